Source: an optimization exercise on an open RTL-to-GDS flow (aim: small area, a short achievable clock period and few clock cycles per item). Production flows keep margins and buffers that such runs may drop.
Function was checked by simulation only, so behaviour that the tests miss may differ from the original.
Order is by start time. A run may have started before the one above it ended, and the first run may already hold edits.
Not every run is shown, and edits may drop behaviour that the tests do not exercise.

<file path="design.v">
`timescale 1ns / 1ps
`default_nettype none
package pse_pkg;
  localparam int InDataW = 96;
  localparam int OutDataW = 136;
  localparam logic CfgWidth = 1'b0;
  localparam logic CfgColor = 1'b1;
  localparam logic [31:0] WidthReset = 32'h0001_0000;
  localparam logic [31:0] ColorReset = 32'hFFFF_FFFF;
  typedef struct packed {
    logic load_in;      
    logic start_a;      
    logic start_b;      
    logic shift_hist;   
  } pse_cmd_t;
  typedef struct packed {
    logic busy;
    logic done;
    logic nonzero;
    logic same_pt;      
  } pse_sts_t;
endpackage
`default_nettype wire
`timescale 1ns / 1ps
`default_nettype none
module pse_datapath (
  input  wire logic              clk,
  input  wire logic              rst,
  input  wire pse_pkg::pse_cmd_t cmd,
  output pse_pkg::pse_sts_t      sts,
  input  wire logic [31:0]       in_x,
  input  wire logic [31:0]       in_h,
  input  wire logic [31:0]       in_z,
  input  wire logic              first_dir,
  input  wire logic [31:0]       stroke_width,
  output logic signed [32:0]     off_x,
  output logic signed [32:0]     off_z,
  output logic signed [31:0]     base_x,
  output logic signed [31:0]     base_z,
  output logic [31:0]            base_h
);
  localparam logic [2:0] S_IDLE = 3'd0;
  localparam logic [2:0] S_NORM = 3'd1;
  localparam logic [2:0] S_SQRT = 3'd2;
  localparam logic [2:0] S_MULX = 3'd3;
  localparam logic [2:0] S_DIV  = 3'd4;
  localparam logic [2:0] S_DONE = 3'd5;
  logic signed [31:0] cur_x, cur_z, cur_h;
  logic signed [31:0] pend_x, pend_z, pend_h, prior_x, prior_z;
  logic [2:0] st;
  logic [32:0] ax, az;
  logic sx, sz;
  logic [61:0] rad;
  logic [31:0] root;
  logic [4:0] cnt;
  logic [31:0] num;
  logic [32:0] rem;
  logic [31:0] quo, qx;
  logic sel_z;
  logic nz;
  logic signed [32:0] dx, dz;
  always_comb begin
    if (cmd.start_b) begin
      dx = 33'(cur_x) - 33'(pend_x);
      dz = 33'(cur_z) - 33'(pend_z);
    end else if (first_dir) begin
      dx = 33'(cur_x) - 33'(pend_x);
      dz = 33'(cur_z) - 33'(pend_z);
    end else begin
      dx = 33'(cur_x) - 33'(prior_x);
      dz = 33'(cur_z) - 33'(prior_z);
    end
  end
  logic [32:0] mx;
  assign mx = (ax > az) ? ax : az;
  logic [33:0] trial;
  logic [33:0] rem_sq;
  logic [33:0] rem_sq_sh;
  assign rem_sq_sh = {rem_sq[31:0], rad[61:60]};
  assign trial = {root, 2'b01};
  logic [33:0] dshift;
  logic [33:0] dden;
  assign dshift = {rem, num[31]};
  assign dden = {1'b0, root, 1'b0};
  logic [29:0] mul_a;
  logic [31:0] len_add;
  logic [63:0] num_load;
  assign mul_a = (st == S_DIV) ? az[29:0] : ax[29:0];
  assign len_add = (st == S_DIV) ? root : {root[30:0], rem_sq_sh >= trial};
  assign num_load = 64'(mul_a * stroke_width) + 64'(len_add);
  always_ff @(posedge clk) begin
    if (rst) begin
      st <= S_IDLE;
    end else begin
      unique case (st)
        S_IDLE: if (cmd.start_a || cmd.start_b) begin
          ax <= dx[32] ? 33'(-dx) : 33'(dx);
          az <= dz[32] ? 33'(-dz) : 33'(dz);
          sx <= dx[32];
          sz <= dz[32];
          nz <= (dx != 0) || (dz != 0);
          st <= ((dx != 0) || (dz != 0)) ? S_NORM : S_DONE;
        end
        S_NORM: begin
          if (mx >= 33'h4000_0000) begin
            ax <= ax >> 1;
            az <= az >> 1;
          end else if (mx < 33'h2000_0000) begin
            ax <= ax << 1;
            az <= az << 1;
          end else begin
            st <= S_MULX;
            cnt <= 5'd0;
          end
        end
        S_MULX: begin
          if (cnt == 5'd0) begin
            rad <= 62'(ax[29:0] * ax[29:0]);
            cnt <= 5'd1;
          end else begin
            rad <= rad + 62'(az[29:0] * az[29:0]);
            root <= '0;
            rem_sq <= '0;
            cnt <= 5'd30;
            st <= S_SQRT;
          end
        end
        S_SQRT: begin
          if (rem_sq_sh >= trial) begin
            rem_sq <= rem_sq_sh - trial;
            root <= {root[30:0], 1'b1};
          end else begin
            rem_sq <= rem_sq_sh;
            root <= {root[30:0], 1'b0};
          end
          rad <= {rad[59:0], 2'b00};
          if (cnt == 5'd0) begin
            sel_z <= 1'b0;
            st <= S_DIV;
            cnt <= 5'd31;
            rem <= 33'(num_load[63:32]);
            num <= num_load[31:0];
          end else begin
            cnt <= cnt - 5'd1;
          end
        end
        S_DIV: begin
          if (dshift >= dden) begin
            rem <= 33'(dshift - dden);
            quo <= {quo[30:0], 1'b1};
          end else begin
            rem <= dshift[32:0];
            quo <= {quo[30:0], 1'b0};
          end
          num <= {num[30:0], 1'b0};
          if (cnt == 5'd0) begin
            cnt <= 5'd31;
            if (!sel_z) begin
              sel_z <= 1'b1;
              qx <= (dshift >= dden) ? {quo[30:0], 1'b1} : {quo[30:0], 1'b0};
              rem <= 33'(num_load[63:32]);
              num <= num_load[31:0];
            end else begin
              st <= S_DONE;
            end
          end else begin
            cnt <= cnt - 5'd1;
          end
        end
        S_DONE: st <= S_IDLE;
        default: st <= S_IDLE;
      endcase
    end
  end
  logic [31:0] qz;
  assign qz = quo;
  always_comb begin
    off_x = sz ? $signed({1'b0, qz}) : -$signed({1'b0, qz});
    off_z = sx ? -$signed({1'b0, qx}) : $signed({1'b0, qx});
  end
  always_ff @(posedge clk) begin
    if (cmd.load_in) begin
      cur_x <= in_x;
      cur_z <= in_z;
      cur_h <= in_h;
    end
    if (cmd.start_a) begin
      base_x <= pend_x;
      base_z <= pend_z;
      base_h <= pend_h;
    end
    if (cmd.start_b) begin
      base_x <= cur_x;
      base_z <= cur_z;
      base_h <= cur_h;
    end
    if (cmd.shift_hist) begin
      prior_x <= pend_x;
      prior_z <= pend_z;
      pend_x <= cur_x;
      pend_z <= cur_z;
      pend_h <= cur_h;
    end
  end
  assign sts.busy = (st != S_IDLE);
  assign sts.done = (st == S_DONE);
  assign sts.nonzero = nz;
  assign sts.same_pt = (cur_x == pend_x) && (cur_z == pend_z);
endmodule
`default_nettype wire
`timescale 1ns / 1ps
`default_nettype none
module pse_ctrl (
  input  wire logic              clk,
  input  wire logic              rst,
  input  wire logic              in_valid,
  output logic                   in_ready,
  input  wire logic              in_last,
  output pse_pkg::pse_cmd_t      cmd,
  input  wire pse_pkg::pse_sts_t sts,
  output logic                   first_dir,
  output logic                   out_valid,
  input  wire logic              out_ready,
  output logic                   out_side,
  output logic                   out_last
);
  localparam logic [2:0] C_IDLE = 3'd0;
  localparam logic [2:0] C_RUNA = 3'd1;
  localparam logic [2:0] C_EMTA = 3'd2;
  localparam logic [2:0] C_RUNB = 3'd3;
  localparam logic [2:0] C_EMTB = 3'd4;
  localparam logic [2:0] C_WAIT = 3'd5;
  localparam logic [2:0] C_HOLD = 3'd6;
  logic [2:0] state;
  logic [1:0] seen;
  logic last_q, side, kick;
  assign in_ready = (state == C_IDLE);
  assign first_dir = (seen == 2'd1);
  assign out_valid = (state == C_EMTA) || (state == C_EMTB);
  assign out_side = side;
  assign out_last = side && ((state == C_EMTB) || !last_q || sts.same_pt);
  always_comb begin
    cmd = '0;
    cmd.load_in = in_valid && in_ready;
    cmd.start_a = (state == C_WAIT) && !kick;
    cmd.start_b = (state == C_WAIT) && kick;
    cmd.shift_hist = (state == C_HOLD)
                  || ((state == C_RUNA) && sts.done && !sts.nonzero && !last_q)
                  || ((state == C_EMTA) && out_ready && side && !last_q);
  end
  always_ff @(posedge clk) begin
    if (rst) begin
      state <= C_IDLE;
      seen <= 2'd0;
      side <= 1'b0;
      last_q <= 1'b0;
      kick <= 1'b0;
    end else begin
      unique case (state)
        C_IDLE: if (in_valid) begin
          last_q <= in_last;
          if (seen == 2'd0) begin
            if (!in_last) begin
              seen <= 2'd1;
              state <= C_HOLD;
            end
          end else begin
            kick <= 1'b0;
            state <= C_WAIT;
          end
        end
        C_HOLD: state <= C_IDLE;
        C_WAIT: state <= kick ? C_RUNB : C_RUNA;
        C_RUNA: if (sts.done) begin
          side <= 1'b0;
          state <= sts.nonzero ? C_EMTA : (last_q ? C_WAIT : C_IDLE);
          kick <= last_q;
          if (!sts.nonzero && !last_q) seen <= 2'd2;
        end
        C_EMTA: if (out_ready) begin
          side <= ~side;
          if (side) begin
            kick <= last_q;
            state <= last_q ? C_WAIT : C_IDLE;
            if (!last_q) seen <= 2'd2;
          end
        end
        C_RUNB: if (sts.done) begin
          side <= 1'b0;
          state <= sts.nonzero ? C_EMTB : C_IDLE;
          if (!sts.nonzero) seen <= 2'd0;
        end
        C_EMTB: if (out_ready) begin
          side <= ~side;
          if (side) begin
            state <= C_IDLE;
            seen <= 2'd0;
          end
        end
        default: state <= C_IDLE;
      endcase
    end
  end
endmodule
`default_nettype wire
`timescale 1ns / 1ps
`default_nettype none
module polyline_stroke_extrude_unit (
  input  wire logic                           clk,
  input  wire logic                           rst,
  input  wire logic                           s_axis_tvalid,
  output logic                                s_axis_tready,
  input  wire logic [pse_pkg::InDataW-1:0]    s_axis_tdata,
  input  wire logic                           s_axis_tlast,
  output logic                                m_axis_tvalid,
  input  wire logic                           m_axis_tready,
  output logic [pse_pkg::OutDataW-1:0]        m_axis_tdata,
  output logic                                m_axis_tlast,
  input  wire logic                           cfg_we,
  input  wire logic                           cfg_index,
  input  wire logic [31:0]                    cfg_data
);
  pse_pkg::pse_cmd_t cmd;
  pse_pkg::pse_sts_t sts;
  logic first_dir, side;
  logic [31:0] stroke_width, stroke_color, base_h;
  logic signed [31:0] base_x, base_z;
  logic signed [32:0] off_x, off_z;
  always_ff @(posedge clk) begin
    if (rst) begin
      stroke_width <= pse_pkg::WidthReset;
      stroke_color <= pse_pkg::ColorReset;
    end else if (cfg_we) begin
      if (cfg_index == pse_pkg::CfgWidth) stroke_width <= cfg_data;
      else stroke_color <= cfg_data;
    end
  end
  pse_ctrl u_ctrl (
    .clk, .rst,
    .in_valid(s_axis_tvalid), .in_ready(s_axis_tready), .in_last(s_axis_tlast),
    .cmd, .sts, .first_dir,
    .out_valid(m_axis_tvalid), .out_ready(m_axis_tready),
    .out_side(side), .out_last(m_axis_tlast)
  );
  pse_datapath u_dp (
    .clk, .rst, .cmd, .sts,
    .in_x(s_axis_tdata[31:0]), .in_h(s_axis_tdata[63:32]),
    .in_z(s_axis_tdata[95:64]),
    .first_dir, .stroke_width,
    .off_x, .off_z, .base_x, .base_z, .base_h
  );
  logic signed [32:0] vx, vz;
  logic [31:0] sx, sz;
  assign vx = side ? 33'(base_x) - off_x : 33'(base_x) + off_x;
  assign vz = side ? 33'(base_z) - off_z : 33'(base_z) + off_z;
  assign sx = (vx[32] != vx[31]) ? {vx[32], {31{~vx[32]}}} : vx[31:0];
  assign sz = (vz[32] != vz[31]) ? {vz[32], {31{~vz[32]}}} : vz[31:0];
  assign m_axis_tdata = {7'd0, stroke_color, side, sz, base_h, sx};
endmodule
`default_nettype wire
</file>
<file path="run.sh">
#!/bin/bash
# synth_recipe.tcl (not shown) runs the flow's synth.tcl, then flattens the netlist and writes it again
# the make line also repeats each setting of config.mk as NAME=value (left out here)
make -C /OpenROAD-flow-scripts/flow DESIGN_CONFIG=/design/flow/config.mk WORK_HOME=/design/flow/orfs CLKGATE_MAP_FILE= SYNTH_SCRIPT=/design/flow/synth_recipe.tcl finish
</file>
<file path="config.mk">
export PLATFORM = sky130hd
export DESIGN_NAME = polyline_stroke_extrude_unit
export DESIGN_NICKNAME = polyline_stroke_extrude_unit
export VERILOG_FILES = /design/flow/design.v
export SDC_FILE = /design/flow/constraint.sdc
export NUM_CORES = 4
export LEC_CHECK = 0
export CAP_MARGIN = 20
export CORE_MARGIN = 2
export CORE_UTILIZATION = 40
export SLEW_MARGIN = 20
</file>
<file path="constraint.sdc">
create_clock -name core_clock -period 11.0 [get_ports {clk}]
set_input_delay 2.2000 -clock core_clock [delete_from_list [all_inputs] [get_ports {clk}]]
set_output_delay 2.2000 -clock core_clock [all_outputs]
set_load 0.01 [all_outputs]
</file>
==> results of run 1 <==
## state kept, by name (all words and copies together) (netlist names), 33 cells and up
name / flops
u_dp.rem: 33
u_dp.ax: 33
u_dp.rad: 62
u_dp.az: 33
## path summary, 6_finish.rpt
check | start | slack (ns) | endpoint | depth (start not counted)
worst max register to register | u_dp.st[0]$_SDFFE_PP0P_ | 0.43 | u_dp.rem[27]$_DFFE_PP_ | 34
worst max-delay path | u_dp.qx[0]$_DFFE_PP_ | 0.34 | m_axis_tdata[83] | 26
worst min-delay path | u_dp.cur_h[16]$_DFFE_PP_ | 0.44 | u_dp.pend_h[16]$_DFFE_PP_ | 0
worst min register to register | u_dp.cur_h[16]$_DFFE_PP_ | 0.44 | u_dp.pend_h[16]$_DFFE_PP_ | 0
## per-layer routing
metal / GRT usage, % / vias up
met5: 0 / -
met4: 8.97 / 4
met3: 2.31 / 555
met1: 32.5 / 52400
li1: - / 48100
met2: 40.1 / 2872
## repair_timing
action                                 4_1_cts  5_1_grt
cloned                                       0        2
setup buffers                                2       18
endpoints found under the hold margin        0        0
setup endpoints to repair                    1       59
pin swaps                                    0       10
gates resized for setup                      0       84
## area by class of cell
cell class	instances	area [sq um]	area share, %
Timing Repair Buffer	626	5610	3.75
Clock buffer	107	2490	1.66
Timing Repair inverter	1	7.51	0.00502
Tap cell	4536	5680	3.80
Multi-Input combinational cell	10700	102000	68.2
Clock inverter	73	791	0.529
Inverter	2894	10900	7.28
Sequential cell	757	22000	14.7
Antenna cell	16	40.0	0.0268
## metrics by stage
stage / setup TNS [ns] / util [%] / area, sq um / hold WS, ns / setup slack [ns]
after floorplan: 0 / - / 137000 / 0.422 / 0.548
after detailed placement: 0 / 42.8 / 146000 / 0.431 / 0.0226
after global routing: -0.0127 / 44.0 / 149000 / 0.451 / -0.00762
after global placement: 0 / 42.8 / 146000 / 0.423 / 0.0673
after CTS: 0 / 43.8 / 149000 / 0.443 / 0.0288
final: 0 / 44.0 / 149000 / 0.440 / 0.338
## cell usage after synthesis (39+ instances only)
cell type,instances
a211o_1,46
a211oi_1,90
a21o_1,272
a21oi_1,767
a31oi_1,96
and2_1,628
and3_1,107
buf_1,52
clkbuf_1,603
dfxtp_1,75
edfxtp_1,682
fa_1,2236
ha_1,1150
inv_1,2878
mux2_2,106
mux2i_1,89
nand2_1,1490
nand2b_1,84
nand3_1,148
nand4_1,107
nor2_1,883
nor2b_1,223
nor3_1,122
nor4_1,41
o211ai_1,49
o21a_1,79
o21ai_0,546
o21bai_1,62
o31ai_1,47
or2_2,39
or3_1,54
xnor2_1,429
xor2_1,255
## cells by family after synthesis
kind of cell | synth area share [%]
flops | 16.1
other cells | 0.00274
compound gates | 10.7
mux | 1.52
fa+ha+maj | 43.4
simple gates | 14.0
xor+xnor | 4.40
buf+inv | 9.87
==> results.json, run 1 <==
{
  "status": "finished clean",
  "timing.final.max_slew_violations": 0,
  "fmaxAchievable_mhz": 93.8,
  "number_of_unique_standard_cell_types_used_by_synthesis": 106,
  "detail_route.first_pass.iterations": 6,
  "buffer_ports.inserted": 266,
  "synth.top_cell.area_share_pct": 32.7,
  "topRoutingLayerUsed": "met5",
  "cp_top_family": "simple AND/OR/NAND/NOR gates",
  "clock_path_buffers": 3,
  "ctsRootBufferMaster": "clkbuf_16",
  "fp.dieW_microns": 589,
  "total_clock_sinks": 757,
  "worstSkewPairLatency_ns": 0.76,
  "die_height_microns": 589,
  "maxCapViolations": 0,
  "dieArea_sq_um": 347000,
  "critPathLaunchType": "flip-flop",
  "syn_to_final_growth_pct": 9.21,
  "synth_area_sq_um": 137000,
  "core-area_sq_um": 340000,
  "synth_area_per_cell_sq_um": 9.12,
  "postSynthRegisterBits": 757,
  "start_util_pct": 40.2,
  "pin_count_of_the_biggest_net_entering_global_routing": 108,
  "global_route.overflow_total": 0,
  "synth_top_cell_by_area": "fa_1",
  "cts-hold-fix-buffers": 0,
  "final_net_count": 18600,
  "syn-instance-count": 15000,
  "timing.critical_path.buf_inv": 3,
  "initial_antenna_violation_count": 31,
  "vias_per_cell": 5.28,
  "wirelength_microns": 418000,
  "std_cell_rows": 214,
  "setup-violations-final": 0,
  "final_common_cell": "inv_1",
  "final-hold-violation-count": 0,
  "ys_warn_count": 3,
  "cts_inserted_buffers": 98,
  "ios": 274,
  "post_synth_arst_share_pct": 0,
  "period_share_pct": 96.9,
  "final_cell_mix": "inv_1 (2873), fa_1 (2236), nand2_1 (1484)",
  "critical_path.max_stage_delay_ns": 0.72,
  "grt_util_all_layers_pct": 24.1,
  "arrival_ns": 8.46,
  "ant_nets": 0,
  "post_layout_nonfiller_instances": 19700,
  "met2RoutedLength_microns": 197000,
  "drt_iter0_drc": 7275,
  "layout-drive-gt1-share_pct": 5.58,
  "reg_clk_slew_reported_paths_ns": 0.06,
  "vias": 104000,
  "met3WireLength_microns": 22300,
  "synth_seq_area_share_pct": 16.1,
  "global_route_wire_length_before_repair_microns": 643000,
  "crit_type": "flip-flop to primary output",
  "drt-wirelength-per-cell_microns": 21.2,
  "fillers": 33400,
  "timing_worst_slew_pin_value_ns": 1.16,
  "via_count_of_the_first_global_routing_pass": 106000,
  "place.detailed.instances": 19500,
  "worstSetupEndpointType": "primary output",
  "htreeDepth": 3,
  "hpwl_microns": 341000,
  "ys.flop_type": "edfxtp_1",
  "drc_errors": 0,
  "hold_path_class": "flip-flop to flip-flop",
  "synth-edff-count": 682,
  "slew_headroom_pct": 23.0,
  "cp_data_required_time_ns": 8.80,
  "finalWorstPathRequiredPeriod_ns": 10.66,
  "cp_slowest_cell": "or4b_2",
  "wl_met1_microns": 180000,
  "cts_tree": "built",
  "globalplace.congestion": 0.992,
  "yosys-top-cells-area": "fa_1 (33%), edfxtp_1 (15%), ha_1 (11%)",
  "clock_skew_after_layout_ns": 0.0435,
  "critical_path_peak_fanout": 18
}
Testbench counts, summed over its fixed seeds: cycles 225,494, points 1,920.
Power of run 1 is not shown: default switching activity piles up to over one toggle a cycle in this logic, so the estimate is an artifact.
==> run 2, diff against run 1 <==
==> design.v (replaced) <==
`timescale 1ns / 1ps
`default_nettype none
package pse_pkg;
  localparam int InDataW = 96;
  localparam int OutDataW = 136;
  localparam logic CfgWidth = 1'b0;
  localparam logic CfgColor = 1'b1;
  localparam logic [31:0] WidthReset = 32'h0001_0000;
  localparam logic [31:0] ColorReset = 32'hFFFF_FFFF;
  typedef struct packed {
    logic load_in;      
    logic start_a;      
    logic start_b;      
    logic shift_hist;   
  } pse_cmd_t;
  typedef struct packed {
    logic busy;
    logic done;
    logic nonzero;
    logic same_pt;      
  } pse_sts_t;
endpackage
`default_nettype wire
`timescale 1ns / 1ps
`default_nettype none
module polyline_stroke_extrude_unit (
  input  wire logic                           clk,
  input  wire logic                           rst,
  input  wire logic                           s_axis_tvalid,
  output logic                                s_axis_tready,
  input  wire logic [pse_pkg::InDataW-1:0]    s_axis_tdata,
  input  wire logic                           s_axis_tlast,
  output logic                                m_axis_tvalid,
  input  wire logic                           m_axis_tready,
  output logic [pse_pkg::OutDataW-1:0]        m_axis_tdata,
  output logic                                m_axis_tlast,
  input  wire logic                           cfg_we,
  input  wire logic                           cfg_index,
  input  wire logic [31:0]                    cfg_data
);
  logic [31:0] stroke_width, stroke_color;
  always_ff @(posedge clk) begin
    if (rst) begin
      stroke_width <= pse_pkg::WidthReset;
      stroke_color <= pse_pkg::ColorReset;
    end else if (cfg_we) begin
      if (cfg_index == pse_pkg::CfgWidth) stroke_width <= cfg_data;
      else stroke_color <= cfg_data;
    end
  end
  logic [4:0] w_top;
  logic       w_nz, w_next;
  always_comb begin
    w_top = 5'd0;
    for (int i = 1; i < 32; i++) if (stroke_width[i]) w_top = 5'(i);
  end
  logic [4:0] w_top_q;
  logic       w_nz_q, w_next_q;
  always_ff @(posedge clk) begin
    w_top_q  <= w_top;
    w_nz_q   <= |stroke_width;
    w_next_q <= stroke_width[w_top - 5'd1];
  end
  logic [1:0]  npts;      
  logic        pend_b;    
  logic        rdy;
  logic [31:0] hx, hh, hz, px, pz;
  localparam logic [2:0] N_IDLE = 3'd0, N_SUB = 3'd1, N_ABS = 3'd2,
                         N_LZC = 3'd3, N_NORM = 3'd4, N_SQ = 3'd5,
                         N_DONE = 3'd6;
  localparam logic [1:0] Q_IDLE = 2'd0, Q_RUN = 2'd1, Q_DONE = 2'd2;
  localparam logic [2:0] D_IDLE = 3'd0, D_STEP = 3'd1, D_FIN = 3'd2,
                         D_E0 = 3'd3, D_E1 = 3'd4;
  logic [2:0] ns;
  logic [1:0] qs;
  logic [2:0] ds;
  logic q_take, n_take, n_free;
  assign q_take = (qs == Q_DONE) && (ds == D_IDLE);
  assign n_take = (ns == N_DONE) && ((qs == Q_IDLE) || q_take);
  assign n_free = (ns == N_IDLE) || n_take;
  logic acc, load_a, load_b;
  assign acc    = s_axis_tvalid && rdy;
  assign load_a = s_axis_tvalid && !rdy && (npts != 2'd0) && !pend_b && n_free;
  assign load_b = pend_b && n_free;
  assign s_axis_tready = rdy;
  logic [31:0] in_x, in_h, in_z;
  assign in_x = s_axis_tdata[31:0];
  assign in_h = s_axis_tdata[63:32];
  assign in_z = s_axis_tdata[95:64];
  logic [1:0] npts_nx;
  logic       pend_b_nx;
  always_comb begin
    npts_nx = npts;
    pend_b_nx = pend_b && !load_b;
    if (acc) begin
      if (npts == 2'd0) begin
        if (!s_axis_tlast) npts_nx = 2'd1;
      end else begin
        npts_nx = s_axis_tlast ? 2'd0 : 2'd2;
        pend_b_nx = s_axis_tlast;
      end
    end
  end
  always_ff @(posedge clk) begin
    if (rst) begin
      npts <= 2'd0;
      pend_b <= 1'b0;
      rdy <= 1'b1;
    end else begin
      npts <= npts_nx;
      pend_b <= pend_b_nx;
      rdy <= load_a || (npts_nx == 2'd0 && !pend_b_nx);
    end
  end
  always_ff @(posedge clk) begin
    if (acc && (npts != 2'd0 || !s_axis_tlast)) begin
      hx <= in_x;
      hh <= in_h;
      hz <= in_z;
      if (npts != 2'd0) begin
        px <= hx;
        pz <= hz;
      end
    end
  end
  logic               n_jb, n_yh, n_tl, n_sx, n_sz, n_bx, n_bz;
  logic signed [32:0] nx, nz;
  logic [31:0]        nbx, nbh, nbz;
  logic [4:0]         n_msb, ncnt;
  logic [60:0]        nacc;
  logic [31:0] n_y_x, n_y_z;
  assign n_y_x = (n_jb || !n_yh) ? px : hx;
  assign n_y_z = (n_jb || !n_yh) ? pz : hz;
  logic [31:0] n_m;
  logic [4:0]  n_msb_c;
  assign n_m = nx[31:0] | nz[31:0];
  always_comb begin
    n_msb_c = 5'd0;
    for (int i = 1; i < 32; i++) if (n_m[i]) n_msb_c = 5'(i);
  end
  logic [60:0] n_ext_x, n_ext_z;
  assign n_ext_x = {nx[31:0], 29'd0} >> n_msb;
  assign n_ext_z = {nz[31:0], 29'd0} >> n_msb;
  logic [31:0] n_sum;
  assign n_sum = 32'(nacc[60:30]) + (n_bx ? 32'(nx[29:0]) : 32'd0)
                                  + (n_bz ? 32'(nz[29:0]) : 32'd0);
  always_ff @(posedge clk) begin
    if (rst) begin
      ns <= N_IDLE;
    end else begin
      case (ns)
        N_IDLE, N_DONE: begin
          if (ns == N_IDLE || n_take) ns <= N_IDLE;
          if (load_a || load_b) ns <= N_SUB;
        end
        N_SUB: ns <= N_ABS;
        N_ABS: ns <= (nx == 33'sd0 && nz == 33'sd0) ? N_IDLE : N_LZC;
        N_LZC: ns <= N_NORM;
        N_NORM: ns <= N_SQ;
        N_SQ: if (ncnt == 5'd29) ns <= N_DONE;
        default: ns <= N_IDLE;
      endcase
    end
  end
  always_ff @(posedge clk) begin
    case (ns)
      N_SUB: begin
        nx <= nx - {n_y_x[31], n_y_x};
        nz <= nz - {n_y_z[31], n_y_z};
        nbx <= hx;
        nbh <= hh;
        nbz <= hz;
        n_tl <= n_jb || !s_axis_tlast || (nx[31:0] == hx && nz[31:0] == hz);
      end
      N_ABS: begin
        n_sx <= nx[32];
        n_sz <= nz[32];
        nx <= nx[32] ? -nx : nx;
        nz <= nz[32] ? -nz : nz;
      end
      N_LZC: n_msb <= n_msb_c;
      N_NORM: begin
        nx <= 33'(n_ext_x[29:0]);
        nz <= 33'(n_ext_z[29:0]);
        nacc <= '0;
        if (n_msb < 5'd29) begin
          ncnt <= 5'd29 - n_msb;
          n_bx <= nx[0];
          n_bz <= nz[0];
        end else begin
          ncnt <= 5'd0;
          n_bx <= nx[n_msb - 5'd29];
          n_bz <= nz[n_msb - 5'd29];
        end
      end
      N_SQ: begin
        nacc <= {n_sum, nacc[29:1]};
        ncnt <= ncnt + 5'd1;
        n_bx <= nx[ncnt + 5'd1];
        n_bz <= nz[ncnt + 5'd1];
      end
      default: ;
    endcase
    if (load_a) begin
      nx <= {in_x[31], in_x};
      nz <= {in_z[31], in_z};
      n_jb <= 1'b0;
      n_yh <= (npts == 2'd1);
    end else if (load_b) begin
      nx <= {hx[31], hx};
      nz <= {hz[31], hz};
      n_jb <= 1'b1;
    end
  end
  logic [29:0] qax, qaz;
  logic        q_sx, q_sz, q_tl;
  logic [31:0] qbx, qbh, qbz;
  logic [61:0] qs_r;
  logic [31:0] qrem;
  logic [30:0] qroot;
  logic [4:0]  qcnt;
  logic [33:0] q_sh, q_trial, q_diff;
  logic        q_ge;
  assign q_sh = {qrem, qs_r[61:60]};
  assign q_trial = {1'b0, qroot, 2'b01};
  assign q_diff = q_sh - q_trial;
  assign q_ge = !q_diff[33];
  always_ff @(posedge clk) begin
    if (rst) begin
      qs <= Q_IDLE;
    end else begin
      if (n_take) qs <= Q_RUN;
      else if (q_take) qs <= Q_IDLE;
      else if (qs == Q_RUN && qcnt == 5'd0) qs <= Q_DONE;
    end
  end
  always_ff @(posedge clk) begin
    if (n_take) begin
      qax <= nx[29:0];
      qaz <= nz[29:0];
      q_sx <= n_sx;
      q_sz <= n_sz;
      q_tl <= n_tl;
      qbx <= nbx;
      qbh <= nbh;
      qbz <= nbz;
      qs_r <= {nacc[59:0], 2'b00};
      qroot <= 31'(nacc[60]);
      qrem <= '0;
      qcnt <= 5'd29;
    end else if (qs == Q_RUN) begin
      qs_r <= {qs_r[59:0], 2'b00};
      qroot <= {qroot[29:0], q_ge};
      qrem <= q_ge ? q_diff[31:0] : q_sh[31:0];
      qcnt <= qcnt - 5'd1;
    end
  end
  logic [29:0] dax, daz;
  logic        d_sx, d_sz, d_tl, d_w, dcx, dcz;
  logic [31:0] dbx, dbh, dbz;
  logic [30:0] dlen;
  logic [31:0] drx, drz, dqx, dqz;
  logic [4:0]  di;
  function automatic logic [64:0] div_step(logic [31:0] r, logic [31:0] q,
                                           logic [29:0] a, logic w,
                                           logic [30:0] len);
    logic [33:0] x, t1, t2;
    logic [31:0] rn, qn;
    x  = {1'b0, r, 1'b0} + (w ? 34'(a) : 34'd0);
    t1 = x - {2'b00, len, 1'b0};
    t2 = x - {1'b0, len, 2'b00};
    if (!t2[33]) begin
      rn = t2[31:0];
      qn = {q[30:0] + 31'd1, 1'b0};
    end else if (!t1[33]) begin
      rn = t1[31:0];
      qn = {q[30:0], 1'b1};
    end else begin
      rn = x[31:0];
      qn = {q[30:0], 1'b0};
    end
    div_step = {1'b0, rn, qn};
  endfunction
  logic [64:0] dsx, dsz;
  assign dsx = div_step(drx, dqx, dax, d_w, dlen);
  assign dsz = div_step(drz, dqz, daz, d_w, dlen);
  function automatic logic [31:0] vert(logic [31:0] b, logic [31:0] q,
                                       logic c, logic add);
    logic [33:0] v;
    v = {{2{b[31]}}, b} + (add ? {2'b00, q} : ~{2'b00, q})
        + 34'(add ? c : !c);
    if (v[33] != v[31] || v[32] != v[31]) vert = v[33] ? 32'h8000_0000 : 32'h7FFF_FFFF;
    else vert = v[31:0];
  endfunction
  logic [31:0] ovx, ovh, ovz;
  logic        ovalid, oside, olast;
  logic        xfer;
  assign xfer = ovalid && m_axis_tready;
  logic e_load, e_side;
  assign e_load = (ds == D_E0 && !ovalid) || (ds == D_E1 && m_axis_tready);
  assign e_side = (ds == D_E1);
  always_ff @(posedge clk) begin
    if (rst) begin
      ds <= D_IDLE;
    end else begin
      case (ds)
        D_IDLE: if (q_take) ds <= (w_top_q == 5'd0) ? D_FIN : D_STEP;
        D_STEP: if (di == 5'd0) ds <= D_FIN;
        D_FIN:  ds <= D_E0;
        D_E0:   if (!ovalid) ds <= D_E1;
        D_E1:   if (m_axis_tready) ds <= D_IDLE;
        default: ds <= D_IDLE;
      endcase
    end
  end
  always_ff @(posedge clk) begin
    if (q_take) begin
      dax <= qax;
      daz <= qaz;
      d_sx <= q_sx;
      d_sz <= q_sz;
      d_tl <= q_tl;
      dbx <= qbx;
      dbh <= qbh;
      dbz <= qbz;
      dlen <= qroot;
      drx <= w_nz_q ? 32'(qax) : 32'd0;
      drz <= w_nz_q ? 32'(qaz) : 32'd0;
      dqx <= '0;
      dqz <= '0;
      di <= w_top_q - 5'd1;
      d_w <= w_next_q;
    end else if (ds == D_STEP) begin
      drx <= dsx[63:32];
      dqx <= dsx[31:0];
      drz <= dsz[63:32];
      dqz <= dsz[31:0];
      di <= di - 5'd1;
      d_w <= stroke_width[di - 5'd1];
    end
    if (ds == D_FIN) begin
      dcx <= (drx >= 32'(dlen));
      dcz <= (drz >= 32'(dlen));
    end
  end
  always_ff @(posedge clk) begin
    if (rst) begin
      ovalid <= 1'b0;
    end else begin
      if (e_load) ovalid <= 1'b1;
      else if (xfer) ovalid <= 1'b0;
    end
  end
  always_ff @(posedge clk) begin
    if (e_load) begin
      ovx <= vert(dbx, dqz, dcz, d_sz ^ e_side);
      ovz <= vert(dbz, dqx, dcx, !d_sx ^ e_side);
      ovh <= dbh;
      oside <= e_side;
      olast <= e_side && d_tl;
    end
  end
  assign m_axis_tvalid = ovalid;
  assign m_axis_tlast = olast;
  assign m_axis_tdata = {7'd0, stroke_color, oside, ovz, ovh, ovx};
endmodule
`default_nettype wire
==> results.json, run 2 <==
{
  "post_synth_arst_share_pct": 0,
  "timing.final.max_slew_violations": 0,
  "final_net_count": 7855,
  "wirelength_microns": 241000,
  "vias_per_cell": 5.87,
  "cp_data_required_time_ns": 11.63,
  "largest_register_ff_count": 61,
  "ctsRootBufferMaster": "clkbuf_16",
  "clock_path_buffers": 3,
  "final-hold-violation-count": 0,
  "synthMostInstantiatedCell": "edfxtp_1",
  "finalWorstPathRequiredPeriod_ns": 7.59,
  "via_count_of_the_first_global_routing_pass": 54800,
  "ios": 274,
  "final_common_cell": "edfxtp_1",
  "cts_resized": 0,
  "critPathLaunchType": "flip-flop",
  "critical_path_peak_fanout": 30,
  "synth.top_cell.area_share_pct": 40.3,
  "cts_tree": "built",
  "grt_setup_unrepaired": "no",
  "drt-wirelength-per-cell_microns": 24.8,
  "synth_area_sq_um": 73000,
  "status": "finished clean",
  "number_of_unique_standard_cell_types_used_by_synthesis": 107,
  "ys_warn_count": 1,
  "crit_type": "flip-flop to flip-flop",
  "ant_nets": 0,
  "detail_route.first_pass.iterations": 6,
  "core-area_sq_um": 181000,
  "synth-edff-count": 979,
  "fmaxAchievable_mhz": 132,
  "top_register": "nacc",
  "std_cell_rows": 156,
  "final_cell_mix": "edfxtp_1 (979), nand2_1 (692), ha_1 (449)",
  "vias": 57100,
  "worstSetupEndpointType": "flip-flop",
  "dieArea_sq_um": 186000,
  "buffer_ports.inserted": 266,
  "arrival_ns": 8.22,
  "setup_tns_ns": 0,
  "grt_util_all_layers_pct": 25.4,
  "fin_hold_ws_ns": 0.408,
  "finalInstanceArea_sq_um": 83100,
  "synth_seq_area_share_pct": 46.2,
  "yosys-top-cells-area": "edfxtp_1 (40%), ha_1 (7.7%), dfxtp_1 (5.9%)",
  "worstSkewPairLatency_ns": 0.81,
  "setup-violations-final": 0,
  "utilization_pct": 45.9,
  "period_share_pct": 69.0,
  "syn-instance-count": 7029,
  "cts_inserted_buffers": 140,
  "global_route_wire_length_before_repair_microns": 356000,
  "reg_clk_slew_reported_paths_ns": 0.06,
  "multi_input_comb_area_sq_um": 37000,
  "ff_latch_area_sq_um": 33700,
  "hpwl_microns": 174000,
  "globalplace.congestion": 0.970,
  "clock_skew_after_layout_ns": 0.0463,
  "global_route.overflow_total": 0,
  "synth_top_cell_by_area": "edfxtp_1",
  "ys.flop_type": "edfxtp_1",
  "post_cts.repair.setup_buffers": 0,
  "fillers": 16800,
  "most_frequent_cells_after_synthesis": "edfxtp_1 (979), nand2_1 (695), ha_1 (449), a21oi_1 (436), o21ai_0 (427)",
  "drt_iter0_drc": 5657,
  "drc_errors": 0,
  "dpl_cell_area_sq_um": 78400,
  "cts-hold-fix-buffers": 0,
  "hold_path_class": "flip-flop to flip-flop",
  "initial_antenna_violation_count": 30,
  "timing_worst_slew_pin_value_ns": 1.18,
  "pin_count_of_the_biggest_net_entering_global_routing": 106,
  "die_height_microns": 431,
  "layout-drive-gt1-share_pct": 7.53,
  "maxCapViolations": 0,
  "slew_headroom_pct": 21.3,
  "biggestRegsByFlops": "nacc (61), qs_r (60)",
  "synth_area_per_cell_sq_um": 10.4,
  "fp.dieW_microns": 431,
  "start_util_pct": 40.3,
  "htreeDepth": 4,
  "total_clock_sinks": 1195,
  "syn_to_final_growth_pct": 13.8,
  "postSynthRegisterBits": 1195
}
run 2: cell count changes after synthesis, sizes merged, moves of 493 or more:
| cell | delta |
|---|---|
| ha | -701 |
| nand2 | -795 |
| fa | -2193 |
| inv | -2581 |
| and2 | -506 |
| nor2 | -493 |
run 2: layout make-up:
| class | count | share of cell area (%) |
|---|---|---|
| timing repair buffer | 398 | 4.41 |
| clock buffer | 165 | 4.39 |
| clock inverter | 93 | 1.18 |
| tap | 2370 | 3.57 |
| antenna | 8 | 0.0241 |
| sequential | 1195 | 40.6 |
| multi-input combinational | 5193 | 44.5 |
| inverter | 300 | 1.37 |
run 2: path summary, 6_finish.rpt:
kind | startpoint | slack, ns | end | cells past startpoint
hold reg to reg | qbh[3]$_DFFE_PP_ | 0.41 | dbh[3]$_DFFE_PP_ | 0
hold / removal | qbh[3]$_DFFE_PP_ | 0.41 | dbh[3]$_DFFE_PP_ | 0
setup / recovery | d_w$_DFFE_PP_ | 3.41 | drx[4]$_DFFE_PP_ | 21
setup reg to reg | d_w$_DFFE_PP_ | 3.41 | drx[4]$_DFFE_PP_ | 21
run 2: logic make-up (layout without fill, tap and decap cells):
| kind of cell | Yosys count | count (layout) | share of synthesized area, % |
|---|---|---|---|
| AND/OR/NAND/NOR | 1955 | 1955 | 12.8 |
| AO/OA/AOI/OAI | 1887 | 1887 | 16.7 |
| flip-flops | 1195 | 1195 | 46.2 |
| buffers and inverters | 647 | 956 | 3.45 |
| XOR/XNOR | 572 | 572 | 6.87 |
| adder cells (fa/ha/maj) | 492 | 492 | 8.88 |
| multiplexers | 280 | 280 | 5.10 |
| other | 1 | 15 | 0.00514 |
run 2: metal layers:
layer | part of all wire (%) | GRT usage, % | vias up
met1 | 42 | 34.1 | 27700
met5 | 0.032 | 0 | -
li1 | - | - | 26500
met2 | 45 | 39.5 | 2397
met4 | 4.5 | 11.1 | 10
met3 | 8.3 | 5.32 | 516
run 2: critical path: stages (launching register included):
cell and delay (ns):
edfxtp_1 0.73, and2_1 0.29, ha_1 0.35, o21ai_0 0.14, a2111oi_0 0.85, nand2_1 0.11
nand2_1 0.14, a21o_1 0.13, a21o_1 0.12, xor2_1 0.35, ha_1 0.38, a21oi_1 0.23
nor2_1 0.06, a211oi_1 0.48, o21ai_0 0.20, a211oi_1 0.32, o31a_1 0.47, or3_1 0.33
nand2_1 0.40, nor2_1 0.97, a222oi_1 0.21, nand2_1 0.13
run 2: stage by stage:
stage	worst slack, ns	cells
2_1_floorplan	3.09	7035
6_report	3.41	9722
5_1_grt	2.81	9720
4_1_cts	3.41	9714
3_3_place_gp	3.45	9456
3_5_place_dp	3.44	9456
Testbench counts for the RTL of run 2, summed over its fixed seeds: cycles 59,894, points 1,920.
Power of run 2 is not shown: the default activity estimate is doubtful for this run.
==> run 3, diff against run 2 <==
--- a/design.v
+++ b/design.v
@@ -70,7 +70,8 @@
                          N_DONE = 3'd6;
   localparam logic [1:0] Q_IDLE = 2'd0, Q_RUN = 2'd1, Q_DONE = 2'd2;
   localparam logic [2:0] D_IDLE = 3'd0, D_STEP = 3'd1, D_FIN = 3'd2,
-                         D_E0 = 3'd3, D_E1 = 3'd4;
+                         D_E0 = 3'd3, D_E1 = 3'd4,
+                         D_E2 = 3'd5;
   logic [2:0] ns;
   logic [1:0] qs;
   logic [2:0] ds;
@@ -141,9 +142,13 @@
   logic [60:0] n_ext_x, n_ext_z;
   assign n_ext_x = {nx[31:0], 29'd0} >> n_msb;
   assign n_ext_z = {nz[31:0], 29'd0} >> n_msb;
-  logic [31:0] n_sum;
-  assign n_sum = 32'(nacc[60:30]) + (n_bx ? 32'(nx[29:0]) : 32'd0)
-                                  + (n_bz ? 32'(nz[29:0]) : 32'd0);
+  logic [31:0] n_sum, n_o1, n_o2, n_o3, n_cs, n_cc;
+  assign n_o1 = 32'(nacc[60:30]);
+  assign n_o2 = n_bx ? 32'(nx[29:0]) : 32'd0;
+  assign n_o3 = n_bz ? 32'(nz[29:0]) : 32'd0;
+  assign n_cs = n_o1 ^ n_o2 ^ n_o3;
+  assign n_cc = {((n_o1[30:0] & n_o2[30:0]) | (n_o1[30:0] & n_o3[30:0]) | (n_o2[30:0] & n_o3[30:0])), 1'b0};
+  assign n_sum = n_cs + n_cc;
   always_ff @(posedge clk) begin
     if (rst) begin
       ns <= N_IDLE;
@@ -219,12 +224,24 @@
   logic [31:0] qrem;
   logic [30:0] qroot;
   logic [4:0]  qcnt;
-  logic [33:0] q_sh, q_trial, q_diff;
-  logic        q_ge;
-  assign q_sh = {qrem, qs_r[61:60]};
-  assign q_trial = {1'b0, qroot, 2'b01};
-  assign q_diff = q_sh - q_trial;
-  assign q_ge = !q_diff[33];
+  logic [36:0] q_x4, q_b, q_c, q_cs, q_cc, q_d1, q_da, q_db;
+  logic        q_ge1, q_ge2;
+  logic [31:0] q_rem_nx;
+  assign q_x4 = 37'({qrem, qs_r[61:58]});
+  assign q_d1 = 37'({qrem, qs_r[61:60]}) - 37'({qroot, 2'b01});
+  assign q_b  = ~(37'({qroot, 4'b0000}));
+  assign q_c  = ~(37'({qroot, 3'b111}));
+  assign q_cs = q_x4 ^ q_b ^ q_c;
+  assign q_cc = {((q_x4[35:0] & q_b[35:0]) | (q_x4[35:0] & q_c[35:0]) |
+                  (q_b[35:0] & q_c[35:0])), 1'b0};
+  assign q_da = q_cs + q_cc;
+  assign q_db = q_x4 - 37'({qroot, 3'b001});
+  assign q_ge1 = !q_d1[36];
+  assign q_ge2 = q_ge1 ? !q_da[36] : !q_db[36];
+  always_comb begin
+    if (q_ge1) q_rem_nx = q_ge2 ? q_da[31:0] : {q_d1[29:0], qs_r[59:58]};
+    else       q_rem_nx = q_ge2 ? q_db[31:0] : q_x4[31:0];
+  end
   always_ff @(posedge clk) begin
     if (rst) begin
       qs <= Q_IDLE;
@@ -244,14 +261,17 @@
       qbx <= nbx;
       qbh <= nbh;
       qbz <= nbz;
-      qs_r <= {nacc[59:0], 2'b00};
       qroot <= 31'(nacc[60]);
-      qrem <= '0;
-      qcnt <= 5'd29;
     end else if (qs == Q_RUN) begin
-      qs_r <= {qs_r[59:0], 2'b00};
-      qroot <= {qroot[29:0], q_ge};
-      qrem <= q_ge ? q_diff[31:0] : q_sh[31:0];
+      qroot <= {qroot[28:0], q_ge1, q_ge2};
+    end
+    if (n_take) begin
+      qs_r <= {nacc[59:0], 2'b00};
+      qrem <= '0;
+      qcnt <= 5'd14;
+    end else begin
+      qs_r <= {qs_r[57:0], 4'b0000};
+      qrem <= q_rem_nx;
       qcnt <= qcnt - 5'd1;
     end
   end
@@ -264,11 +284,19 @@
   function automatic logic [64:0] div_step(logic [31:0] r, logic [31:0] q,
                                            logic [29:0] a, logic w,
                                            logic [30:0] len);
-    logic [33:0] x, t1, t2;
+    logic [33:0] r2, aw, n1, n2, s1, c1, s2, c2, x, t1, t2;
     logic [31:0] rn, qn;
-    x  = {1'b0, r, 1'b0} + (w ? 34'(a) : 34'd0);
-    t1 = x - {2'b00, len, 1'b0};
-    t2 = x - {1'b0, len, 2'b00};
+    r2 = {1'b0, r, 1'b0};
+    aw = w ? 34'(a) : 34'd0;
+    n1 = ~{2'b00, len, 1'b0};
+    n2 = ~{1'b0, len, 2'b00};
+    s1 = r2 ^ aw ^ n1;
+    c1 = {((r2[32:0] & aw[32:0]) | (r2[32:0] & n1[32:0]) | (aw[32:0] & n1[32:0])), 1'b1};
+    s2 = r2 ^ aw ^ n2;
+    c2 = {((r2[32:0] & aw[32:0]) | (r2[32:0] & n2[32:0]) | (aw[32:0] & n2[32:0])), 1'b1};
+    x  = r2 + aw;
+    t1 = s1 + c1;
+    t2 = s2 + c2;
     if (!t2[33]) begin
       rn = t2[31:0];
       qn = {q[30:0] + 31'd1, 1'b0};
@@ -292,7 +320,7 @@
     if (v[33] != v[31] || v[32] != v[31]) vert = v[33] ? 32'h8000_0000 : 32'h7FFF_FFFF;
     else vert = v[31:0];
   endfunction
-  logic [31:0] ovx, ovh, ovz;
+  logic [31:0] ovx, ovz;
   logic        ovalid, oside, olast;
   logic        xfer;
   assign xfer = ovalid && m_axis_tready;
@@ -308,7 +336,8 @@
         D_STEP: if (di == 5'd0) ds <= D_FIN;
         D_FIN:  ds <= D_E0;
         D_E0:   if (!ovalid) ds <= D_E1;
-        D_E1:   if (m_axis_tready) ds <= D_IDLE;
+        D_E1:   if (m_axis_tready) ds <= D_E2;
+        D_E2:   if (m_axis_tready) ds <= D_IDLE;
         default: ds <= D_IDLE;
       endcase
     end
@@ -329,15 +358,14 @@
       dqx <= '0;
       dqz <= '0;
       di <= w_top_q - 5'd1;
-      d_w <= w_next_q;
     end else if (ds == D_STEP) begin
       drx <= dsx[63:32];
       dqx <= dsx[31:0];
       drz <= dsz[63:32];
       dqz <= dsz[31:0];
       di <= di - 5'd1;
-      d_w <= stroke_width[di - 5'd1];
     end
+    d_w <= q_take ? w_next_q : stroke_width[di - 5'd1];
     if (ds == D_FIN) begin
       dcx <= (drx >= 32'(dlen));
       dcz <= (drz >= 32'(dlen));
@@ -355,13 +383,12 @@
     if (e_load) begin
       ovx <= vert(dbx, dqz, dcz, d_sz ^ e_side);
       ovz <= vert(dbz, dqx, dcx, !d_sx ^ e_side);
-      ovh <= dbh;
       oside <= e_side;
       olast <= e_side && d_tl;
     end
   end
   assign m_axis_tvalid = ovalid;
   assign m_axis_tlast = olast;
-  assign m_axis_tdata = {7'd0, stroke_color, oside, ovz, ovh, ovx};
+  assign m_axis_tdata = {7'd0, stroke_color, oside, ovz, dbh, ovx};
 endmodule
 `default_nettype wire
--- a/config.mk
+++ b/config.mk
@@ -8,4 +8,5 @@
 export CAP_MARGIN = 20
 export CORE_MARGIN = 2
 export CORE_UTILIZATION = 40
+export SETUP_SLACK_MARGIN = 5
 export SLEW_MARGIN = 20
==> results.json, run 3 <==
{
  "yosys-top-cells-area": "edfxtp_1 (34%), ha_1 (8.6%), dfxtp_1 (7.0%)",
  "htreeDepth": 4,
  "top_register": "nacc",
  "wirelength_microns": 257000,
  "fillers": 18600,
  "place.detailed.instances": 10700,
  "cp_data_required_time_ns": 11.52,
  "ys.flop_type": "edfxtp_1",
  "ys_warn_count": 1,
  "vias": 63600,
  "setup-violations-final": 0,
  "layout_setup_ws_ns": 5.18,
  "final-hold-violation-count": 0,
  "pin_count_of_the_biggest_net_entering_global_routing": 100,
  "ff_latch_area_sq_um": 32200,
  "grt_util_all_layers_pct": 25.0,
  "period_share_pct": 52.9,
  "cp_slowest_cell": "xnor2_4",
  "final_net_count": 9073,
  "slew_headroom_pct": 25.0,
  "timing_worst_slew_pin_value_ns": 1.13,
  "drt-wirelength-per-cell_microns": 23.4,
  "critical_path_peak_fanout": 32,
  "hold_path.startpoint": "hh[27]$_DFFE_PP_",
  "met2RoutedLength_microns": 112000,
  "syn-instance-count": 8031,
  "final_common_cell": "edfxtp_1",
  "synthMostInstantiatedCell": "edfxtp_1",
  "core-area_sq_um": 197000,
  "synth-edff-count": 886,
  "setup_tns_ns": 0,
  "via_count_of_the_first_global_routing_pass": 60900,
  "final_cell_mix": "edfxtp_1 (886), nand2_1 (871), inv_1 (579)",
  "arrival_ns": 6.34,
  "synth_seq_area_share_pct": 40.7,
  "clock_skew_after_layout_ns": 0.0413,
  "critical_path.reg2reg.endpoint": "drx[23]$_DFFE_PP_",
  "critical_path.cell_chain": "buf_12 -> nand2_1 -> fa_1 -> inv_1 -> ha_1 -> and3_1 -> nand3_1 -> o21ai_0 -> o211a_1 -> a21oi_1 -> o31ai_1 -> o41ai_4 -> xnor2_4 -> nor2_1 -> a31oi_1 -> o221ai_1",
  "biggestRegsByFlops": "nacc (61), qs_r (60)",
  "rr_startpoint": "d_w$_DFF_P_",
  "dieArea_sq_um": 201000,
  "topRoutingLayerUsed": "met5",
  "grt_setup_unrepaired": "yes",
  "hpwl_microns": 189000,
  "buffer_ports.inserted": 266,
  "fmaxAchievable_mhz": 172,
  "post_layout_nonfiller_instances": 11000,
  "ant_nets": 0,
  "maxCapViolations": 0,
  "ctsRootBufferMaster": "clkbuf_16",
  "setup.worst_path.start": "d_w$_DFF_P_",
  "cts_inserted_buffers": 138,
  "largest_register_ff_count": 61,
  "synth_area_sq_um": 79000,
  "drc_errors": 0,
  "finalWorstPathRequiredPeriod_ns": 5.82,
  "start_util_pct": 40.1,
  "reg_clk_slew_reported_paths_ns": 0.06,
  "clock_path_buffers": 3,
  "detail_route.first_pass.iterations": 6,
  "fp.dieW_microns": 448,
  "post_synth_arst_share_pct": 0,
  "global_route.overflow_total": 0,
  "globalplace.congestion": 0.986,
  "vias_per_cell": 5.79,
  "wl_met1_microns": 113000,
  "layout-drive-gt1-share_pct": 6.86,
  "worstHoldPathCells": 0,
  "die_height_microns": 448,
  "initial_antenna_violation_count": 16,
  "worstSkewPairLatency_ns": 0.81,
  "synth.top_cell.area_share_pct": 33.7,
  "global_route_wire_length_before_repair_microns": 382000,
  "synth_top_cell_by_area": "edfxtp_1",
  "std_cell_rows": 163,
  "total_clock_sinks": 1163,
  "number_of_unique_standard_cell_types_used_by_synthesis": 101,
  "r2r_setup_slack_ns": 5.18,
  "synth_area_per_cell_sq_um": 9.84,
  "critical_path.max_stage_delay_ns": 0.75,
  "hold_path_class": "flip-flop to flip-flop",
  "crit_type": "flip-flop to flip-flop",
  "cts_tree": "built",
  "ios": 274,
  "drt_iter0_drc": 6274,
  "status": "finished clean",
  "worstSetupEndpointType": "flip-flop",
  "most_frequent_cells_after_synthesis": "edfxtp_1 (886), nand2_1 (875), inv_1 (583), ha_1 (540), a21oi_1 (533)",
  "syn_to_final_growth_pct": 13.6,
  "postSynthRegisterBits": 1163,
  "timing.final.max_slew_violations": 0,
  "timing.hold.worst_endpoint": "nbh[27]$_DFFE_PP_",
  "multi_input_comb_area_sq_um": 43500,
  "post-place-ws_ns": 4.48,
  "met3WireLength_microns": 21200,
  "utilization_pct": 45.6,
  "r2r_cells": 16,
  "critPathLaunchType": "flip-flop"
}
## run 3: cell types whose count changed in the layout (fill, tap and decap cells not counted), moves of 77 or more
| cell | before | now |
|---|---|---|
| a21oi_1 | 435 | 532 |
| edfxtp_1 | 979 | 886 |
| fa_1 | 43 | 185 |
| ha_1 | 449 | 540 |
| inv_1 | 293 | 579 |
| nand2_1 | 692 | 871 |
| nor2_1 | 382 | 459 |
## run 3: layer usage
metal  global-route usage [%]  up-vias
met4                     9.91        6
met3                     4.79      497
met1                     35.0    30800
met5                        0        -
li1                         -    29500
met2                     37.9     2698
## run 3: through the flow
| step | instance area [sq um] | hold WS, ns |
|---|---|---|
| 2_1_floorplan | 79000 | 0.399 |
| 3_3_place_gp | 84800 | 0.401 |
| 3_5_place_dp | 84800 | 0.405 |
| 4_1_cts | 89600 | 0.404 |
| 5_1_grt | 89800 | 0.416 |
| 6_report | 89800 | 0.401 |
## run 3: worst max-delay path, delay by kind of cell, from the launching register on
family,cells,cell delay [ns]
AOI/OAI and AO/OA,7,2.25
xor gates and xnor gates,1,0.75
adders and majority gates,2,0.85
DFF,1,0.70
and+or+nand+nor,4,0.61
buffers and inverters,2,0.36
## run 3: kinds of logic after synthesis
family	count (synthesis)	synth area share, %
and+or+nand+nor	2252	13.3
AOI/OAI and AO/OA	2059	16.8
DFF	1163	40.7
buffers and inverters	960	4.65
adders and majority gates	725	13.2
xor gates and xnor gates	596	6.61
muxes	275	4.73
other	1	0.00475
## run 3: final cells by class
class / instances / share of cell area [%]
timing repair buffer: 407 / 4.18
antenna: 10 / 0.0279
inverter: 588 / 2.48
multi-input combinational: 5915 / 48.5
tap: 2640 / 3.68
sequential: 1163 / 35.8
clock inverter: 81 / 1.26
clock buffer: 167 / 4.09
## run 3: how the worst max path moves through the flow
stage	cells past startpoint	to	slack, ns
floorplan	5	pend_b$_SDFF_PP0_	5.42
CTS	16	drz[14]$_DFFE_PP_	5.02
global route	16	drx[23]$_DFFE_PP_	4.96
global placement	17	ovx[2]$_DFFE_PP_	4.69
finish	16	drx[23]$_DFFE_PP_	5.18
detailed placement	16	drx[16]$_DFFE_PP_	4.48
## run 3: timing repair
item / in CTS / in global routing
cloned: 0 / 1
pin swaps: 0 / 1
setup endpoints to repair: 131 / 154
setup buffers: 1 / 1
hold buffers: 0 / 0
gates resized for setup: 6 / 20
Testbench counts for the RTL of run 3, summed over its fixed seeds: cycles 49,978, points 1,920.
Power of run 3 is not shown: the default activity estimate is doubtful for this run.
==> run 4, diff against run 3 <==
--- a/design.v
+++ b/design.v
@@ -59,7 +59,7 @@
   always_ff @(posedge clk) begin
     w_top_q  <= w_top;
     w_nz_q   <= |stroke_width;
-    w_next_q <= stroke_width[w_top - 5'd1];
+    w_next_q <= (w_top != 5'd0) && stroke_width[w_top - 5'd1];
   end
   logic [1:0]  npts;      
   logic        pend_b;    
@@ -76,7 +76,7 @@
   logic [1:0] qs;
   logic [2:0] ds;
   logic q_take, n_take, n_free;
-  assign q_take = (qs == Q_DONE) && (ds == D_IDLE);
+  assign q_take = (qs == Q_DONE) && (ds == D_IDLE || (ds == D_E1 && m_axis_tready));
   assign n_take = (ns == N_DONE) && ((qs == Q_IDLE) || q_take);
   assign n_free = (ns == N_IDLE) || n_take;
   logic acc, load_a, load_b;
@@ -124,7 +124,7 @@
       end
     end
   end
-  logic               n_jb, n_yh, n_tl, n_sx, n_sz, n_bx, n_bz;
+  logic               n_jb, n_yh, n_tl, n_sx, n_sz;
   logic signed [32:0] nx, nz;
   logic [31:0]        nbx, nbh, nbz;
   logic [4:0]         n_msb, ncnt;
@@ -132,9 +132,12 @@
   logic [31:0] n_y_x, n_y_z;
   assign n_y_x = (n_jb || !n_yh) ? px : hx;
   assign n_y_z = (n_jb || !n_yh) ? pz : hz;
+  logic [32:0] n_abx, n_abz;
+  assign n_abx = nx[32] ? -nx : nx;
+  assign n_abz = nz[32] ? -nz : nz;
   logic [31:0] n_m;
   logic [4:0]  n_msb_c;
-  assign n_m = nx[31:0] | nz[31:0];
+  assign n_m = n_abx[31:0] | n_abz[31:0];
   always_comb begin
     n_msb_c = 5'd0;
     for (int i = 1; i < 32; i++) if (n_m[i]) n_msb_c = 5'(i);
@@ -142,13 +145,13 @@
   logic [60:0] n_ext_x, n_ext_z;
   assign n_ext_x = {nx[31:0], 29'd0} >> n_msb;
   assign n_ext_z = {nz[31:0], 29'd0} >> n_msb;
-  logic [31:0] n_sum, n_o1, n_o2, n_o3, n_cs, n_cc;
-  assign n_o1 = 32'(nacc[60:30]);
-  assign n_o2 = n_bx ? 32'(nx[29:0]) : 32'd0;
-  assign n_o3 = n_bz ? 32'(nz[29:0]) : 32'd0;
-  assign n_cs = n_o1 ^ n_o2 ^ n_o3;
-  assign n_cc = {((n_o1[30:0] & n_o2[30:0]) | (n_o1[30:0] & n_o3[30:0]) | (n_o2[30:0] & n_o3[30:0])), 1'b0};
-  assign n_sum = n_cs + n_cc;
+  logic [1:0]  n_bx2, n_bz2;
+  logic [32:0] n_sum;
+  assign n_sum = 33'(nacc[60:30])
+               + (n_bx2[0] ? 33'(nx[29:0]) : 33'd0) + (n_bx2[1] ? {2'b00, nx[29:0], 1'b0} : 33'd0)
+               + (n_bz2[0] ? 33'(nz[29:0]) : 33'd0) + (n_bz2[1] ? {2'b00, nz[29:0], 1'b0} : 33'd0);
+  logic [4:0] n_k;
+  assign n_k = (n_msb < 5'd29) ? ((5'd29 - n_msb) & 5'b11110) : 5'd0;
   always_ff @(posedge clk) begin
     if (rst) begin
       ns <= N_IDLE;
@@ -159,10 +162,9 @@
           if (load_a || load_b) ns <= N_SUB;
         end
         N_SUB: ns <= N_ABS;
-        N_ABS: ns <= (nx == 33'sd0 && nz == 33'sd0) ? N_IDLE : N_LZC;
-        N_LZC: ns <= N_NORM;
+        N_ABS: ns <= (nx == 33'sd0 && nz == 33'sd0) ? N_IDLE : N_NORM;
         N_NORM: ns <= N_SQ;
-        N_SQ: if (ncnt == 5'd29) ns <= N_DONE;
+        N_SQ: if (ncnt == 5'd28) ns <= N_DONE;
         default: ns <= N_IDLE;
       endcase
     end
@@ -180,29 +182,23 @@
       N_ABS: begin
         n_sx <= nx[32];
         n_sz <= nz[32];
-        nx <= nx[32] ? -nx : nx;
-        nz <= nz[32] ? -nz : nz;
+        nx <= n_abx;
+        nz <= n_abz;
+        n_msb <= n_msb_c;
       end
-      N_LZC: n_msb <= n_msb_c;
       N_NORM: begin
         nx <= 33'(n_ext_x[29:0]);
         nz <= 33'(n_ext_z[29:0]);
         nacc <= '0;
-        if (n_msb < 5'd29) begin
-          ncnt <= 5'd29 - n_msb;
-          n_bx <= nx[0];
-          n_bz <= nz[0];
-        end else begin
-          ncnt <= 5'd0;
-          n_bx <= nx[n_msb - 5'd29];
-          n_bz <= nz[n_msb - 5'd29];
-        end
+        ncnt <= n_k;
+        n_bx2 <= {n_ext_x[n_k + 5'd1], n_ext_x[n_k]};
+        n_bz2 <= {n_ext_z[n_k + 5'd1], n_ext_z[n_k]};
       end
       N_SQ: begin
-        nacc <= {n_sum, nacc[29:1]};
-        ncnt <= ncnt + 5'd1;
-        n_bx <= nx[ncnt + 5'd1];
-        n_bz <= nz[ncnt + 5'd1];
+        nacc <= {n_sum, nacc[29:2]};
+        ncnt <= ncnt + 5'd2;
+        n_bx2 <= {nx[ncnt + 5'd3], nx[ncnt + 5'd2]};
+        n_bz2 <= {nz[ncnt + 5'd3], nz[ncnt + 5'd2]};
       end
       default: ;
     endcase
@@ -277,6 +273,8 @@
   end
   logic [29:0] dax, daz;
   logic        d_sx, d_sz, d_tl, d_w, dcx, dcz;
+  assign dcx = dsx[64];
+  assign dcz = dsz[64];
   logic [31:0] dbx, dbh, dbz;
   logic [30:0] dlen;
   logic [31:0] drx, drz, dqx, dqz;
@@ -307,7 +305,7 @@
       rn = x[31:0];
       qn = {q[30:0], 1'b0};
     end
-    div_step = {1'b0, rn, qn};
+    div_step = {!t1[33], rn, qn};
   endfunction
   logic [64:0] dsx, dsz;
   assign dsx = div_step(drx, dqx, dax, d_w, dlen);
@@ -320,7 +318,7 @@
     if (v[33] != v[31] || v[32] != v[31]) vert = v[33] ? 32'h8000_0000 : 32'h7FFF_FFFF;
     else vert = v[31:0];
   endfunction
-  logic [31:0] ovx, ovz;
+  logic [31:0] ovx, ovh, ovz;
   logic        ovalid, oside, olast;
   logic        xfer;
   assign xfer = ovalid && m_axis_tready;
@@ -332,12 +330,10 @@
       ds <= D_IDLE;
     end else begin
       case (ds)
-        D_IDLE: if (q_take) ds <= (w_top_q == 5'd0) ? D_FIN : D_STEP;
-        D_STEP: if (di == 5'd0) ds <= D_FIN;
-        D_FIN:  ds <= D_E0;
+        D_IDLE: if (q_take) ds <= (w_top_q == 5'd0) ? D_E0 : D_STEP;
+        D_STEP: if (di == 5'd0) ds <= D_E0;
         D_E0:   if (!ovalid) ds <= D_E1;
-        D_E1:   if (m_axis_tready) ds <= D_E2;
-        D_E2:   if (m_axis_tready) ds <= D_IDLE;
+        D_E1:   if (m_axis_tready) ds <= !q_take ? D_IDLE : (w_top_q == 5'd0) ? D_E0 : D_STEP;
         default: ds <= D_IDLE;
       endcase
     end
@@ -365,11 +361,7 @@
       dqz <= dsz[31:0];
       di <= di - 5'd1;
     end
-    d_w <= q_take ? w_next_q : stroke_width[di - 5'd1];
-    if (ds == D_FIN) begin
-      dcx <= (drx >= 32'(dlen));
-      dcz <= (drz >= 32'(dlen));
-    end
+    d_w <= q_take ? w_next_q : (ds == D_STEP && di != 5'd0) && stroke_width[di - 5'd1];
   end
   always_ff @(posedge clk) begin
     if (rst) begin
@@ -383,12 +375,13 @@
     if (e_load) begin
       ovx <= vert(dbx, dqz, dcz, d_sz ^ e_side);
       ovz <= vert(dbz, dqx, dcx, !d_sx ^ e_side);
+      ovh <= dbh;
       oside <= e_side;
       olast <= e_side && d_tl;
     end
   end
   assign m_axis_tvalid = ovalid;
   assign m_axis_tlast = olast;
-  assign m_axis_tdata = {7'd0, stroke_color, oside, ovz, dbh, ovx};
+  assign m_axis_tdata = {7'd0, stroke_color, oside, ovz, ovh, ovx};
 endmodule
 `default_nettype wire
==> results.json, run 4 <==
{
  "finalWorstPathRequiredPeriod_ns": 7.45,
  "syn_to_final_growth_pct": 16.3,
  "utilization_pct": 46.8,
  "cp_num_cells": 38,
  "via_count_of_the_first_global_routing_pass": 61800,
  "ant_nets": 0,
  "most_frequent_cells_after_synthesis": "edfxtp_1 (917), nand2_1 (908), a21oi_1 (584), o21ai_0 (485), ha_1 (480)",
  "globalplace.congestion": 0.975,
  "postSynthRegisterBits": 1194,
  "start_util_pct": 40.2,
  "fmaxAchievable_mhz": 134,
  "dieArea_sq_um": 202000,
  "crit_type": "flip-flop to flip-flop",
  "slew_headroom_pct": 10.9,
  "die_height_microns": 449,
  "synth_seq_area_share_pct": 41.7,
  "initial_antenna_violation_count": 17,
  "r2r_cells": 38,
  "synth-edff-count": 917,
  "timing.critical_path.buf_inv": 11,
  "largest_register_ff_count": 61,
  "clock_skew_after_layout_ns": 0.0679,
  "cp_data_required_time_ns": 11.59,
  "rr_startpoint": "d_w$_DFF_P_",
  "synthMostInstantiatedCell": "edfxtp_1",
  "period_share_pct": 67.7,
  "final_cell_mix": "edfxtp_1 (917), nand2_1 (896), a21oi_1 (568)",
  "maxCapViolations": 0,
  "total_clock_sinks": 1194,
  "worstSkewPairLatency_ns": 0.84,
  "vias_per_cell": 5.83,
  "drt-wirelength-per-cell_microns": 24.8,
  "place.detailed.instances": 10600,
  "critPathMostFrequentCell": "buf_12",
  "std_cell_rows": 163,
  "biggestRegsByFlops": "nacc (61), qs_r (60)",
  "final-hold-violation-count": 0,
  "final_net_count": 9056,
  "pin_count_of_the_biggest_net_entering_global_routing": 80,
  "critical_path.reg2reg.endpoint": "ovx[16]$_DFFE_PP_",
  "fp.dieW_microns": 449,
  "cp_slowest_cell": "fa_2",
  "global_route.overflow_total": 0,
  "layout-drive-gt1-share_pct": 9.86,
  "cts_tree": "built",
  "hold_path_class": "flip-flop to flip-flop",
  "ctsRootBufferMaster": "clkbuf_16",
  "ios": 274,
  "synth_area_sq_um": 79400,
  "post_synth_arst_share_pct": 0,
  "drc_errors": 0,
  "arrival_ns": 8.04,
  "synth_top_cell_by_area": "edfxtp_1",
  "critPathLaunchType": "flip-flop",
  "syn-instance-count": 7897,
  "r2r_setup_slack_ns": 3.55,
  "status": "finished clean",
  "global_route_wire_length_before_repair_microns": 400000,
  "hpwl_microns": 196000,
  "core-area_sq_um": 197000,
  "cts_inserted_buffers": 137,
  "ys_warn_count": 1,
  "finalInstanceArea_sq_um": 92300,
  "synth.top_cell.area_share_pct": 34.7,
  "cp-endpoint": "ovx[16]$_DFFE_PP_",
  "vias": 63900,
  "post_layout_nonfiller_instances": 11000,
  "reg_clk_slew_reported_paths_ns": 0.07,
  "ys.flop_type": "edfxtp_1",
  "timing_worst_slew_pin_value_ns": 1.30,
  "number_of_unique_standard_cell_types_used_by_synthesis": 95,
  "timing.final.max_slew_violations": 0,
  "drt_iter0_drc": 7369,
  "critical_path.max_stage_delay_ns": 0.42,
  "critical_path_peak_fanout": 15,
  "final_common_cell": "edfxtp_1",
  "cp_top_family": "compound AO/OA/AOI/OAI gates",
  "clock_path_buffers": 3,
  "htreeDepth": 4,
  "buffer_ports.inserted": 266,
  "synth_area_per_cell_sq_um": 10.1,
  "worstSetupEndpointType": "flip-flop",
  "detail_route.first_pass.iterations": 6,
  "yosys-top-cells-area": "edfxtp_1 (35%), ha_1 (7.6%), dfxtp_1 (7.0%)",
  "grt_util_all_layers_pct": 26.1,
  "setup-violations-final": 0,
  "top_register": "nacc",
  "wirelength_microns": 272000,
  "grt_setup_unrepaired": "yes",
  "dpl_cell_area_sq_um": 85500,
  "setup_tns_ns": 0,
  "setup.worst_path.start": "d_w$_DFF_P_"
}
run 4: cell count changes in the layout (fill, tap and decap cells not counted), sizes merged, moves of 48 or more:
cell and delta:
inv -147, xor2 +55, ha -60, fa +58, a21oi +48, buf +121
run 4: cell type report:
class	instances	area, sq um
antenna	13	32.5
tap	2640	3300
inverter	443	1680
clock buffer	171	3710
timing repair buffer	531	5190
multi-input combinational	5891	44400
fill	18200	105000
sequential	1194	33100
clock inverter	77	965
run 4: how the worst min path moves through the flow:
stage                            start           endpoint  slack (ns)  depth (start not counted)
floorplan              qs_r[6]$_DFF_P_   qs_r[10]$_DFF_P_        0.40                          2
finish              qs_r[2]$_SDFF_PN0_    qs_r[6]$_DFF_P_        0.41                          2
CTS                   nbz[6]$_DFFE_PP_   qbz[6]$_DFFE_PP_        0.39                          0
global placement      dbh[7]$_DFFE_PP_   ovh[7]$_DFFE_PP_        0.40                          0
global route          nbz[6]$_DFFE_PP_   qbz[6]$_DFFE_PP_        0.40                          0
detailed placement   qbh[17]$_DFFE_PP_  dbh[17]$_DFFE_PP_        0.40                          0
run 4: through the flow:
step | setup WS, ns | hold slack (ns)
3_3_place_gp | 2.06 | 0.401
5_1_grt | 3.20 | 0.402
6_report | 3.55 | 0.407
3_5_place_dp | 1.92 | 0.405
2_1_floorplan | 3.69 | 0.399
4_1_cts | 3.60 | 0.389
run 4: per-layer routing:
layer	GRT usage, %	up-vias	share of wire, %
met5	0	-	0.022
met4	11.5	8	5.0
met3	5.20	545	8.8
met2	39.9	2785	44
met1	35.8	31300	42
li1	-	29200	-
run 4: cell families after synthesis:
kind of cell | synth area share [%]
other | 0.00472
flip-flops | 41.7
multiplexers | 4.35
AND/OR/NAND/NOR | 13.1
XOR/XNOR | 6.89
buffers and inverters | 3.97
AO/OA/AOI/OAI | 16.3
adder cells (fa/ha/maj) | 13.7
run 4: repair_timing:
| item | 4_1_cts | 5_1_grt |
|---|---|---|
| gates resized for setup | 119 | 92 |
| cloned | 10 | 5 |
| pin swaps | 43 | 30 |
| endpoints found under the setup margin | 200 | 166 |
| setup buffers | 76 | 33 |
| hold buffers | 0 | 0 |
run 4: worst register-to-register path, delay by kind of cell (launching register included):
| family | cells | cell delay [ns] |
|---|---|---|
| compound gates | 14 | 2.93 |
| xor+xnor | 2 | 0.25 |
| fa+ha+maj | 4 | 1.39 |
| buf+inv | 11 | 1.49 |
| flops | 1 | 0.38 |
| simple gates | 7 | 0.82 |
Testbench counts for the RTL of run 4, summed over its fixed seeds: cycles 44,165, points 1,920.
Power of run 4 is not shown: the default activity estimate is doubtful for this run.
==> run 5, diff against run 4 <==
--- a/design.v
+++ b/design.v
@@ -23,6 +23,154 @@
 `default_nettype wire
 `timescale 1ns / 1ps
 `default_nettype none
+module pse_div (
+  input  wire logic        clk,
+  input  wire logic        rst,
+  input  wire logic        take,       
+  output logic             can_take,
+  input  wire logic [29:0] in_ax,
+  input  wire logic [29:0] in_az,
+  input  wire logic        in_sx,
+  input  wire logic        in_sz,
+  input  wire logic        in_tl,
+  input  wire logic [31:0] in_bx,
+  input  wire logic [31:0] in_bh,
+  input  wire logic [31:0] in_bz,
+  input  wire logic [30:0] in_len,
+  input  wire logic [31:0] stroke_width,
+  input  wire logic [4:0]  w_top,      
+  input  wire logic        w_nz,
+  input  wire logic        w_next,     
+  input  wire logic        my_turn,    
+  input  wire logic        out_busy,   
+  input  wire logic        out_ready,
+  output logic             emit,       
+  output logic             done,       
+  output logic             e_side,
+  output logic [31:0]      o_bx,
+  output logic [31:0]      o_bh,
+  output logic [31:0]      o_bz,
+  output logic [31:0]      o_qx,
+  output logic [31:0]      o_qz,
+  output logic             o_cx,
+  output logic             o_cz,
+  output logic             o_sx,
+  output logic             o_sz,
+  output logic             o_tl
+);
+  localparam logic [2:0] D_IDLE = 3'd0, D_STEP = 3'd1, D_FIN = 3'd2,
+                         D_E0 = 3'd3, D_E1 = 3'd4;
+  logic [2:0]  ds;
+  logic [29:0] dax, daz;
+  logic        d_w;
+  logic [30:0] dlen;
+  logic [31:0] drx, drz, dqx, dqz;
+  logic [4:0]  di;
+  function automatic logic [36:0] add37(logic [36:0] x, logic [36:0] y,
+                                        logic cin);
+    logic [37:0] g, p, gg, pp, xx, yy;
+    xx = {x, cin};
+    yy = {y, cin};
+    g = xx & yy;
+    p = xx ^ yy;
+    gg = g;
+    pp = p;
+    for (int k = 1; k < 38; k = k * 2)
+      for (int i = 2 * k - 1; i < 38; i = i + 2 * k) begin
+        gg[i] = gg[i] | (pp[i] & gg[i - k]);
+        pp[i] = pp[i] & pp[i - k];
+      end
+    for (int k = 16; k >= 1; k = k / 2)
+      for (int i = 3 * k - 1; i < 38; i = i + 2 * k) begin
+        gg[i] = gg[i] | (pp[i] & gg[i - k]);
+        pp[i] = pp[i] & pp[i - k];
+      end
+    add37 = p[37:1] ^ gg[36:0];
+  endfunction
+  function automatic logic [64:0] div_step(logic [31:0] r, logic [31:0] q,
+                                           logic [29:0] a, logic w,
+                                           logic [30:0] len);
+    logic [33:0] r2, aw, n1, n2, s1, c1, s2, c2, x, t1, t2;
+    logic [31:0] rn, qn;
+    r2 = {1'b0, r, 1'b0};
+    aw = w ? 34'(a) : 34'd0;
+    n1 = ~{2'b00, len, 1'b0};
+    n2 = ~{1'b0, len, 2'b00};
+    s1 = r2 ^ aw ^ n1;
+    c1 = {((r2[32:0] & aw[32:0]) | (r2[32:0] & n1[32:0]) | (aw[32:0] & n1[32:0])), 1'b1};
+    s2 = r2 ^ aw ^ n2;
+    c2 = {((r2[32:0] & aw[32:0]) | (r2[32:0] & n2[32:0]) | (aw[32:0] & n2[32:0])), 1'b1};
+    x  = 34'(add37(37'(r2), 37'(aw), 1'b0));
+    t1 = 34'(add37(37'(s1), 37'(c1), 1'b0));
+    t2 = 34'(add37(37'(s2), 37'(c2), 1'b0));
+    if (!t2[33]) begin
+      rn = t2[31:0];
+      qn = {q[30:0] + 31'd1, 1'b0};
+    end else if (!t1[33]) begin
+      rn = t1[31:0];
+      qn = {q[30:0], 1'b1};
+    end else begin
+      rn = x[31:0];
+      qn = {q[30:0], 1'b0};
+    end
+    div_step = {!t1[33], rn, qn};
+  endfunction
+  logic [64:0] dsx, dsz;
+  assign dsx = div_step(drx, dqx, dax, d_w, dlen);
+  assign dsz = div_step(drz, dqz, daz, d_w, dlen);
+  assign can_take = (ds == D_IDLE);
+  assign emit = (ds == D_E0 && my_turn && !out_busy) || (ds == D_E1 && out_ready);
+  assign done = (ds == D_E1 && out_ready);
+  assign e_side = (ds == D_E1);
+  assign o_qx = dqx;
+  assign o_qz = dqz;
+  always_ff @(posedge clk) begin
+    if (rst) begin
+      ds <= D_IDLE;
+    end else begin
+      case (ds)
+        D_IDLE: if (take) ds <= (w_top == 5'd0) ? D_FIN : D_STEP;
+        D_STEP: if (di == 5'd0) ds <= D_FIN;
+        D_FIN:  ds <= D_E0;
+        D_E0:   if (my_turn && !out_busy) ds <= D_E1;
+        D_E1:   if (out_ready) ds <= D_IDLE;
+        default: ds <= D_IDLE;
+      endcase
+    end
+  end
+  always_ff @(posedge clk) begin
+    if (take) begin
+      dax <= in_ax;
+      daz <= in_az;
+      o_sx <= in_sx;
+      o_sz <= in_sz;
+      o_tl <= in_tl;
+      o_bx <= in_bx;
+      o_bh <= in_bh;
+      o_bz <= in_bz;
+      dlen <= in_len;
+      drx <= w_nz ? 32'(in_ax) : 32'd0;
+      drz <= w_nz ? 32'(in_az) : 32'd0;
+      dqx <= '0;
+      dqz <= '0;
+      di <= w_top - 5'd1;
+    end else if (ds == D_STEP) begin
+      drx <= dsx[63:32];
+      dqx <= dsx[31:0];
+      drz <= dsz[63:32];
+      dqz <= dsz[31:0];
+      di <= di - 5'd1;
+    end
+    d_w <= take ? w_next : (ds == D_STEP && di != 5'd0) && stroke_width[di - 5'd1];
+    if (ds == D_FIN) begin
+      o_cx <= dsx[64];
+      o_cz <= dsz[64];
+    end
+  end
+endmodule
+`default_nettype wire
+`timescale 1ns / 1ps
+`default_nettype none
 module polyline_stroke_extrude_unit (
   input  wire logic                           clk,
   input  wire logic                           rst,
@@ -74,9 +222,7 @@
                          D_E2 = 3'd5;
   logic [2:0] ns;
   logic [1:0] qs;
-  logic [2:0] ds;
   logic q_take, n_take, n_free;
-  assign q_take = (qs == Q_DONE) && (ds == D_IDLE || (ds == D_E1 && m_axis_tready));
   assign n_take = (ns == N_DONE) && ((qs == Q_IDLE) || q_take);
   assign n_free = (ns == N_IDLE) || n_take;
   logic acc, load_a, load_b;
@@ -124,17 +270,40 @@
       end
     end
   end
-  logic               n_jb, n_yh, n_tl, n_sx, n_sz;
+  function automatic logic [36:0] add37(logic [36:0] x, logic [36:0] y,
+                                        logic cin);
+    logic [37:0] g, p, gg, pp, xx, yy;
+    xx = {x, cin};
+    yy = {y, cin};
+    g = xx & yy;
+    p = xx ^ yy;
+    gg = g;
+    pp = p;
+    for (int k = 1; k < 38; k = k * 2)
+      for (int i = 2 * k - 1; i < 38; i = i + 2 * k) begin
+        gg[i] = gg[i] | (pp[i] & gg[i - k]);
+        pp[i] = pp[i] & pp[i - k];
+      end
+    for (int k = 16; k >= 1; k = k / 2)
+      for (int i = 3 * k - 1; i < 38; i = i + 2 * k) begin
+        gg[i] = gg[i] | (pp[i] & gg[i - k]);
+        pp[i] = pp[i] & pp[i - k];
+      end
+    add37 = p[37:1] ^ gg[36:0];
+  endfunction
+  logic               n_jb, n_tl, n_sx, n_sz;
   logic signed [32:0] nx, nz;
   logic [31:0]        nbx, nbh, nbz;
   logic [4:0]         n_msb, ncnt;
   logic [60:0]        nacc;
-  logic [31:0] n_y_x, n_y_z;
-  assign n_y_x = (n_jb || !n_yh) ? px : hx;
-  assign n_y_z = (n_jb || !n_yh) ? pz : hz;
+  logic [31:0] n_a_x, n_a_z, n_y_x, n_y_z;
+  assign n_a_x = load_b ? hx : in_x;
+  assign n_a_z = load_b ? hz : in_z;
+  assign n_y_x = (load_b || npts != 2'd1) ? px : hx;
+  assign n_y_z = (load_b || npts != 2'd1) ? pz : hz;
   logic [32:0] n_abx, n_abz;
-  assign n_abx = nx[32] ? -nx : nx;
-  assign n_abz = nz[32] ? -nz : nz;
+  assign n_abx = 33'(add37(37'(nx[32] ? ~nx : nx), 37'd0, nx[32]));
+  assign n_abz = 33'(add37(37'(nz[32] ? ~nz : nz), 37'd0, nz[32]));
   logic [31:0] n_m;
   logic [4:0]  n_msb_c;
   assign n_m = n_abx[31:0] | n_abz[31:0];
@@ -159,9 +328,8 @@
       case (ns)
         N_IDLE, N_DONE: begin
           if (ns == N_IDLE || n_take) ns <= N_IDLE;
-          if (load_a || load_b) ns <= N_SUB;
+          if (load_a || load_b) ns <= N_ABS;
         end
-        N_SUB: ns <= N_ABS;
         N_ABS: ns <= (nx == 33'sd0 && nz == 33'sd0) ? N_IDLE : N_NORM;
         N_NORM: ns <= N_SQ;
         N_SQ: if (ncnt == 5'd28) ns <= N_DONE;
@@ -171,15 +339,11 @@
   end
   always_ff @(posedge clk) begin
     case (ns)
-      N_SUB: begin
-        nx <= nx - {n_y_x[31], n_y_x};
-        nz <= nz - {n_y_z[31], n_y_z};
+      N_ABS: begin
         nbx <= hx;
         nbh <= hh;
         nbz <= hz;
-        n_tl <= n_jb || !s_axis_tlast || (nx[31:0] == hx && nz[31:0] == hz);
-      end
-      N_ABS: begin
+        n_tl <= n_jb || !s_axis_tlast || (in_x == hx && in_z == hz);
         n_sx <= nx[32];
         n_sz <= nz[32];
         nx <= n_abx;
@@ -191,8 +355,13 @@
         nz <= 33'(n_ext_z[29:0]);
         nacc <= '0;
         ncnt <= n_k;
-        n_bx2 <= {n_ext_x[n_k + 5'd1], n_ext_x[n_k]};
-        n_bz2 <= {n_ext_z[n_k + 5'd1], n_ext_z[n_k]};
+        if (n_msb < 5'd29) begin
+          n_bx2 <= n_msb[0] ? {nx[1], nx[0]} : {nx[0], 1'b0};
+          n_bz2 <= n_msb[0] ? {nz[1], nz[0]} : {nz[0], 1'b0};
+        end else begin
+          n_bx2 <= {nx[n_msb - 5'd28], nx[n_msb - 5'd29]};
+          n_bz2 <= {nz[n_msb - 5'd28], nz[n_msb - 5'd29]};
+        end
       end
       N_SQ: begin
         nacc <= {n_sum, nacc[29:2]};
@@ -202,42 +371,55 @@
       end
       default: ;
     endcase
-    if (load_a) begin
-      nx <= {in_x[31], in_x};
-      nz <= {in_z[31], in_z};
-      n_jb <= 1'b0;
-      n_yh <= (npts == 2'd1);
-    end else if (load_b) begin
-      nx <= {hx[31], hx};
-      nz <= {hz[31], hz};
-      n_jb <= 1'b1;
+    if (load_a || load_b) begin
+      nx <= 33'(add37({{5{n_a_x[31]}}, n_a_x}, ~{{5{n_y_x[31]}}, n_y_x}, 1'b1));
+      nz <= 33'(add37({{5{n_a_z[31]}}, n_a_z}, ~{{5{n_y_z[31]}}, n_y_z}, 1'b1));
+      n_jb <= load_b;
     end
   end
   logic [29:0] qax, qaz;
   logic        q_sx, q_sz, q_tl;
   logic [31:0] qbx, qbh, qbz;
-  logic [61:0] qs_r;
+  logic [51:0] qs_r;
   logic [31:0] qrem;
   logic [30:0] qroot;
   logic [4:0]  qcnt;
   logic [36:0] q_x4, q_b, q_c, q_cs, q_cc, q_d1, q_da, q_db;
   logic        q_ge1, q_ge2;
   logic [31:0] q_rem_nx;
-  assign q_x4 = 37'({qrem, qs_r[61:58]});
-  assign q_d1 = 37'({qrem, qs_r[61:60]}) - 37'({qroot, 2'b01});
+  assign q_x4 = 37'({qrem, qs_r[51:48]});
+  assign q_d1 = add37(37'({qrem, qs_r[51:50]}), ~(37'({qroot, 2'b01})), 1'b1);
   assign q_b  = ~(37'({qroot, 4'b0000}));
   assign q_c  = ~(37'({qroot, 3'b111}));
   assign q_cs = q_x4 ^ q_b ^ q_c;
   assign q_cc = {((q_x4[35:0] & q_b[35:0]) | (q_x4[35:0] & q_c[35:0]) |
                   (q_b[35:0] & q_c[35:0])), 1'b0};
-  assign q_da = q_cs + q_cc;
-  assign q_db = q_x4 - 37'({qroot, 3'b001});
+  assign q_da = add37(q_cs, q_cc, 1'b0);
+  assign q_db = add37(q_x4, ~(37'({qroot, 3'b001})), 1'b1);
   assign q_ge1 = !q_d1[36];
   assign q_ge2 = q_ge1 ? !q_da[36] : !q_db[36];
   always_comb begin
-    if (q_ge1) q_rem_nx = q_ge2 ? q_da[31:0] : {q_d1[29:0], qs_r[59:58]};
+    if (q_ge1) q_rem_nx = q_ge2 ? q_da[31:0] : {q_d1[29:0], qs_r[49:48]};
     else       q_rem_nx = q_ge2 ? q_db[31:0] : q_x4[31:0];
   end
+  logic [4:0] q0_root;
+  logic [6:0] q0_rem;
+  always_comb begin
+    logic [8:0] sh, tr;
+    q0_root = 5'(nacc[60]);
+    q0_rem = 7'd0;
+    for (int j = 0; j < 4; j++) begin
+      sh = {q0_rem, nacc[59 - 2 * j -: 2]};
+      tr = {2'b00, q0_root, 2'b01};
+      if (sh >= tr) begin
+        q0_rem = 7'(sh - tr);
+        q0_root = {q0_root[3:0], 1'b1};
+      end else begin
+        q0_rem = 7'(sh);
+        q0_root = {q0_root[3:0], 1'b0};
+      end
+    end
+  end
   always_ff @(posedge clk) begin
     if (rst) begin
       qs <= Q_IDLE;
@@ -257,112 +439,62 @@
       qbx <= nbx;
       qbh <= nbh;
       qbz <= nbz;
-      qroot <= 31'(nacc[60]);
+      qroot <= 31'(q0_root);
     end else if (qs == Q_RUN) begin
       qroot <= {qroot[28:0], q_ge1, q_ge2};
     end
     if (n_take) begin
-      qs_r <= {nacc[59:0], 2'b00};
-      qrem <= '0;
-      qcnt <= 5'd14;
+      qs_r <= nacc[51:0];
+      qrem <= 32'(q0_rem);
+      qcnt <= 5'd12;
     end else begin
-      qs_r <= {qs_r[57:0], 4'b0000};
+      qs_r <= {qs_r[47:0], 4'b0000};
       qrem <= q_rem_nx;
       qcnt <= qcnt - 5'd1;
     end
   end
-  logic [29:0] dax, daz;
-  logic        d_sx, d_sz, d_tl, d_w, dcx, dcz;
-  assign dcx = dsx[64];
-  assign dcz = dsz[64];
-  logic [31:0] dbx, dbh, dbz;
-  logic [30:0] dlen;
-  logic [31:0] drx, drz, dqx, dqz;
-  logic [4:0]  di;
-  function automatic logic [64:0] div_step(logic [31:0] r, logic [31:0] q,
-                                           logic [29:0] a, logic w,
-                                           logic [30:0] len);
-    logic [33:0] r2, aw, n1, n2, s1, c1, s2, c2, x, t1, t2;
-    logic [31:0] rn, qn;
-    r2 = {1'b0, r, 1'b0};
-    aw = w ? 34'(a) : 34'd0;
-    n1 = ~{2'b00, len, 1'b0};
-    n2 = ~{1'b0, len, 2'b00};
-    s1 = r2 ^ aw ^ n1;
-    c1 = {((r2[32:0] & aw[32:0]) | (r2[32:0] & n1[32:0]) | (aw[32:0] & n1[32:0])), 1'b1};
-    s2 = r2 ^ aw ^ n2;
-    c2 = {((r2[32:0] & aw[32:0]) | (r2[32:0] & n2[32:0]) | (aw[32:0] & n2[32:0])), 1'b1};
-    x  = r2 + aw;
-    t1 = s1 + c1;
-    t2 = s2 + c2;
-    if (!t2[33]) begin
-      rn = t2[31:0];
-      qn = {q[30:0] + 31'd1, 1'b0};
-    end else if (!t1[33]) begin
-      rn = t1[31:0];
-      qn = {q[30:0], 1'b1};
-    end else begin
-      rn = x[31:0];
-      qn = {q[30:0], 1'b0};
-    end
-    div_step = {!t1[33], rn, qn};
-  endfunction
-  logic [64:0] dsx, dsz;
-  assign dsx = div_step(drx, dqx, dax, d_w, dlen);
-  assign dsz = div_step(drz, dqz, daz, d_w, dlen);
-  function automatic logic [31:0] vert(logic [31:0] b, logic [31:0] q,
-                                       logic c, logic add);
-    logic [33:0] v;
-    v = {{2{b[31]}}, b} + (add ? {2'b00, q} : ~{2'b00, q})
-        + 34'(add ? c : !c);
-    if (v[33] != v[31] || v[32] != v[31]) vert = v[33] ? 32'h8000_0000 : 32'h7FFF_FFFF;
-    else vert = v[31:0];
-  endfunction
+  logic        q_sel, o_sel;
+  logic [1:0]  u_can, u_emit, u_done, u_side, u_cx, u_cz, u_sx, u_sz, u_tl;
+  logic [31:0] u_bx [2], u_bh [2], u_bz [2], u_qx [2], u_qz [2];
   logic [31:0] ovx, ovh, ovz;
   logic        ovalid, oside, olast;
   logic        xfer;
   assign xfer = ovalid && m_axis_tready;
-  logic e_load, e_side;
-  assign e_load = (ds == D_E0 && !ovalid) || (ds == D_E1 && m_axis_tready);
-  assign e_side = (ds == D_E1);
+  for (genvar u = 0; u < 2; u++) begin : g_div
+    pse_div u_div (
+      .clk, .rst,
+      .take(q_take && (q_sel == 1'(u))), .can_take(u_can[u]),
+      .in_ax(qax), .in_az(qaz), .in_sx(q_sx), .in_sz(q_sz), .in_tl(q_tl),
+      .in_bx(qbx), .in_bh(qbh), .in_bz(qbz), .in_len(qroot),
+      .stroke_width, .w_top(w_top_q), .w_nz(w_nz_q), .w_next(w_next_q),
+      .my_turn(o_sel == 1'(u)), .out_busy(ovalid), .out_ready(m_axis_tready),
+      .emit(u_emit[u]), .done(u_done[u]), .e_side(u_side[u]),
+      .o_bx(u_bx[u]), .o_bh(u_bh[u]), .o_bz(u_bz[u]),
+      .o_qx(u_qx[u]), .o_qz(u_qz[u]), .o_cx(u_cx[u]), .o_cz(u_cz[u]),
+      .o_sx(u_sx[u]), .o_sz(u_sz[u]), .o_tl(u_tl[u])
+    );
+  end
+  assign q_take = (qs == Q_DONE) && u_can[q_sel];
   always_ff @(posedge clk) begin
     if (rst) begin
-      ds <= D_IDLE;
+      q_sel <= 1'b0;
+      o_sel <= 1'b0;
     end else begin
-      case (ds)
-        D_IDLE: if (q_take) ds <= (w_top_q == 5'd0) ? D_E0 : D_STEP;
-        D_STEP: if (di == 5'd0) ds <= D_E0;
-        D_E0:   if (!ovalid) ds <= D_E1;
-        D_E1:   if (m_axis_tready) ds <= !q_take ? D_IDLE : (w_top_q == 5'd0) ? D_E0 : D_STEP;
-        default: ds <= D_IDLE;
-      endcase
-    end
-  end
-  always_ff @(posedge clk) begin
-    if (q_take) begin
-      dax <= qax;
-      daz <= qaz;
-      d_sx <= q_sx;
-      d_sz <= q_sz;
-      d_tl <= q_tl;
-      dbx <= qbx;
-      dbh <= qbh;
-      dbz <= qbz;
-      dlen <= qroot;
-      drx <= w_nz_q ? 32'(qax) : 32'd0;
-      drz <= w_nz_q ? 32'(qaz) : 32'd0;
-      dqx <= '0;
-      dqz <= '0;
-      di <= w_top_q - 5'd1;
-    end else if (ds == D_STEP) begin
-      drx <= dsx[63:32];
-      dqx <= dsx[31:0];
-      drz <= dsz[63:32];
-      dqz <= dsz[31:0];
-      di <= di - 5'd1;
+      if (q_take) q_sel <= !q_sel;
+      if (u_done[o_sel]) o_sel <= !o_sel;
     end
-    d_w <= q_take ? w_next_q : (ds == D_STEP && di != 5'd0) && stroke_width[di - 5'd1];
   end
+  function automatic logic [31:0] vert(logic [31:0] b, logic [31:0] q,
+                                       logic c, logic add);
+    logic [33:0] v;
+    v = 34'(add37({{5{b[31]}}, b}, add ? {5'b00000, q} : ~{5'b00000, q},
+                  add ? c : !c));
+    if (v[33] != v[31] || v[32] != v[31]) vert = v[33] ? 32'h8000_0000 : 32'h7FFF_FFFF;
+    else vert = v[31:0];
+  endfunction
+  logic e_load, e_side;
+  assign e_load = u_emit[o_sel];
+  assign e_side = u_side[o_sel];
   always_ff @(posedge clk) begin
     if (rst) begin
       ovalid <= 1'b0;
@@ -373,11 +505,11 @@
   end
   always_ff @(posedge clk) begin
     if (e_load) begin
-      ovx <= vert(dbx, dqz, dcz, d_sz ^ e_side);
-      ovz <= vert(dbz, dqx, dcx, !d_sx ^ e_side);
-      ovh <= dbh;
+      ovx <= vert(u_bx[o_sel], u_qz[o_sel], u_cz[o_sel], u_sz[o_sel] ^ e_side);
+      ovz <= vert(u_bz[o_sel], u_qx[o_sel], u_cx[o_sel], !u_sx[o_sel] ^ e_side);
+      ovh <= u_bh[o_sel];
       oside <= e_side;
-      olast <= e_side && d_tl;
+      olast <= e_side && u_tl[o_sel];
     end
   end
   assign m_axis_tvalid = ovalid;
--- a/config.mk
+++ b/config.mk
@@ -7,6 +7,7 @@
 export LEC_CHECK = 0
 export CAP_MARGIN = 20
 export CORE_MARGIN = 2
-export CORE_UTILIZATION = 40
+export CORE_UTILIZATION = 55
+export PLACE_DENSITY = 0.68
 export SETUP_SLACK_MARGIN = 5
 export SLEW_MARGIN = 20
==> results.json, run 5 <==
{
  "crit_type": "flip-flop to flip-flop",
  "layout-drive-gt1-share_pct": 8.59,
  "area_fraction_in_compound_gates_after_synthesis_pct": 11.5,
  "slew_headroom_pct": 19.9,
  "synth_comb_area_leader": "adder cells",
  "syn-instance-count": 9868,
  "maxCapViolations": 0,
  "utilization_pct": 61.7,
  "synth_seq_area_share_pct": 39.8,
  "clock_skew_after_layout_ns": 0.0559,
  "cp_slowest_cell": "a2111o_1",
  "global_route.overflow_total": 0,
  "std_cell_rows": 161,
  "grt_util_all_layers_pct": 31.8,
  "ys.flop_type": "edfxtp_1",
  "vias": 77900,
  "ant_nets": 0,
  "cp_top_family": "compound AO/OA/AOI/OAI gates",
  "finalWorstPathRequiredPeriod_ns": 5.76,
  "critical_path.max_stage_delay_ns": 0.54,
  "critical_path.cell_chain": "nor2_2 -> nand3_1 -> o21ai_4 -> buf_12 -> xor2_4 -> buf_12 -> xnor2_1 -> fa_1 -> nor2b_1 -> o21a_1 -> o21a_1 -> o21ai_0 -> a2111o_1 -> a211oi_4 -> nor2_1 -> o32ai_2 -> a311oi_4 -> o21bai_2 -> fa_2 -> nand2b_1 -> nand3b_1 -> o21ai_4 -> buf_12 -> o22ai_1",
  "synth_area_per_cell_sq_um": 10.8,
  "buffer_ports.inserted": 266,
  "ctsRootBufferMaster": "clkbuf_16",
  "hpwl_microns": 235000,
  "drt-wirelength-per-cell_microns": 24.7,
  "hold_path_class": "flip-flop to flip-flop",
  "start_util_pct": 55.3,
  "via_count_of_the_first_global_routing_pass": 77600,
  "dieArea_sq_um": 197000,
  "synthMostInstantiatedCell": "edfxtp_1",
  "reg_clk_slew_reported_paths_ns": 0.06,
  "synth_top_cell_by_area": "edfxtp_1",
  "global_route_wire_length_before_repair_microns": 477000,
  "status": "finished clean",
  "cts_tree": "built",
  "ios": 274,
  "initial_antenna_violation_count": 10,
  "r2r_setup_slack_ns": 5.24,
  "arrival_ns": 6.32,
  "synth_adder_area_share_pct": 20.4,
  "timing.critical_path.buf_inv": 3,
  "number_of_unique_standard_cell_types_used_by_synthesis": 108,
  "synth.area.mux_share_pct": 6.73,
  "wirelength_microns": 316000,
  "htreeDepth": 4,
  "multi_input_comb_area_sq_um": 58800,
  "final_net_count": 11600,
  "synth.top_cell.area_share_pct": 33.5,
  "synth_area_sq_um": 106000,
  "synth-edff-count": 1184,
  "post_synth_and_or_nand_nor_area_fraction_pct": 10.4,
  "final_cell_mix": "edfxtp_1 (1184), inv_1 (1086), nand2_1 (969)",
  "clock_path_buffers": 3,
  "fmaxAchievable_mhz": 174,
  "critical_path_peak_fanout": 17,
  "period_share_pct": 52.4,
  "cp_data_required_time_ns": 11.56,
  "cts_inserted_buffers": 166,
  "fp.dieW_microns": 443,
  "post_synth_xor_area_fraction_pct": 5.62,
  "post_synth_arst_share_pct": 0,
  "worstHoldPathCells": 0,
  "grt_setup_unrepaired": "yes",
  "timing.hold.worst_endpoint": "qbh[18]$_DFFE_PP_",
  "worstSkewPairLatency_ns": 0.87,
  "detail_route.first_pass.iterations": 8,
  "drt_iter0_drc": 7882,
  "worstSetupEndpointType": "flip-flop",
  "drc_errors": 0,
  "cts-hold-fix-buffers": 0,
  "critical_path.reg2reg.endpoint": "ovz[18]$_DFFE_PP_",
  "core-area_sq_um": 192000,
  "r2r_cells": 24,
  "setup-violations-final": 0,
  "critPathLaunchType": "flip-flop",
  "final-hold-violation-count": 0,
  "most_frequent_cells_after_synthesis": "edfxtp_1 (1184), inv_1 (1090), nand2_1 (974), ha_1 (728), fa_1 (627)",
  "ys_warn_count": 7,
  "postSynthRegisterBits": 1518,
  "total_clock_sinks": 1518,
  "pin_count_of_the_biggest_net_entering_global_routing": 173,
  "critPathMostFrequentCell": "buf_12",
  "globalplace.congestion": 0.969,
  "die_height_microns": 443,
  "timing.final.max_slew_violations": 0,
  "timing_worst_slew_pin_value_ns": 1.19,
  "yosys-top-cells-area": "edfxtp_1 (33%), fa_1 (12%), ha_1 (8.6%)",
  "vias_per_cell": 6.11,
  "fillers": 15700,
  "syn_to_final_growth_pct": 11.7,
  "rr_startpoint": "g_div[1].u_div.ds[0]$_SDFFE_PP0P_",
  "ff_latch_area_sq_um": 42300,
  "final_common_cell": "edfxtp_1",
  "setup_tns_ns": 0,
  "hold_path.startpoint": "nbh[18]$_DFFE_PP_"
}
run 5: worst max path at each step:
stage | start | endpoint | slack, ns | cells past startpoint
2_1_floorplan | g_div[1].u_div.ds[0]$_SDFFE_PP0P_ | ovz[10]$_DFFE_PP_ | 5.07 | 24
3_3_place_gp | g_div[1].u_div.ds[2]$_SDFFE_PP0P_ | nx[31]$_DFFE_PP_ | 3.09 | 25
3_5_place_dp | o_sel$_SDFFE_PP0P_ | ovz[18]$_DFFE_PP_ | 2.89 | 22
4_1_cts | nacc[58]$_SDFFCE_PN0P_ | qrem[6]$_DFF_P_ | 5.00 | 27
5_1_grt | nacc[58]$_SDFFCE_PN0P_ | qrem[2]$_DFF_P_ | 4.93 | 27
6_report | g_div[1].u_div.ds[0]$_SDFFE_PP0P_ | ovz[18]$_DFFE_PP_ | 5.24 | 24
run 5: what timing repair did:
action,CTS,global route
resized for setup,62,62
endpoints found under the setup margin,219,167
endpoints found under the hold margin,0,0
setup buffers,27,35
pin swaps,15,31
cloned,5,6
run 5: area by class of cell:
type / count / area share (%)
Clock buffer: 203 / 3.76
Antenna cell: 7 / 0.0148
Clock inverter: 107 / 1.17
Tap cell: 2526 / 2.66
Inverter: 1098 / 3.50
Timing Repair Buffer: 461 / 3.73
Multi-Input combinational cell: 6829 / 49.5
Sequential cell: 1518 / 35.6
run 5: logic make-up (layout without fill, tap and decap cells):
logic type               count (synthesis)  after routing
AND/OR/NAND/NOR                       2346           2348
AO/OA/AOI/OAI                         1854           1857
buffers and inverters                 1532           1869
flip-flops                            1518           1518
adder cells (fa/ha/maj)               1355           1355
XOR/XNOR                               675            675
multiplexers                           587            587
other                                    1             14
run 5: worst register-to-register path: cells and delay by family (launching register included):
kind,cells,cell delay (ns)
buffers and inverters,3,0.48
AND/OR/NAND/NOR,6,0.83
XOR/XNOR,2,0.34
flip-flops,1,0.51
adder cells (fa/ha/maj),2,0.99
AO/OA/AOI/OAI,11,2.32
run 5: per-layer routing:
layer | GRT usage [%] | routed length (microns) | vias up
met5 | 0 | 13 | -
met4 | 12.9 | 13600 | 2
met3 | 6.46 | 30100 | 604
met2 | 48.0 | 139000 | 3416
met1 | 45.0 | 132000 | 38700
li1 | - | - | 35200
run 5: through the flow:
step	worst slack [ns]	cells	hold slack [ns]	instance area (sq um)
2_1_floorplan	5.07	9874	0.399	106000
3_3_place_gp	3.09	12400	0.401	112000
3_5_place_dp	2.89	12400	0.405	112000
4_1_cts	5.00	12700	0.375	118000
5_1_grt	4.93	12700	0.387	119000
6_report	5.24	12700	0.382	119000
Testbench counts for the RTL of run 5, summed over its fixed seeds: cycles 27,188, points 1,920.
Power of run 5 is not shown: the default activity estimate is doubtful for this run.
==> run 6, diff against run 5 <==
--- a/design.v
+++ b/design.v
@@ -465,7 +465,7 @@
       .clk, .rst,
       .take(q_take && (q_sel == 1'(u))), .can_take(u_can[u]),
       .in_ax(qax), .in_az(qaz), .in_sx(q_sx), .in_sz(q_sz), .in_tl(q_tl),
-      .in_bx(qbx), .in_bh(qbh), .in_bz(qbz), .in_len(qroot),
+      .in_bx(qbx), .in_bh(qbh), .in_bz(qbz), .in_len(q_len),
       .stroke_width, .w_top(w_top_q), .w_nz(w_nz_q), .w_next(w_next_q),
       .my_turn(o_sel == 1'(u)), .out_busy(ovalid), .out_ready(m_axis_tready),
       .emit(u_emit[u]), .done(u_done[u]), .e_side(u_side[u]),
@@ -474,7 +474,11 @@
       .o_sx(u_sx[u]), .o_sz(u_sz[u]), .o_tl(u_tl[u])
     );
   end
-  assign q_take = (qs == Q_DONE) && u_can[q_sel];
+  logic        q_last;
+  logic [30:0] q_len;
+  assign q_last = (qs == Q_RUN) && (qcnt == 5'd0);
+  assign q_len = (qs == Q_DONE) ? qroot : {qroot[28:0], q_ge1, q_ge2};
+  assign q_take = (q_last || qs == Q_DONE) && u_can[q_sel];
   always_ff @(posedge clk) begin
     if (rst) begin
       q_sel <= 1'b0;
--- a/config.mk
+++ b/config.mk
@@ -7,7 +7,7 @@
 export LEC_CHECK = 0
 export CAP_MARGIN = 20
 export CORE_MARGIN = 2
-export CORE_UTILIZATION = 55
-export PLACE_DENSITY = 0.68
+export CORE_UTILIZATION = 45
+export CTS_BUF_LIST = sky130_fd_sc_hd__clkbuf_8
 export SETUP_SLACK_MARGIN = 5
 export SLEW_MARGIN = 20
==> results.json, run 6 <==
{
  "utilization_pct": 51.3,
  "pin_count_of_the_biggest_net_entering_global_routing": 132,
  "via_count_of_the_first_global_routing_pass": 78800,
  "ant_nets": 0,
  "grt_util_all_layers_pct": 26.9,
  "final_cell_mix": "edfxtp_1 (1184), inv_1 (1168), nand2_1 (1066)",
  "synth_comb_area_leader": "adder cells",
  "fp.dieW_microns": 489,
  "reg_clk_slew_reported_paths_ns": 0.06,
  "buffer_ports.inserted": 266,
  "drc_errors": 0,
  "maxCapViolations": 0,
  "htreeDepth": 5,
  "vias_per_cell": 5.69,
  "synth_area_sq_um": 106000,
  "worstSkewPairLatency_ns": 1.05,
  "grt_setup_unrepaired": "yes",
  "final-hold-violation-count": 0,
  "vias": 78400,
  "synth-edff-count": 1184,
  "synthMostInstantiatedCell": "edfxtp_1",
  "ys.flop_type": "edfxtp_1",
  "synth.area.mux_share_pct": 6.03,
  "synth_area_per_cell_sq_um": 10.6,
  "dieArea_sq_um": 240000,
  "postSynthRegisterBits": 1518,
  "critical_path.max_stage_delay_ns": 0.44,
  "clock_skew_after_layout_ns": 0.102,
  "final_common_cell": "edfxtp_1",
  "r2r_setup_slack_ns": 4.81,
  "setup-violations-final": 0,
  "drt_iter0_drc": 6349,
  "ios": 274,
  "clock_path_buffers": 4,
  "ff_latch_area_sq_um": 42300,
  "syn-instance-count": 10000,
  "cts_tree": "built",
  "post_synth_arst_share_pct": 0,
  "slew_headroom_pct": 12.5,
  "std_cell_rows": 178,
  "post_synth_and_or_nand_nor_area_fraction_pct": 10.4,
  "synth_adder_area_share_pct": 20.4,
  "synth_top_cell_by_area": "edfxtp_1",
  "multi_input_comb_area_sq_um": 59100,
  "hpwl_microns": 237000,
  "final_net_count": 11900,
  "detail_route.first_pass.iterations": 8,
  "global_route_wire_length_before_repair_microns": 488000,
  "setup_tns_ns": 0,
  "drt-wirelength-per-cell_microns": 23.6,
  "crit_type": "flip-flop to flip-flop",
  "arrival_ns": 7.05,
  "syn_to_final_growth_pct": 13.5,
  "yosys-top-cells-area": "edfxtp_1 (34%), fa_1 (12%), ha_1 (8.6%)",
  "dpl_cell_area_sq_um": 112000,
  "start_util_pct": 45.2,
  "hold_path_class": "flip-flop to flip-flop",
  "wirelength_microns": 326000,
  "ys_warn_count": 7,
  "total_clock_sinks": 1518,
  "cp_data_required_time_ns": 11.85,
  "ctsRootBufferMaster": "clkbuf_8",
  "timing.final.max_slew_violations": 0,
  "number_of_unique_standard_cell_types_used_by_synthesis": 107,
  "finalWorstPathRequiredPeriod_ns": 6.19,
  "layout-drive-gt1-share_pct": 10.7,
  "critical_path_peak_fanout": 3,
  "post_synth_xor_area_fraction_pct": 5.86,
  "finalInstanceArea_sq_um": 120000,
  "status": "finished clean",
  "globalplace.congestion": 0.972,
  "fmaxAchievable_mhz": 162,
  "fin_hold_ws_ns": 0.354,
  "synth_seq_area_share_pct": 39.8,
  "area_fraction_in_compound_gates_after_synthesis_pct": 11.8,
  "cts-hold-fix-buffers": 0,
  "initial_antenna_violation_count": 32,
  "global_route.overflow_total": 0,
  "critPathLaunchType": "flip-flop",
  "timing_worst_slew_pin_value_ns": 1.30,
  "cp_slowest_cell": "fa_2",
  "cts_inserted_buffers": 298,
  "synth.top_cell.area_share_pct": 33.5,
  "core-area_sq_um": 235000,
  "most_frequent_cells_after_synthesis": "edfxtp_1 (1184), inv_1 (1090), nand2_1 (1071), ha_1 (727), fa_1 (627)",
  "period_share_pct": 56.3,
  "die_height_microns": 489,
  "fillers": 21100,
  "worstSetupEndpointType": "flip-flop"
}
-- run 6: final cells by class --
cell class	count	share of cell area [%]
multi-input combinational	6938	49.1
sequential	1518	35.1
timing repair buffer	542	4.43
clock buffer	325	3.72
inverter	1097	3.45
tap	3150	3.27
clock inverter	195	0.894
antenna	19	0.0395
-- run 6: kinds of logic (layout without fill, tap and decap cells) --
kind of cell / after synthesis / in the layout
and+or+nand+nor: 2381 / 2382
AOI/OAI and AO/OA: 1964 / 1968
buffers and inverters: 1557 / 2159
DFF: 1518 / 1518
adders and majority gates: 1354 / 1354
xor gates and xnor gates: 708 / 708
muxes: 519 / 519
other: 1 / 26
-- run 6: path summary, 6_finish.rpt --
path / from / depth (start not counted) / to
setup / recovery: qs[1]$_SDFFE_PP0P_ / 32 / nx[29]$_DFFE_PP_
hold / removal: nbx[11]$_DFFE_PP_ / 0 / qbx[11]$_DFFE_PP_
setup reg to reg: qs[1]$_SDFFE_PP0P_ / 32 / nx[29]$_DFFE_PP_
hold reg to reg: nbx[11]$_DFFE_PP_ / 0 / qbx[11]$_DFFE_PP_
-- run 6: timing repair --
action                                  4_1_cts  5_1_grt
resized for setup                           134      123
gates cloned                                  8        7
setup buffers                                80       40
endpoints found under the setup margin      377      327
pin swaps                                    47       54
-- run 6: metrics by stage --
| step | setup WS [ns] | cells |
|---|---|---|
| 2_1_floorplan | 5.01 | 10000 |
| 3_3_place_gp | 2.75 | 13100 |
| 3_5_place_dp | 2.59 | 13100 |
| 4_1_cts | 4.84 | 13700 |
| 5_1_grt | 4.51 | 13800 |
| 6_report | 4.81 | 13800 |
-- run 6: worst max-delay path, delay by kind of cell (launching register included) --
| family | cells | cell delay, ns |
|---|---|---|
| AOI/OAI and AO/OA | 13 | 2.36 |
| adders and majority gates | 2 | 0.69 |
| buffers and inverters | 5 | 0.76 |
| DFF | 1 | 0.34 |
| muxes | 1 | 0.22 |
| and+or+nand+nor | 11 | 1.66 |
-- run 6: routing by layer --
| metal | share of wire (%) | routed length, microns | GRT usage (%) | vias up |
|---|---|---|---|---|
| li1 | - | - | - | 35900 |
| met2 | 46 | 151000 | 43.3 | 2887 |
| met5 | 0.030 | 97 | 0 | - |
| met1 | 42 | 136000 | 35.5 | 38900 |
| met4 | 5.0 | 16200 | 12.1 | 14 |
| met3 | 7.1 | 23300 | 4.49 | 744 |
Testbench counts for the RTL of run 6, summed over its fixed seeds: cycles 25,596, points 1,920.
Power of run 6 is not shown: the default activity estimate is doubtful for this run.
==> run 7, diff against run 6 <==
--- a/config.mk
+++ b/config.mk
@@ -7,7 +7,6 @@
 export LEC_CHECK = 0
 export CAP_MARGIN = 20
 export CORE_MARGIN = 2
-export CORE_UTILIZATION = 45
-export CTS_BUF_LIST = sky130_fd_sc_hd__clkbuf_8
+export CORE_UTILIZATION = 50
 export SETUP_SLACK_MARGIN = 5
 export SLEW_MARGIN = 20
==> results.json, run 7 <==
{
  "drt_iter0_drc": 6916,
  "hold_path_class": "flip-flop to flip-flop",
  "worstSkewPairLatency_ns": 0.86,
  "detail_route.first_pass.iterations": 6,
  "vias": 77700,
  "syn-instance-count": 10000,
  "critPathLaunchType": "flip-flop",
  "critPathMostFrequentCell": "o21a_1",
  "initial_antenna_violation_count": 40,
  "drt-wirelength-per-cell_microns": 24.3,
  "cp_data_required_time_ns": 11.57,
  "htreeDepth": 4,
  "layout-drive-gt1-share_pct": 10.0,
  "hpwl_microns": 236000,
  "setup.worst_path.start": "qcnt[1]$_SDFF_PP0_",
  "reg_clk_slew_reported_paths_ns": 0.06,
  "slew_headroom_pct": 19.2,
  "grt_setup_unrepaired": "yes",
  "fp.dieW_microns": 464,
  "clock_skew_after_layout_ns": 0.0741,
  "final_cell_mix": "edfxtp_1 (1184), inv_1 (1081), nand2_1 (1063)",
  "globalplace.congestion": 0.960,
  "global_route_wire_length_before_repair_microns": 484000,
  "ant_nets": 0,
  "synth_area_per_cell_sq_um": 10.6,
  "ios": 274,
  "std_cell_rows": 169,
  "most_frequent_cells_after_synthesis": "edfxtp_1 (1184), inv_1 (1090), nand2_1 (1071), ha_1 (727), fa_1 (627)",
  "worstSetupEndpointType": "flip-flop",
  "ys_warn_count": 7,
  "status": "finished clean",
  "core-area_sq_um": 211000,
  "number_of_unique_standard_cell_types_used_by_synthesis": 107,
  "final_common_cell": "edfxtp_1",
  "maxCapViolations": 0,
  "setup_tns_ns": 0,
  "pin_count_of_the_biggest_net_entering_global_routing": 117,
  "timing.critical_path.buf_inv": 5,
  "fmaxAchievable_mhz": 166,
  "global_route.overflow_total": 0,
  "clock_path_buffers": 3,
  "arrival_ns": 6.60,
  "die_height_microns": 464,
  "ctsRootBufferMaster": "clkbuf_16",
  "synth-edff-count": 1184,
  "yosys-top-cells-area": "edfxtp_1 (34%), fa_1 (12%), ha_1 (8.6%)",
  "buffer_ports.inserted": 266,
  "synthMostInstantiatedCell": "edfxtp_1",
  "cts_tree": "built",
  "hold_path.startpoint": "nbz[16]$_DFFE_PP_",
  "timing.final.max_slew_violations": 0,
  "rr_startpoint": "qcnt[1]$_SDFF_PP0_",
  "final-hold-violation-count": 0,
  "synth_top_cell_by_area": "edfxtp_1",
  "syn_to_final_growth_pct": 13.9,
  "drc_errors": 0,
  "cp_top_family": "compound AO/OA/AOI/OAI gates",
  "ys.flop_type": "edfxtp_1",
  "synth_area_sq_um": 106000,
  "timing_worst_slew_pin_value_ns": 1.20,
  "cp_slowest_cell": "or3_4",
  "vias_per_cell": 5.85,
  "critical_path.max_stage_delay_ns": 0.37,
  "setup-violations-final": 0,
  "dieArea_sq_um": 216000,
  "grt_util_all_layers_pct": 29.5,
  "postSynthRegisterBits": 1518,
  "start_util_pct": 50.1,
  "synth_seq_area_share_pct": 39.8,
  "via_count_of_the_first_global_routing_pass": 77900,
  "critical_path_peak_fanout": 5,
  "crit_type": "flip-flop to flip-flop",
  "wirelength_microns": 323000,
  "period_share_pct": 54.9,
  "cts_inserted_buffers": 173,
  "final_net_count": 11800,
  "post_synth_arst_share_pct": 0,
  "synth.top_cell.area_share_pct": 33.5,
  "finalWorstPathRequiredPeriod_ns": 6.03,
  "total_clock_sinks": 1518
}
[run 7: area by class of cell]
cell class / count / area, sq um
fillers: 18100 / 90600
multi-input cells: 6939 / 59100
flip-flops and latches: 1518 / 42300
repair buffers: 556 / 5580
clock buffers: 217 / 4670
inverters: 1097 / 4150
well taps: 2821 / 3530
clock inverters: 109 / 1490
diodes: 18 / 45.0
[run 7: cells by family after synthesis]
family | share of synthesized area [%]
AND/OR/NAND/NOR | 10.4
buffers and inverters | 5.63
multiplexers | 6.03
AO/OA/AOI/OAI | 11.8
XOR/XNOR | 5.86
adder cells (fa/ha/maj) | 20.4
flip-flops | 39.8
other | 0.00354
[run 7: final timing paths]
check                       to  slack [ns]  depth (start not counted)
max reg2reg   nz[30]$_DFFE_PP_        4.97                         34
min          qbz[16]$_DFFE_PP_        0.41                          0
min reg2reg  qbz[16]$_DFFE_PP_        0.41                          0
max           nz[30]$_DFFE_PP_        4.97                         34
[run 7: layer usage]
| metal | part of all wire [%] | track usage, % | up-vias |
|---|---|---|---|
| met4 | 4.1 | 11.6 | 10 |
| met1 | 42 | 40.3 | 38700 |
| met5 | 0.018 | 0 | - |
| met2 | 46 | 47.1 | 2749 |
| li1 | - | - | 35600 |
| met3 | 7.0 | 4.57 | 614 |
[run 7: metrics by stage]
stage	std cells	setup slack (ns)	utilization (%)	hold slack, ns	cell area (sq um)
CTS	13200	4.83	56.6	0.399	120000
global placement	12800	3.00	52.9	0.401	112000
finish	13300	4.97	57.1	0.410	121000
detailed placement	12800	2.84	52.9	0.405	112000
floorplan	10000	5.01	-	0.399	106000
global route	13300	4.66	57.1	0.415	121000
[run 7: repair_timing]
item,CTS,global route
gates cloned,12,6
hold buffers,0,0
pin swaps,52,64
endpoints found under the hold margin,0,0
setup buffers,77,46
gates resized for setup,132,121
setup endpoints to repair,358,294
Power of run 7 is not shown: the default activity estimate is doubtful for this run.
==> run 8, diff against run 7 <==
--- a/design.v
+++ b/design.v
@@ -474,9 +474,12 @@
       .o_sx(u_sx[u]), .o_sz(u_sz[u]), .o_tl(u_tl[u])
     );
   end
-  logic        q_last;
+  logic        q_last;    
   logic [30:0] q_len;
-  assign q_last = (qs == Q_RUN) && (qcnt == 5'd0);
+  always_ff @(posedge clk) begin
+    if (rst) q_last <= 1'b0;
+    else q_last <= !n_take && (qs == Q_RUN) && (qcnt == 5'd1);
+  end
   assign q_len = (qs == Q_DONE) ? qroot : {qroot[28:0], q_ge1, q_ge2};
   assign q_take = (q_last || qs == Q_DONE) && u_can[q_sel];
   always_ff @(posedge clk) begin
==> results.json, run 8 <==
{
  "crit_type": "flip-flop to flip-flop",
  "maxCapViolations": 0,
  "vias": 79100,
  "period_share_pct": 53.1,
  "synth_top_cell_by_area": "edfxtp_1",
  "most_frequent_cells_after_synthesis": "edfxtp_1 (1184), inv_1 (1115), nand2_1 (1014), ha_1 (728), fa_1 (627)",
  "cts_tree": "built",
  "core-area_sq_um": 212000,
  "syn_to_final_growth_pct": 12.7,
  "pin_count_of_the_biggest_net_entering_global_routing": 141,
  "drt_iter0_drc": 7350,
  "total_clock_sinks": 1519,
  "hold_path_class": "flip-flop to flip-flop",
  "drc_errors": 0,
  "ant_nets": 0,
  "cts_inserted_buffers": 175,
  "setup_tns_ns": 0,
  "synth_area_per_cell_sq_um": 10.6,
  "die_height_microns": 466,
  "worstSetupEndpointType": "flip-flop",
  "status": "finished clean",
  "number_of_unique_standard_cell_types_used_by_synthesis": 113,
  "clock_path_buffers": 3,
  "ios": 274,
  "grt_setup_unrepaired": "yes",
  "post_synth_arst_share_pct": 0,
  "globalplace.congestion": 0.984,
  "final-hold-violation-count": 0,
  "reg_clk_slew_reported_paths_ns": 0.06,
  "cp_data_required_time_ns": 11.60,
  "final_net_count": 11800,
  "layout-drive-gt1-share_pct": 9.15,
  "yosys-top-cells-area": "edfxtp_1 (33%), fa_1 (12%), ha_1 (8.5%)",
  "critPathLaunchType": "flip-flop",
  "multi_input_comb_area_sq_um": 59400,
  "synth_seq_area_share_pct": 39.5,
  "std_cell_rows": 169,
  "initial_antenna_violation_count": 32,
  "ys.flop_type": "edfxtp_1",
  "detail_route.first_pass.iterations": 6,
  "synth_area_sq_um": 107000,
  "synth.top_cell.area_share_pct": 33.3,
  "cts-hold-fix-buffers": 0,
  "synthMostInstantiatedCell": "edfxtp_1",
  "slew_headroom_pct": 11.8,
  "syn-instance-count": 10100,
  "wirelength_microns": 326000,
  "start_util_pct": 50.4,
  "fmaxAchievable_mhz": 171,
  "dpl_cell_area_sq_um": 113000,
  "ys_warn_count": 7,
  "drt-wirelength-per-cell_microns": 24.5,
  "fillers": 18200,
  "final_common_cell": "edfxtp_1",
  "arrival_ns": 6.43,
  "dieArea_sq_um": 218000,
  "grt_util_all_layers_pct": 29.7,
  "htreeDepth": 4,
  "global_route_wire_length_before_repair_microns": 488000,
  "synth-edff-count": 1184,
  "via_count_of_the_first_global_routing_pass": 78700,
  "ctsRootBufferMaster": "clkbuf_16",
  "worstSkewPairLatency_ns": 0.88,
  "setup-violations-final": 0,
  "hpwl_microns": 245000,
  "fp.dieW_microns": 466,
  "buffer_ports.inserted": 266,
  "vias_per_cell": 5.94,
  "postSynthRegisterBits": 1519,
  "finalInstanceArea_sq_um": 121000,
  "final_cell_mix": "edfxtp_1 (1184), inv_1 (1108), nand2_1 (1008)",
  "critical_path_peak_fanout": 11,
  "timing_worst_slew_pin_value_ns": 1.31,
  "clock_skew_after_layout_ns": 0.0551,
  "global_route.overflow_total": 0,
  "timing.final.max_slew_violations": 0,
  "ff_latch_area_sq_um": 42300,
  "finalWorstPathRequiredPeriod_ns": 5.84
}
run 8: what timing repair did:
item | CTS | global route
gates cloned | 8 | 2
resized for setup | 90 | 92
hold endpoints to repair | 0 | 0
setup endpoints to repair | 317 | 245
setup buffers | 36 | 50
pin swaps | 18 | 40
run 8: area by class of cell:
cell class	instances	share of cell area, %
Sequential cell	1519	35.1
Inverter	1125	3.54
Clock buffer	227	4.02
Timing Repair Buffer	503	4.08
Multi-Input combinational cell	7012	49.3
Tap cell	2821	2.93
Antenna cell	10	0.0208
Clock inverter	101	1.04
run 8: per-stage QoR:
stage / util (%) / hold slack [ns] / std cells / setup slack (ns)
4_1_cts: 56.3 / 0.412 / 13300 / 4.99
6_report: 56.8 / 0.413 / 13300 / 5.16
3_3_place_gp: 53.0 / 0.400 / 12900 / 2.93
5_1_grt: 56.8 / 0.419 / 13300 / 4.94
3_5_place_dp: 53.0 / 0.405 / 12900 / 2.93
2_1_floorplan: - / 0.399 / 10100 / 5.04
run 8: worst max-delay path, stage by stage (launching register included):
cell	delay, ns
edfxtp_1	0.99
nand2_1	0.18
fa_1	0.55
inv_1	0.06
fa_1	0.51
fa_1	0.43
ha_1	0.23
nor3_1	0.34
a21oi_1	0.15
o41a_1	0.47
a41o_1	0.28
o41a_1	0.46
a211oi_2	0.24
nor2_1	0.13
a311oi_1	0.28
xor2_1	0.19
nor2_1	0.06
run 8: worst paths after layout:
check / from / to / slack [ns] / cells past startpoint
worst min register to register: nbh[30]$_DFFE_PP_ / qbh[30]$_DFFE_PP_ / 0.41 / 0
worst max register to register: nx[5]$_DFFE_PP_ / nacc[59]$_SDFFCE_PN0N_ / 5.16 / 16
worst min-delay path: nbh[30]$_DFFE_PP_ / qbh[30]$_DFFE_PP_ / 0.41 / 0
worst max-delay path: nx[5]$_DFFE_PP_ / nacc[59]$_SDFFCE_PN0N_ / 5.16 / 16
run 8: layer usage:
layer	track usage [%]	wire length, microns
met3	4.68	24800
met4	12.4	14500
met5	0	87
met2	47.1	150000
met1	40.6	137000
run 8: cell families (layout without fill, tap and decap cells):
kind of cell / Yosys count / count (layout) / share of synthesized area, %
mux: 570 / 570 / 6.47
flops: 1519 / 1519 / 39.5
fa+ha+maj: 1355 / 1355 / 20.3
compound gates: 1895 / 1899 / 11.4
other cells: 1 / 17 / 0.00351
buf+inv: 1590 / 1956 / 5.69
simple gates: 2506 / 2507 / 11.0
xor+xnor: 674 / 674 / 5.61
Testbench counts for the RTL of run 8, summed over its fixed seeds: cycles 25,596, points 1,920.
Power of run 8 is not shown: the default activity estimate is doubtful for this run.
==> run 9, diff against run 8 <==
--- a/config.mk
+++ b/config.mk
@@ -7,6 +7,6 @@
 export LEC_CHECK = 0
 export CAP_MARGIN = 20
 export CORE_MARGIN = 2
-export CORE_UTILIZATION = 50
+export CORE_UTILIZATION = 40
 export SETUP_SLACK_MARGIN = 5
 export SLEW_MARGIN = 20
==> results.json, run 9 <==
{
  "number_of_unique_standard_cell_types_used_by_synthesis": 113,
  "final_net_count": 11800,
  "initial_antenna_violation_count": 11,
  "die_height_microns": 521,
  "std_cell_rows": 189,
  "detail_route.first_pass.iterations": 6,
  "dieArea_sq_um": 271000,
  "utilization_pct": 45.8,
  "clock_skew_after_layout_ns": 0.0833,
  "total_clock_sinks": 1519,
  "worstSkewPairLatency_ns": 0.88,
  "via_count_of_the_first_global_routing_pass": 79700,
  "drc_errors": 0,
  "grt_util_all_layers_pct": 24.1,
  "core-area_sq_um": 266000,
  "drt_iter0_drc": 6952,
  "hold_path_class": "flip-flop to flip-flop",
  "global_route.overflow_total": 0,
  "buffer_ports.inserted": 266,
  "htreeDepth": 4,
  "reg_clk_slew_reported_paths_ns": 0.06,
  "synth_area_per_cell_sq_um": 10.6,
  "most_frequent_cells_after_synthesis": "edfxtp_1 (1184), inv_1 (1115), nand2_1 (1014), ha_1 (728), fa_1 (627)",
  "ys_warn_count": 7,
  "final_cell_mix": "edfxtp_1 (1184), inv_1 (1110), nand2_1 (1010)",
  "clock_path_buffers": 3,
  "critPathLaunchType": "flip-flop",
  "cp_data_required_time_ns": 11.52,
  "synth_top_cell_by_area": "edfxtp_1",
  "period_share_pct": 52.6,
  "start_util_pct": 40.3,
  "cts_inserted_buffers": 179,
  "synth_area_sq_um": 107000,
  "arrival_ns": 6.30,
  "ctsRootBufferMaster": "clkbuf_16",
  "cts_tree": "built",
  "syn-instance-count": 10100,
  "maxCapViolations": 0,
  "post_synth_arst_share_pct": 0,
  "global_route_wire_length_before_repair_microns": 497000,
  "pin_count_of_the_biggest_net_entering_global_routing": 142,
  "ys.flop_type": "edfxtp_1",
  "synthMostInstantiatedCell": "edfxtp_1",
  "synth.top_cell.area_share_pct": 33.3,
  "vias": 78900,
  "final-hold-violation-count": 0,
  "fp.dieW_microns": 521,
  "layout-drive-gt1-share_pct": 9.03,
  "status": "finished clean",
  "worstSetupEndpointType": "flip-flop",
  "multi_input_comb_area_sq_um": 59400,
  "critical_path_peak_fanout": 4,
  "hpwl_microns": 248000,
  "slew_headroom_pct": 24.3,
  "setup-violations-final": 0,
  "wirelength_microns": 332000,
  "yosys-top-cells-area": "edfxtp_1 (33%), fa_1 (12%), ha_1 (8.5%)",
  "grt_setup_unrepaired": "yes",
  "postSynthRegisterBits": 1519,
  "ant_nets": 0,
  "syn_to_final_growth_pct": 13.7,
  "synth-edff-count": 1184,
  "ff_latch_area_sq_um": 42300,
  "synth_seq_area_share_pct": 39.5,
  "timing.final.max_slew_violations": 0,
  "vias_per_cell": 5.62,
  "setup_tns_ns": 0,
  "ios": 274,
  "fmaxAchievable_mhz": 173,
  "globalplace.congestion": 0.944,
  "cts-hold-fix-buffers": 0,
  "finalWorstPathRequiredPeriod_ns": 5.78,
  "fillers": 24500,
  "crit_type": "flip-flop to flip-flop",
  "final_common_cell": "edfxtp_1",
  "drt-wirelength-per-cell_microns": 23.6,
  "timing_worst_slew_pin_value_ns": 1.14
}
-- run 9: path summary, 6_finish.rpt --
kind | start | to | slack, ns | cells after the start
max | nx[2]$_DFFE_PP_ | nacc[59]$_SDFFCE_PN0N_ | 5.22 | 19
min | nbx[2]$_DFFE_PP_ | qbx[2]$_DFFE_PP_ | 0.39 | 0
max reg2reg | nx[2]$_DFFE_PP_ | nacc[59]$_SDFFCE_PN0N_ | 5.22 | 19
min reg2reg | nbx[2]$_DFFE_PP_ | qbx[2]$_DFFE_PP_ | 0.39 | 0
-- run 9: cell families after synthesis --
family,share of synthesized area (%)
AO/OA/AOI/OAI,11.4
XOR/XNOR,5.61
adder cells (fa/ha/maj),20.3
buffers and inverters,5.69
flip-flops,39.5
multiplexers,6.47
other,0.00351
AND/OR/NAND/NOR,11.0
-- run 9: repair_timing --
action | in CTS | in global routing
hold endpoints to repair | 0 | 0
setup buffers | 42 | 45
pin swaps | 11 | 34
gates resized for setup | 69 | 70
setup endpoints to repair | 265 | 251
gates cloned | 7 | 3
-- run 9: critical path, cell delays in order (launching register included) --
cell	delay, ns
edfxtp_1	0.58
nand2_1	0.14
fa_1	0.52
inv_1	0.05
fa_1	0.52
fa_1	0.45
ha_1	0.29
a21o_1	0.18
a21oi_1	0.22
nor2b_1	0.08
o21ai_1	0.22
a21oi_1	0.13
o41a_1	0.46
a41o_1	0.28
o41a_1	0.40
a211oi_1	0.25
nor2_1	0.14
a311oi_1	0.32
xor2_1	0.18
nor2_1	0.05
-- run 9: cell type report --
type / count / area share (%)
clock buffers: 225 / 3.93
inverters: 1125 / 3.50
diodes: 2 / 0.00412
clock inverters: 115 / 1.26
flip-flops and latches: 1519 / 34.8
repair buffers: 511 / 4.08
well taps: 3533 / 3.64
multi-input cells: 7012 / 48.8
-- run 9: metrics by stage --
| step | hold slack [ns] | setup slack [ns] | cell area, sq um | instances |
|---|---|---|---|---|
| after CTS | 0.382 | 5.00 | 121000 | 14000 |
| final | 0.392 | 5.22 | 122000 | 14000 |
| after detailed placement | 0.405 | 3.04 | 114000 | 13600 |
| after global routing | 0.412 | 4.97 | 122000 | 14000 |
| after floorplan | 0.399 | 5.04 | 107000 | 10100 |
| after global placement | 0.400 | 2.77 | 114000 | 13600 |
-- run 9: per-layer routing --
layer,up-vias,GRT usage [%],wire (microns)
met3,642,3.65,22300
met4,4,9.36,14300
met5,-,0,23
li1,36100,-,-
met1,39400,32.9,145000
met2,2778,38.3,151000
Power of run 9 is not shown: the default activity estimate is doubtful for this run.

## port drivers added, routing unchanged
No port has a modelled driver above. Below, the same layouts with a new extraction and two added sets of constraints. Step 1: set_driving_cell puts a clkbuf_16 on clk and a buf_2 on each other input, an assumption about the parent block. Step 2 also shifts input and output timing later by t, the mid clock arrival at the registers, as if the neighbouring blocks saw the same clock. Three values: no drivers, after step 1, after step 2; two values: the first two.
run	t (ns)	slack for setup (ns)	hold slack, ns	cell pins on the clock port's net
run 1	0.844	0.338 / 0.234 / 0.433	0.440 / 0.440 / 0.440	1
run 2	0.874	3.407 / 3.407 / 3.407	0.408 / 0.408 / 0.408	1
run 3	0.879	5.182 / 5.182 / 4.927	0.401 / 0.401 / 0.401	1
run 4	0.894	3.548 / 3.548 / 3.548	0.407 / 0.407 / 0.407	1
run 5	0.935	5.239 / 5.239 / 4.690	0.382 / 0.382 / 0.382	1
run 6	1.091	4.808 / 4.808 / 4.339	0.354 / 0.354 / 0.354	1
run 7	0.917	4.966 / 4.966 / 4.428	0.410 / 0.410 / 0.410	1
run 8	0.953	5.164 / 5.164 / 4.467	0.413 / 0.413 / 0.413	1
run 9	0.940	5.219 / 5.219 / 4.360	0.392 / 0.392 / 0.392	1
After both steps setup and hold are still met in every run listed. The setup slack of run 9, which loses most, moves by 0.000 ns with the drivers and by -0.859 ns with both steps.
